What follows belongs to an exercise in optimizing a design on an open flow for small area and a short achievable clock period; a production flow would make more cautious choices. At most, simulation tests tie the RTL to the original design; equivalence was not proved. Runs are listed by start time; runs that overlapped did not see each other's results, and the first one shown may already differ from the original design. The series may have gaps, and a smaller design here may also do less where the tests do not look. No functional check of the RTL was part of run 3. Power is estimated from default activity; no workload was simulated.

--- flow/config.mk ---
export PLATFORM = sky130hd
export DESIGN_NAME = ordered_queue_fifo_min_max
export DESIGN_NICKNAME = ordered_queue_fifo_min_max
export VERILOG_FILES = /design/flow/design.v
export SDC_FILE = /design/flow/constraint.sdc
export NUM_CORES = 4
export LEC_CHECK = 0
export CAP_MARGIN = 20
export CORE_MARGIN = 2
export CORE_UTILIZATION = 40
export SETUP_SLACK_MARGIN = 2.0
export SLEW_MARGIN = 20
--- flow/constraint.sdc ---
create_clock -name core_clock -period 6.5 [get_ports {i_clk}]
set_input_delay 1.3000 -clock core_clock [delete_from_list [all_inputs] [get_ports {i_clk}]]
set_output_delay 1.3000 -clock core_clock [all_outputs]
set_load 0.01 [all_outputs]
--- flow/design.v ---
`default_nettype none
package oqfmm_pkg;
    localparam logic [1:0] MODE_FIFO = 2'd0;
    localparam logic [1:0] MODE_MIN  = 2'd1;
    localparam logic [1:0] MODE_MAX  = 2'd2;
    localparam logic       FUNC_ENQ  = 1'b0;
    localparam logic       FUNC_DEQ  = 1'b1;
    localparam logic [1:0] STATUS_DONE  = 2'd0;
    localparam logic [1:0] STATUS_EMPTY = 2'd1;
    localparam logic [1:0] STATUS_FULL  = 2'd2;
    typedef struct packed {
        logic               enq;
        logic               deq;
        logic               mode_min;
        logic               mode_max;
        logic signed [31:0] value;
    } t_cell_cmd;
    typedef struct packed {
        logic [1:0]         status;
        logic signed [31:0] value_out;
        logic [4:0]         occupancy;
    } t_result;
endpackage
`default_nettype wire
`default_nettype none
module oqfmm_cell (
    input  wire                    i_clk,
    input  oqfmm_pkg::t_cell_cmd   i_cmd,
    input  wire                    i_occupied,
    input  wire                    i_found,
    input  wire signed [31:0]      i_left_value,
    input  wire signed [31:0]      i_right_value,
    output logic                   o_found,
    output logic signed [31:0]     o_value
);
    logic signed [31:0] r_value;
    logic signed [31:0] n_value;
    logic               w_here;
    always_comb begin
        w_here = !i_occupied
               || (i_cmd.mode_min && !(r_value < i_cmd.value))
               || (i_cmd.mode_max && !(i_cmd.value < r_value));
        o_found = i_found || w_here;
    end
    always_comb begin
        n_value = r_value;
        if (i_cmd.enq) begin
            if (i_found) begin
                n_value = i_left_value;
            end else if (w_here) begin
                n_value = i_cmd.value;
            end
        end else if (i_cmd.deq) begin
            n_value = i_right_value;
        end
    end
    always_ff @(posedge i_clk) begin
        r_value <= n_value;
    end
    assign o_value = r_value;
endmodule
`default_nettype wire
`default_nettype none
module oqfmm_rbuf (
    input  wire                 i_clk,
    input  wire                 i_rst_n,
    input  wire                 i_push,
    input  oqfmm_pkg::t_result  i_result,
    output logic                o_full,
    output logic                o_valid,
    input  wire                 i_stall,
    output oqfmm_pkg::t_result  o_result
);
    oqfmm_pkg::t_result r_slot0;
    oqfmm_pkg::t_result r_slot1;
    logic               r_wr;
    logic               n_wr;
    logic               r_rd;
    logic               n_rd;
    logic [1:0]         r_fill;
    logic [1:0]         n_fill;
    logic               w_pop;
    assign w_pop   = o_valid && !i_stall;
    assign o_valid = (r_fill != 2'd0);
    assign o_full  = (r_fill == 2'd2);
    assign o_result = r_rd ? r_slot1 : r_slot0;
    always_comb begin
        n_wr   = i_push ? !r_wr : r_wr;
        n_rd   = w_pop ? !r_rd : r_rd;
        n_fill = r_fill + {1'b0, i_push} - {1'b0, w_pop};
    end
    always_ff @(posedge i_clk) begin
        if (!i_rst_n) begin
            r_wr   <= 1'b0;
            r_rd   <= 1'b0;
            r_fill <= 2'd0;
        end else begin
            r_wr   <= n_wr;
            r_rd   <= n_rd;
            r_fill <= n_fill;
        end
    end
    always_ff @(posedge i_clk) begin
        if (i_push && !r_wr) begin
            r_slot0 <= i_result;
        end
        if (i_push && r_wr) begin
            r_slot1 <= i_result;
        end
    end
endmodule
`default_nettype wire
`default_nettype none
module ordered_queue_fifo_min_max #(
    parameter int DEPTH = 16
) (
    input  wire                i_clk,
    input  wire                i_rst_n,
    input  wire                i_in_valid,
    output logic               o_in_stall,
    input  wire                i_func,
    input  wire signed [31:0]  i_value_in,
    output logic               o_out_valid,
    input  wire                i_out_stall,
    output logic [1:0]         o_status,
    output logic signed [31:0] o_value_out,
    output logic [4:0]         o_occupancy,
    input  wire                i_cfg_valid,
    output logic               o_cfg_ready,
    input  wire [1:0]          i_cfg_data
);
    localparam int CW = $clog2(DEPTH + 1);
    logic [1:0]          r_mode;
    logic [CW-1:0]       r_count;
    logic [CW-1:0]       n_count;
    logic                w_accept;
    logic                w_full;
    logic                w_empty;
    logic                w_buf_full;
    oqfmm_pkg::t_cell_cmd w_cmd;
    oqfmm_pkg::t_result  w_result;
    oqfmm_pkg::t_result  w_out;
    logic [DEPTH:0]      w_found;
    logic [DEPTH-1:0][31:0] w_value;
    logic [CW+4:0]       w_occ_wide;
    assign o_cfg_ready = 1'b1;
    assign o_in_stall  = w_buf_full;
    assign w_accept    = i_in_valid && !w_buf_full;
    assign w_full      = (r_count == CW'(DEPTH));
    assign w_empty     = (r_count == '0);
    always_comb begin
        w_cmd.enq      = w_accept && (i_func == oqfmm_pkg::FUNC_ENQ) && !w_full;
        w_cmd.deq      = w_accept && (i_func == oqfmm_pkg::FUNC_DEQ) && !w_empty;
        w_cmd.mode_min = (r_mode == oqfmm_pkg::MODE_MIN);
        w_cmd.mode_max = (r_mode == oqfmm_pkg::MODE_MAX);
        w_cmd.value    = i_value_in;
    end
    always_comb begin
        n_count = r_count;
        if (w_cmd.enq) begin
            n_count = r_count + CW'(1);
        end else if (w_cmd.deq) begin
            n_count = r_count - CW'(1);
        end
    end
    always_comb begin
        w_occ_wide = {5'd0, n_count};
        w_result.occupancy = w_occ_wide[4:0];
        w_result.value_out = w_cmd.deq ? w_value[0] : 32'sd0;
        w_result.status    = oqfmm_pkg::STATUS_DONE;
        if (i_func == oqfmm_pkg::FUNC_ENQ && w_full) begin
            w_result.status = oqfmm_pkg::STATUS_FULL;
        end else if (i_func == oqfmm_pkg::FUNC_DEQ && w_empty) begin
            w_result.status = oqfmm_pkg::STATUS_EMPTY;
        end
    end
    always_ff @(posedge i_clk) begin
        if (!i_rst_n) begin
            r_mode  <= oqfmm_pkg::MODE_FIFO;
            r_count <= '0;
        end else begin
            if (i_cfg_valid && o_cfg_ready) begin
                r_mode <= i_cfg_data;
            end
            r_count <= n_count;
        end
    end
    assign w_found[0] = 1'b0;
    for (genvar g = 0; g < DEPTH; g++) begin : g_cell
        logic signed [31:0] w_left;
        logic signed [31:0] w_right;
        if (g == 0) begin : g_first
            assign w_left = 32'sd0;
        end else begin : g_mid
            assign w_left = w_value[g-1];
        end
        if (g == DEPTH - 1) begin : g_last
            assign w_right = 32'sd0;
        end else begin : g_inner
            assign w_right = w_value[g+1];
        end
        oqfmm_cell u_cell (
            .i_clk         (i_clk),
            .i_cmd         (w_cmd),
            .i_occupied    (CW'(g) < r_count),
            .i_found       (w_found[g]),
            .i_left_value  (w_left),
            .i_right_value (w_right),
            .o_found       (w_found[g+1]),
            .o_value       (w_value[g])
        );
    end
    oqfmm_rbuf u_rbuf (
        .i_clk    (i_clk),
        .i_rst_n  (i_rst_n),
        .i_push   (w_accept),
        .i_result (w_result),
        .o_full   (w_buf_full),
        .o_valid  (o_out_valid),
        .i_stall  (i_out_stall),
        .o_result (w_out)
    );
    assign o_status    = w_out.status;
    assign o_value_out = w_out.value_out;
    assign o_occupancy = w_out.occupancy;
endmodule
`default_nettype wire
--- flow/run.sh ---
#!/bin/bash
# synth_recipe.tcl (not shown) runs the flow's synth.tcl, then flattens the netlist and writes it again
# the make line also repeats each setting of config.mk as NAME=value (left out here)
make -C /OpenROAD-flow-scripts/flow DESIGN_CONFIG=/design/flow/config.mk WORK_HOME=/design/flow/orfs CLKGATE_MAP_FILE= SYNTH_SCRIPT=/design/flow/synth_recipe.tcl finish
==> results of run 1 <==
per-layer routing:
metal	vias up	routed length [um]	global-route usage
met5	-	26	0
met4	4	11900	0.148
met3	579	22100	0.0535
met2	2998	80400	0.469
met1	19900	71900	0.442
li1	17900	-	-
final cells by class:
type                    count  area (um2)  area share
clock buffers              91        1930      0.0337
clock inverters            35         387     0.00673
inverters                 137         554     0.00965
multi-input cells        3444       26300       0.458
flip-flops and latches    601       17900       0.312
well taps                1391        1740      0.0303
repair buffers            653        8550       0.149
power groups by stage:
stage	registers, uW	logic, uW	clock network, uW
finish	6690	6980	4190
global placement	6550	5160	0
CTS	6530	6040	4190
global route	6720	7470	4330
floorplan	6010	3390	0
detailed placement	6550	5310	0
kinds of logic after synthesis:
| logic type | count (synthesis) | synth area share |
|---|---|---|
| xor gates and xnor gates | 9 | 0.00186 |
| other | 1 | 0.0000883 |
| adders and majority gates | 517 | 0.152 |
| buffers and inverters | 474 | 0.0435 |
| DFF | 601 | 0.422 |
| AOI/OAI and AO/OA | 1268 | 0.184 |
| muxes | 145 | 0.0353 |
| and+or+nand+nor | 1501 | 0.161 |
critical path, stage by stage:
cell	delay, ns
buf_8	0.08
clkinvlp_4	0.17
buf_12	0.19
buf_4	0.13
buf_12	0.14
ha_4	0.26
and4_4	0.23
nand4_1	0.27
nor3_4	0.41
o31a_1	0.37
o31a_1	0.19
or2_4	0.13
o211a_4	0.16
nand4_1	0.12
buf_6	0.16
or4_4	0.59
buf_12	0.19
nor3_4	0.22
buf_6	0.13
a31oi_4	0.13
clkbuf_16	0.26
final timing paths:
| check | start | end | slack (ns) | depth (start not counted) |
|---|---|---|---|---|
| max | i_value_in[29] | g_cell[14].u_cell.r_value[1] | 1.04 | 21 |
| min | r_mode[1] | r_mode[1] | 0.62 | 2 |
| max reg2reg | g_cell[2].u_cell.r_value[25] | g_cell[11].u_cell.r_value[24] | 1.56 | 18 |
| min reg2reg | r_mode[1] | r_mode[1] | 0.62 | 2 |
metrics by stage:
step,setup TNS [ns],instance area (um2),util
floorplan,0,42900,-
global placement,-184.70,47600,0.452
detailed placement,-206.05,47600,0.452
CTS,0,53000,0.504
global route,0,57400,0.546
finish,0,57400,0.546
flip-flops by register name, summed over array words and instances (netlist names):
signal / count
g_cell.u_cell.r_value: 512
r_count: 5
r_mode: 2
u_rbuf.r_fill: 2
u_rbuf.r_rd: 1
u_rbuf.r_slot0: 39
u_rbuf.r_slot1: 39
u_rbuf.r_wr: 1
synthesized netlist by cell type (26+ instances only):
cell and number:
and2_1 44, o211ai_1 26, nand3_1 212, nor2b_1 26, o21ai_0 369, mux2_2 40
a31oi_1 296, edfxtp_1 590, nand2_1 478, o31ai_1 81, a21o_1 66, nor2_1 458
ha_1 517, clkbuf_1 296, inv_1 137, nor3_1 31, a21oi_1 258, mux2i_1 105
a41oi_1 32, nand4_1 153
cells in the final DEF (no fill, tap or decap), drive strengths merged, types with 9 or more instances in the layout:
cell           instances
o22ai                 10
a21boi                 9
and3                  13
buf                  535
nor2                 458
nand2                481
a41oi                 32
nor4                  18
a21oi                258
o21a                  12
a21o                  66
inv                  132
nand2b                13
edfxtp               590
and4                  16
nand4                154
mux2                  40
clkdlybuf4s50         48
o211ai                26
o21ai                374
nor3                  32
mux2i                105
a31oi                296
or4                   11
ha                   517
a211oi                20
clkbuf               145
nand3                212
clkinvlp              11
and2                  45
dfxtp                 11
o31ai                101
clkinv                21
nor2b                 26
timing repair:
action,CTS,global route
gates resized for setup,462,744
gates cloned,31,64
pin swaps,78,210
hold endpoints to repair,0,0
endpoints found under the setup margin,992,982
setup buffers,73,61
==> metrics.cfg, run 1 <==
[job]
maxCapViolations = 0

[global_routing]
antenna_found_initial = 5
grt_max_degree = 198
grtUsageTotal = 0.314
grt_pass1_wl_mm = 253
overflow = 0
grt_pass1_vias = 37500

[worst_setup_path]
endpoint_kind = flip-flop
worstSetupPathType = input port to flip-flop
startpoint_type = input port
cp.arrival_ns = 5.84
critPathRequiredTime_ns = 6.88
crit_fanout = 16

[floorplan]
die-area_mm2 = 0.109
ios = 82
placementRows = 119
fp.dieH_um = 330
chipWidth_um = 330
start_util = 0.404
core_area_mm2 = 0.105

[finish]
fill_cells = 8832
area_growth_pct = 35.2
drive_above_1_share = 0.257
antenna_cells = 0
nets = 5464
post_layout_nonfiller_instances = 6352

[power]
pwr-share-comb = 0.391
pwr-share-clk = 0.235
power.share.switching = 0.383
switchingPower_uw = 6840
ir_worst_vdd_mv = 0.232
p_leak_uw = 0.0224
p_int_uw = 11000
finalPower_uw = 17900
seqPwrFrac = 0.374
powerDensity_mw_per_mm2 = 311

[synthesis]
avgSynthCellArea_um2 = 9.41
async_flop_share = 0
synth_seq_cells = 601
synth_top_cell_area_share = 0.417
synth_edf_count = 590
netlist_instances = 4516
syn_nets = 5073
synth-seq-area-share = 0.422
synth_flop_cell = edfxtp_1
syn_area_mm2 = 0.0425
yosysUniqueCellTypes = 76
yosys_warnings = 3
synth_top_area_cell = edfxtp_1
netlist_top_cells_area = edfxtp_1 (42%), ha_1 (15%), a31oi_1 (4.4%)

[sta]
period_minus_slack_ns = 5.46
setup_slack_ns = 1.04
tightest_slew_ns = 1.15
relSlewSlack = 0.234
max_freq_mhz = 183
period_share = 0.840
slew_violations = 0
whs_ns = 0.619
fin_skew_ns = 0.0187
grt_setup_unrepaired = yes
hold_violations = 0
setup_violations = 0

[run_status]
outcome = no timing/DRC/antenna violations

[detailed_routing]
vias = 41400
drtPass1Iterations = 6
wl_per_cell_um = 29.3
drc = 0
via_per_inst = 6.52
postRouteAntennaNets = 0
drtIter0Drc = 5711
totalWireLength_mm = 186

[place]
place_ws_ns = -0.428
placedCellCount = 5997
dp.final_hpwl_mm = 121
portBuffers = 80
gp_congestion = 0.956

[clock_network]
cts_buffers = 70
cts_hold_buf = 0
cts_tree = built
cts_buffer_depth = 3
clock-root-buffer = clkbuf_16
cts_sinks = 601
worst_setup_hold_path_clk_slew_ns = 0.06
clock_latency_ns = 0.64
h-tree-depth = 3

[worst_hold_path]
hold_path.class = flip-flop to flip-flop

==> run 2: changes to the inputs <==
==> flow/design.v (replaced) <==
`default_nettype none
package oqfmm_pkg;
    localparam logic [1:0] MODE_FIFO = 2'd0;
    localparam logic [1:0] MODE_MIN  = 2'd1;
    localparam logic [1:0] MODE_MAX  = 2'd2;
    localparam logic       FUNC_ENQ  = 1'b0;
    localparam logic       FUNC_DEQ  = 1'b1;
    localparam logic [1:0] STATUS_DONE  = 2'd0;
    localparam logic [1:0] STATUS_EMPTY = 2'd1;
    localparam logic [1:0] STATUS_FULL  = 2'd2;
endpackage
`default_nettype wire
`default_nettype none
module oqfmm_cell (
    input  wire                    i_clk,
    input  wire                    i_ins,        
    input  wire                    i_rem,        
    input  wire                    i_min,        
    input  wire                    i_max,        
    input  wire                    i_occupied,
    input  wire                    i_found,
    input  wire signed [31:0]      i_new_value,
    input  wire signed [31:0]      i_left_value,
    input  wire signed [31:0]      i_right_value,
    output logic                   o_here,
    output logic signed [31:0]     o_value
);
    logic signed [31:0] r_value;
    logic signed [31:0] n_value;
    logic [32:0]        w_diff;
    logic               w_ge;
    assign w_diff = {1'b0, ~r_value[31], r_value[30:0]}
                  + {1'b0, i_new_value[31], ~i_new_value[30:0]}
                  + {32'd0, i_min};
    assign w_ge   = w_diff[32];
    assign o_here = !i_occupied || (i_min && w_ge) || (i_max && !w_ge);
    always_comb begin
        n_value = r_value;
        if (i_ins) begin
            if (i_found) begin
                n_value = i_left_value;
            end else if (o_here) begin
                n_value = i_new_value;
            end
        end else if (i_rem) begin
            n_value = i_right_value;
        end
    end
    always_ff @(posedge i_clk) begin
        r_value <= n_value;
    end
    assign o_value = r_value;
endmodule
`default_nettype wire
`default_nettype none
module oqfmm_rbuf (
    input  wire                 i_clk,
    input  wire                 i_rst_n,
    input  wire                 i_push,
    input  wire [38:0]          i_result,
    output logic                o_full,
    output logic                o_valid,
    input  wire                 i_stall,
    output logic [38:0]         o_result
);
    logic [38:0] r_slot0;
    logic [38:0] r_slot1;
    logic        r_wr;
    logic        r_rd;
    logic [1:0]  r_fill;
    logic        w_pop;
    assign w_pop    = o_valid && !i_stall;
    assign o_valid  = (r_fill != 2'd0);
    assign o_full   = r_fill[1];
    assign o_result = r_rd ? r_slot1 : r_slot0;
    always_ff @(posedge i_clk) begin
        if (!i_rst_n) begin
            r_wr   <= 1'b0;
            r_rd   <= 1'b0;
            r_fill <= 2'd0;
        end else begin
            r_wr   <= r_wr ^ i_push;
            r_rd   <= r_rd ^ w_pop;
            r_fill <= r_fill + {1'b0, i_push} - {1'b0, w_pop};
        end
    end
    always_ff @(posedge i_clk) begin
        if (i_push && !r_wr) begin
            r_slot0 <= i_result;
        end
        if (i_push && r_wr) begin
            r_slot1 <= i_result;
        end
    end
endmodule
`default_nettype wire
`default_nettype none
module ordered_queue_fifo_min_max #(
    parameter int DEPTH = 16
) (
    input  wire                i_clk,
    input  wire                i_rst_n,
    input  wire                i_in_valid,
    output logic               o_in_stall,
    input  wire                i_func,
    input  wire signed [31:0]  i_value_in,
    output logic               o_out_valid,
    input  wire                i_out_stall,
    output logic [1:0]         o_status,
    output logic signed [31:0] o_value_out,
    output logic [4:0]         o_occupancy,
    input  wire                i_cfg_valid,
    output logic               o_cfg_ready,
    input  wire [1:0]          i_cfg_data
);
    localparam int CW = $clog2(DEPTH + 1);
    logic [1:0]          r_mode;
    logic [CW-1:0]       r_count;      
    logic [CW-1:0]       n_count;
    logic [CW-1:0]       r_row_count;  
    logic                r_ins;        
    logic                r_rem;        
    logic                r_min;
    logic                r_max;
    logic signed [31:0]  r_new;
    logic                w_accept;
    logic                w_enq;
    logic                w_deq;
    logic                w_full;
    logic                w_empty;
    logic                w_buf_full;
    logic [1:0]          w_status;
    logic [31:0]         w_deq_value;
    logic [38:0]         w_out;
    logic [DEPTH:0]      w_found;
    logic [DEPTH-1:0]    w_here;
    logic [DEPTH-1:0][31:0] w_value;
    logic [31:0]         w_head_next;
    assign o_cfg_ready = 1'b1;
    assign o_in_stall  = w_buf_full;
    assign w_accept    = i_in_valid && !w_buf_full;
    assign w_full      = r_count[CW-1];
    assign w_empty     = (r_count == '0);
    assign w_enq       = w_accept && (i_func == oqfmm_pkg::FUNC_ENQ) && !w_full;
    assign w_deq       = w_accept && (i_func == oqfmm_pkg::FUNC_DEQ) && !w_empty;
    always_comb begin
        n_count = r_count;
        if (w_enq) begin
            n_count = r_count + CW'(1);
        end else if (w_deq) begin
            n_count = r_count - CW'(1);
        end
    end
    always_comb begin
        w_status = oqfmm_pkg::STATUS_DONE;
        if (i_func == oqfmm_pkg::FUNC_ENQ && w_full) begin
            w_status = oqfmm_pkg::STATUS_FULL;
        end else if (i_func == oqfmm_pkg::FUNC_DEQ && w_empty) begin
            w_status = oqfmm_pkg::STATUS_EMPTY;
        end
    end
    assign w_deq_value = w_deq ? w_head_next : 32'd0;
    always_ff @(posedge i_clk) begin
        if (!i_rst_n) begin
            r_mode      <= oqfmm_pkg::MODE_FIFO;
            r_count     <= '0;
            r_row_count <= '0;
            r_ins       <= 1'b0;
            r_rem       <= 1'b0;
        end else begin
            if (i_cfg_valid) begin
                r_mode <= i_cfg_data;
            end
            r_count <= n_count;
            if (r_ins) begin
                r_row_count <= r_row_count + CW'(1);
            end else if (r_rem) begin
                r_row_count <= r_row_count - CW'(1);
            end
            r_ins <= w_enq;
            r_rem <= w_deq;
        end
    end
    always_ff @(posedge i_clk) begin
        r_min <= (r_mode == oqfmm_pkg::MODE_MIN);
        r_max <= (r_mode == oqfmm_pkg::MODE_MAX);
        r_new <= i_value_in;
    end
    assign w_found[0] = 1'b0;
    for (genvar g = 0; g < DEPTH; g++) begin : g_cell
        logic signed [31:0] w_left;
        logic signed [31:0] w_right;
        if (g == 0) begin : g_first
            assign w_left = 32'sd0;
        end else begin : g_mid
            assign w_left = w_value[g-1];
        end
        if (g == DEPTH - 1) begin : g_last
            assign w_right = 32'sd0;
        end else begin : g_inner
            assign w_right = w_value[g+1];
        end
        oqfmm_cell u_cell (
            .i_clk         (i_clk),
            .i_ins         (r_ins),
            .i_rem         (r_rem),
            .i_min         (r_min),
            .i_max         (r_max),
            .i_occupied    (CW'(g) < r_row_count),
            .i_found       (w_found[g]),
            .i_new_value   (r_new),
            .i_left_value  (w_left),
            .i_right_value (w_right),
            .o_here        (w_here[g]),
            .o_value       (w_value[g])
        );
        assign w_found[g+1] = w_found[g] || w_here[g];
    end
    always_comb begin
        w_head_next = w_value[0];
        if (r_ins) begin
            if (w_here[0]) begin
                w_head_next = r_new;
            end
        end else if (r_rem) begin
            w_head_next = w_value[1];
        end
    end
    oqfmm_rbuf u_rbuf (
        .i_clk    (i_clk),
        .i_rst_n  (i_rst_n),
        .i_push   (w_accept),
        .i_result ({w_status, w_deq_value, n_count}),
        .o_full   (w_buf_full),
        .o_valid  (o_out_valid),
        .i_stall  (i_out_stall),
        .o_result (w_out)
    );
    assign o_status    = w_out[38:37];
    assign o_value_out = w_out[36:5];
    assign o_occupancy = w_out[4:0];
endmodule
`default_nettype wire
==> run 2 against run 1 <==
  * Via count decreased by 11%
  * Power fell by 16%
  * Sequential cell count rose by 41
  * Combinational power down 34%
  * Cell count fell by 6.9%
  * Worst hold slack got worse by 0.15 ns
  * Sequential power is 9.4% lower
  * Clock skew increased by 0.011 ns
  * Clock-buffer cell count grew 6
  * Critical path type is now flip-flop to flip-flop
  * Synthesized cell count fell by 4.0%
  * Clock power is 4% higher
==> metrics.cfg, run 2 <==
[global_routing]
overflow = 0
grtUsageTotal = 0.279
use_met3 = 0.0509
top_usage_layer = met2
use_met2 = 0.411
grt_max_degree = 233
met1_usage = 0.402
antenna_found_initial = 4
grt_pass1_wl_mm = 226
grt_pass1_vias = 33700

[synthesis]
netlist_instances = 4336
synth_common_cells = a21oi_1 (640), nor2_1 (622), edfxtp_1 (558), ha_1 (521), mux2i_1 (262)
synth_fa_ha_area_frac = 0.154
netlist_top_cells_area = edfxtp_1 (40%), ha_1 (15%), a21oi_1 (7.6%)
synthSimpleGateAreaFrac = 0.129
yosys_warnings = 3
synth_seq_cells = 642
synth_top_cell_area_share = 0.396
synth_flop_cell = edfxtp_1
synthMuxAreaShare = 0.0723
synth_compound_area_frac = 0.171
synth-seq-area-share = 0.435
synth_edf_count = 558
yosysUniqueCellTypes = 71
avgSynthCellArea_um2 = 9.77
async_flop_share = 0
synth_comb_area_leader = compound AO/OA/AOI/OAI gates
syn_nets = 4897
synth_top_area_cell = edfxtp_1
yosysMostFrequentCell = a21oi_1
synth_xor_area_frac = 0.00207
syn_area_mm2 = 0.0423

[sta]
relSlewSlack = 0.230
setup_violations = 0
period_share = 0.696
whs_ns = 0.464
max_freq_mhz = 221
hold_violations = 0
grt_setup_unrepaired = no
period_minus_slack_ns = 4.52
slew_violations = 0
fin_setup_tns_ns = 0
setup_slack_ns = 1.98
fin_skew_ns = 0.0292
tightest_slew_ns = 1.15

[worst_setup_path]
reg2reg_from = r_new[18]
cp.arrival_ns = 4.85
crit_buf_inv = 4
crit_top_cell = nand3_1
crit_fanout = 14
critical_path.top_delay_family = simple AND/OR/NAND/NOR gates
startpoint = r_new[18]
endpoint_kind = flip-flop
ff2ff_setup_slack_ns = 1.98
startpoint_type = flip-flop
crit_slowest_cell = or3_4
worstSetupPathType = flip-flop to flip-flop
crit_chain = buf_8 -> clkinvlp_4 -> buf_4 -> ha_1 -> nand2_1 -> o21ai_0 -> nand3_1 -> nand3_1 -> a21oi_2 -> mux2i_4 -> or4_4 -> or3_4 -> clkbuf_16 -> o21ai_1 -> a31oi_1
r2r_end = g_cell[11].u_cell.r_value[31]
ff2ff_path_depth = 15
critPathRequiredTime_ns = 6.83
max_stage_delay_ns = 0.57

[finish]
final_common_cell = a21oi_1
finalInstanceArea_mm2 = 0.0501
largest-register = g_cell.u_cell.r_value
largest_reg_flops = 512
fill_cells = 9680
top_regs = g_cell.u_cell.r_value x512, u_rbuf.r_slot0 x39, u_rbuf.r_slot1 x39
nets = 5028
area_growth_pct = 18.2
final_cell_mix = a21oi_1 (627), nor2_1 (613), edfxtp_1 (558)
final_core_util = 0.476
drive_above_1_share = 0.131

[floorplan]
chipWidth_um = 329
die-area_mm2 = 0.108
ios = 82
core_area_mm2 = 0.105
fp.dieH_um = 329
placementRows = 119
start_util = 0.403

[clock_network]
clock_latency_ns = 0.65
worst_setup_hold_path_clk_slew_ns = 0.07
cts_sinks = 642
cts_buffers = 74
h-tree-depth = 3
cts_buffer_depth = 3
cts_tree = built
clock-root-buffer = clkbuf_16

[detailed_routing]
postRouteAntennaNets = 0
vias = 36700
totalWireLength_mm = 158
drtPass1Iterations = 6
via_per_inst = 6.20
drtIter0Drc = 5339
wl_per_cell_um = 26.8
drc = 0

[worst_hold_path]
hold_path.class = flip-flop to flip-flop
hold_end = r_max
min_from = r_mode[0]
min_path_cells = 1

[place]
dp.final_hpwl_mm = 105
gp_congestion = 0.934
dpl_cell_area_mm2 = 0.0449
place_ws_ns = 0.798
portBuffers = 80

[run_status]
outcome = no timing/DRC/antenna violations

[job]
maxCapViolations = 0

[power]
ir_worst_vdd_mv = 0.324
p_leak_uw = 0.0195
powerDensity_mw_per_mm2 = 300

[run 2: changes by cell type in the layout (fill, tap and decap cells not counted), moves of 77 or more]
cell     change
a31oi_1    -130
nor2_1     +194
o21ai_2     -97
mux2i_1    +180
o21ai_1     -90
nand3_1     -90
buf_4      -122
a21oi_1    +426
nand2_1    -190
nand4_1     -77
[run 2: worst max-delay path by stage]
stage / depth (start not counted) / endpoint
detailed placement: 15 / g_cell[11].u_cell.r_value[10]
finish: 15 / g_cell[11].u_cell.r_value[31]
floorplan: 15 / g_cell[14].u_cell.r_value[0]
global route: 17 / g_cell[11].u_cell.r_value[10]
global placement: 15 / g_cell[11].u_cell.r_value[0]
CTS: 16 / g_cell[14].u_cell.r_value[31]
[run 2: repair_timing]
action,CTS,global route
hold endpoints to repair,0,0
pin swaps,41,59
gates cloned,13,7
resized for setup,168,152
hold buffers,0,0
setup buffers,76,32
endpoints found under the setup margin,965,789
[run 2: cell type report]
class	instances	area, um2	area share
tap	1391	1740	0.0348
antenna	2	5.00	0.000100
multi-input combinational	3342	23500	0.469
clock buffer	97	2060	0.0412
clock inverter	32	350	0.00700
timing repair buffer	329	3550	0.0709
sequential	642	18500	0.369
inverter	78	383	0.00765
[run 2: kinds of logic (layout without fill, tap and decap cells)]
group                    Yosys count  count (layout)
multiplexers                     301             301
buffers and inverters            358             536
flip-flops                       642             642
AO/OA/AOI/OAI                   1268            1271
adder cells (fa/ha/maj)          521             521
AND/OR/NAND/NOR                 1235            1238
XOR/XNOR                          10              10
other                              1               3
[run 2: stage by stage]
stage / std cells / power, uW
finish: 5913 / 15000
global route: 5912 / 15700
CTS: 5871 / 14800
detailed placement: 5653 / 10300
global placement: 5653 / 10200
floorplan: 4336 / 8630
[run 2: worst reg2reg max path: stages (launching register included)]
cell and delay, ns:
dfxtp_1 0.36, buf_8 0.19, clkinvlp_4 0.16, buf_4 0.24, ha_1 0.33, nand2_1 0.05, o21ai_0 0.51, nand3_1 0.16
nand3_1 0.26, a21oi_2 0.10, mux2i_4 0.24, or4_4 0.54, or3_4 0.57, clkbuf_16 0.25, o21ai_1 0.14, a31oi_1 0.10
[run 2: layer usage]
layer	part of all wire	vias to the layer above
met5	0	-
met4	0.045	0
met3	0.11	319
met2	0.42	2146
met1	0.42	17600
li1	-	16600
[run 2: power breakdown]
| part | switching, uW | internal, uW | leakage [uW] |
|---|---|---|---|
| logic | 2810 | 1820 | 0.0125 |
| registers | 669 | 5390 | 0.00588 |
| clock network | 1830 | 2510 | 0.00118 |
==> run 3: changes to the inputs <==
==> flow/design.v (replaced) <==
`default_nettype none
package oqfmm_pkg;
    localparam logic [1:0] MODE_FIFO = 2'd0;
    localparam logic [1:0] MODE_MIN  = 2'd1;
    localparam logic [1:0] MODE_MAX  = 2'd2;
    localparam logic       FUNC_ENQ  = 1'b0;
    localparam logic       FUNC_DEQ  = 1'b1;
    localparam logic [1:0] STATUS_DONE  = 2'd0;
    localparam logic [1:0] STATUS_EMPTY = 2'd1;
    localparam logic [1:0] STATUS_FULL  = 2'd2;
endpackage
`default_nettype wire
`default_nettype none
module oqfmm_cmp (
    input  wire         i_min,
    input  wire         i_max,
    input  wire [31:0]  i_stored,
    input  wire [31:0]  i_value,
    output logic        o_here
);
    logic [31:0] w_a;
    logic [31:0] w_nb;
    logic [31:0] w_g1, w_p1;
    logic [15:0] w_g2, w_p2;
    logic [7:0]  w_g3, w_p3;
    logic [3:0]  w_g4, w_p4;
    logic [1:0]  w_g5, w_p5;
    logic        w_g6, w_p6;
    logic        w_ge;
    assign w_a  = {~i_stored[31], i_stored[30:0]};
    assign w_nb = {i_value[31], ~i_value[30:0]};
    assign w_g1 = w_a & w_nb;
    assign w_p1 = w_a | w_nb;
    for (genvar i = 0; i < 16; i++) begin : g_l2
        assign w_g2[i] = w_g1[2*i+1] | (w_p1[2*i+1] & w_g1[2*i]);
        assign w_p2[i] = w_p1[2*i+1] & w_p1[2*i];
    end
    for (genvar i = 0; i < 8; i++) begin : g_l3
        assign w_g3[i] = w_g2[2*i+1] | (w_p2[2*i+1] & w_g2[2*i]);
        assign w_p3[i] = w_p2[2*i+1] & w_p2[2*i];
    end
    for (genvar i = 0; i < 4; i++) begin : g_l4
        assign w_g4[i] = w_g3[2*i+1] | (w_p3[2*i+1] & w_g3[2*i]);
        assign w_p4[i] = w_p3[2*i+1] & w_p3[2*i];
    end
    for (genvar i = 0; i < 2; i++) begin : g_l5
        assign w_g5[i] = w_g4[2*i+1] | (w_p4[2*i+1] & w_g4[2*i]);
        assign w_p5[i] = w_p4[2*i+1] & w_p4[2*i];
    end
    assign w_g6 = w_g5[1] | (w_p5[1] & w_g5[0]);
    assign w_p6 = w_p5[1] & w_p5[0];
    assign w_ge = w_g6 | (w_p6 & i_min);
    assign o_here = (i_min && w_ge) || (i_max && !w_ge);
endmodule
module oqfmm_cell (
    input  wire                    i_clk,
    input  wire                    i_ins,         
    input  wire                    i_rem,         
    input  wire                    i_occupied,
    input  wire                    i_found,
    input  wire signed [31:0]      i_new_value,   
    input  wire signed [31:0]      i_left_value,
    input  wire signed [31:0]      i_right_value,
    input  wire                    i_in_min,      
    input  wire                    i_in_max,
    input  wire signed [31:0]      i_in_value,    
    input  wire                    i_new_cmp,     
    input  wire                    i_left_cmp,    
    input  wire                    i_right_cmp,   
    output logic                   o_here,
    output logic                   o_cmp,         
    output logic signed [31:0]     o_value
);
    logic signed [31:0] r_value;
    logic signed [31:0] n_value;
    logic               r_cmp;
    logic               n_cmp;
    logic               w_take_left;
    logic               w_take_new;
    logic               w_take_right;
    logic               w_keep;
    assign o_here = !i_occupied || r_cmp;
    assign w_take_left  = i_ins && i_found;
    assign w_take_new   = i_ins && !i_found && o_here;
    assign w_take_right = i_rem;
    assign w_keep       = !(w_take_left || w_take_new || w_take_right);
    assign n_value = ({32{w_keep}}       & r_value)
                   | ({32{w_take_left}}  & i_left_value)
                   | ({32{w_take_new}}   & i_new_value)
                   | ({32{w_take_right}} & i_right_value);
    oqfmm_cmp u_cmp (
        .i_min    (i_in_min),
        .i_max    (i_in_max),
        .i_stored (r_value),
        .i_value  (i_in_value),
        .o_here   (o_cmp)
    );
    assign n_cmp = (w_keep       && o_cmp)
                || (w_take_left  && i_left_cmp)
                || (w_take_new   && i_new_cmp)
                || (w_take_right && i_right_cmp);
    always_ff @(posedge i_clk) begin
        r_value <= n_value;
        r_cmp   <= n_cmp;
    end
    assign o_value = r_value;
endmodule
`default_nettype wire
`default_nettype none
module oqfmm_rbuf (
    input  wire          i_clk,
    input  wire          i_rst_n,
    input  wire          i_push,
    input  wire [1:0]    i_kind,        
    input  wire [31:0]   i_value,       
    input  wire [31:0]   i_row_head,    
    input  wire [4:0]    i_count,       
    output logic         o_full,
    output logic         o_valid,
    input  wire          i_stall,
    output logic [1:0]   o_status,
    output logic [31:0]  o_value,
    output logic [4:0]   o_occupancy
);
    localparam logic [1:0] KIND_ENQ   = 2'd0;
    localparam logic [1:0] KIND_EMPTY = 2'd1;
    localparam logic [1:0] KIND_FULL  = 2'd2;
    localparam logic [1:0] KIND_DEQ   = 2'd3;
    logic [1:0]  r_fill;
    logic [1:0]  r_head_kind;
    logic [1:0]  r_tail_kind;
    logic [31:0] r_head_value;
    logic        w_pop;
    logic        w_load_new;
    logic        w_load_tail;
    logic        w_keep;
    logic        w_take_value;
    logic        w_take_row;
    assign w_pop    = o_valid && !i_stall;
    assign o_valid  = (r_fill != 2'd0);
    assign o_full   = r_fill[1];
    assign w_load_new  = i_push && (r_fill == 2'd0 || w_pop);
    assign w_load_tail = w_pop && r_fill[1];
    assign w_keep      = !(w_load_new || w_load_tail);
    always_ff @(posedge i_clk) begin
        if (!i_rst_n) begin
            r_fill <= 2'd0;
        end else begin
            r_fill <= r_fill + {1'b0, i_push} - {1'b0, w_pop};
        end
    end
    always_ff @(posedge i_clk) begin
        if (w_load_new) begin
            r_head_kind <= i_kind;
        end else if (w_load_tail) begin
            r_head_kind <= r_tail_kind;
        end
        if (i_push && !w_load_new) begin
            r_tail_kind <= i_kind;
        end
    end
    assign w_take_value = w_load_new && (i_kind == KIND_DEQ);
    assign w_take_row   = w_load_tail && (r_tail_kind == KIND_DEQ);
    always_ff @(posedge i_clk) begin
        r_head_value <= ({32{w_keep}}       & r_head_value)
                      | ({32{w_take_value}} & i_value)
                      | ({32{w_take_row}}   & i_row_head);
    end
    always_comb begin
        o_status = (r_head_kind == KIND_DEQ) ? 2'd0 : r_head_kind;
        o_value  = r_head_value;
        o_occupancy = i_count;
        if (r_fill[1]) begin
            if (r_tail_kind == KIND_ENQ) begin
                o_occupancy = i_count - 5'd1;
            end else if (r_tail_kind == KIND_DEQ) begin
                o_occupancy = i_count + 5'd1;
            end
        end
    end
endmodule
`default_nettype wire
`default_nettype none
module ordered_queue_fifo_min_max #(
    parameter int DEPTH = 16
) (
    input  wire                i_clk,
    input  wire                i_rst_n,
    input  wire                i_in_valid,
    output logic               o_in_stall,
    input  wire                i_func,
    input  wire signed [31:0]  i_value_in,
    output logic               o_out_valid,
    input  wire                i_out_stall,
    output logic [1:0]         o_status,
    output logic signed [31:0] o_value_out,
    output logic [4:0]         o_occupancy,
    input  wire                i_cfg_valid,
    output logic               o_cfg_ready,
    input  wire [1:0]          i_cfg_data
);
    localparam int CW = $clog2(DEPTH + 1);
    logic [1:0]          r_mode;
    logic [CW-1:0]       r_count;      
    logic [CW-1:0]       n_count;
    logic [CW-1:0]       r_row_count;  
    logic                r_ins;        
    logic                r_rem;        
    logic signed [31:0]  r_new;        
    logic                w_in_min;
    logic                w_in_max;
    logic                w_new_cmp;
    logic                w_accept;
    logic                w_enq;
    logic                w_deq;
    logic                w_full;
    logic                w_empty;
    logic                w_buf_full;
    logic                w_rem;
    logic [1:0]          w_kind;
    logic [DEPTH:0]      w_found;
    logic [DEPTH-1:0]    w_here;
    logic [DEPTH-1:0]    w_cmp;
    logic [DEPTH-1:0][31:0] w_value;
    logic [31:0]         w_head_next;
    assign o_cfg_ready = 1'b1;
    assign o_in_stall  = w_buf_full;
    assign w_accept    = i_in_valid && !w_buf_full;
    assign w_full      = r_count[CW-1];
    assign w_empty     = (r_count == '0);
    assign w_enq       = w_accept && (i_func == oqfmm_pkg::FUNC_ENQ) && !w_full;
    assign w_deq       = w_accept && (i_func == oqfmm_pkg::FUNC_DEQ) && !w_empty;
    assign w_in_min    = (r_mode == oqfmm_pkg::MODE_MIN);
    assign w_in_max    = (r_mode == oqfmm_pkg::MODE_MAX);
    always_comb begin
        n_count = r_count;
        if (w_enq) begin
            n_count = r_count + CW'(1);
        end else if (w_deq) begin
            n_count = r_count - CW'(1);
        end
    end
    always_comb begin
        if (i_func == oqfmm_pkg::FUNC_ENQ) begin
            w_kind = w_full ? 2'd2 : 2'd0;
        end else begin
            w_kind = w_empty ? 2'd1 : 2'd3;
        end
    end
    assign w_rem = r_rem && !w_buf_full;
    always_ff @(posedge i_clk) begin
        if (!i_rst_n) begin
            r_mode      <= oqfmm_pkg::MODE_FIFO;
            r_count     <= '0;
            r_row_count <= '0;
            r_ins       <= 1'b0;
            r_rem       <= 1'b0;
        end else begin
            if (i_cfg_valid) begin
                r_mode <= i_cfg_data;
            end
            r_count <= n_count;
            if (r_ins) begin
                r_row_count <= r_row_count + CW'(1);
            end else if (w_rem) begin
                r_row_count <= r_row_count - CW'(1);
            end
            r_ins <= w_enq;
            r_rem <= w_deq || (r_rem && w_buf_full);
        end
    end
    always_ff @(posedge i_clk) begin
        r_new <= i_value_in;
    end
    oqfmm_cmp u_new_cmp (
        .i_min    (w_in_min),
        .i_max    (w_in_max),
        .i_stored (r_new),
        .i_value  (i_value_in),
        .o_here   (w_new_cmp)
    );
    assign w_found[0] = 1'b0;
    for (genvar g = 0; g < DEPTH; g++) begin : g_cell
        logic signed [31:0] w_left;
        logic signed [31:0] w_right;
        logic               w_left_cmp;
        logic               w_right_cmp;
        if (g == 0) begin : g_first
            assign w_left     = 32'sd0;
            assign w_left_cmp = 1'b0;
        end else begin : g_mid
            assign w_left     = w_value[g-1];
            assign w_left_cmp = w_cmp[g-1];
        end
        if (g == DEPTH - 1) begin : g_last
            assign w_right     = 32'sd0;
            assign w_right_cmp = 1'b0;
        end else begin : g_inner
            assign w_right     = w_value[g+1];
            assign w_right_cmp = w_cmp[g+1];
        end
        oqfmm_cell u_cell (
            .i_clk         (i_clk),
            .i_ins         (r_ins),
            .i_rem         (w_rem),
            .i_occupied    (CW'(g) < r_row_count),
            .i_found       (w_found[g]),
            .i_new_value   (r_new),
            .i_left_value  (w_left),
            .i_right_value (w_right),
            .i_in_min      (w_in_min),
            .i_in_max      (w_in_max),
            .i_in_value    (i_value_in),
            .i_new_cmp     (w_new_cmp),
            .i_left_cmp    (w_left_cmp),
            .i_right_cmp   (w_right_cmp),
            .o_here        (w_here[g]),
            .o_cmp         (w_cmp[g]),
            .o_value       (w_value[g])
        );
        assign w_found[g+1] = |w_here[g:0];
    end
    always_comb begin
        w_head_next = w_value[0];
        if (r_ins) begin
            if (w_here[0]) begin
                w_head_next = r_new;
            end
        end else if (r_rem) begin
            w_head_next = w_value[1];
        end
    end
    oqfmm_rbuf u_rbuf (
        .i_clk       (i_clk),
        .i_rst_n     (i_rst_n),
        .i_push      (w_accept),
        .i_kind      (w_kind),
        .i_value     (w_head_next),
        .i_row_head  (w_value[0]),
        .i_count     (r_count),
        .o_full      (w_buf_full),
        .o_valid     (o_out_valid),
        .i_stall     (i_out_stall),
        .o_status    (o_status),
        .o_value     (o_value_out),
        .o_occupancy (o_occupancy)
    );
endmodule
`default_nettype wire
--- a/flow/config.mk
+++ b/flow/config.mk
@@ -8,5 +8,5 @@
 export CAP_MARGIN = 20
 export CORE_MARGIN = 2
 export CORE_UTILIZATION = 40
-export SETUP_SLACK_MARGIN = 2.0
+export SETUP_SLACK_MARGIN = 3.5
 export SLEW_MARGIN = 20
==> run 3 against run 2 <==
  * Critical endpoint is now g_cell[3].u_cell.r_cmp
  * Final area is 11% lower
  * Clock power grew 3%
  * Maximum frequency grew 27%
  * Largest power group unchanged
  * Via count is 12% higher
  * Combinational power rose by 57%
==> metrics.cfg, run 3 <==
[run_status]
outcome = no timing/DRC/antenna violations

[worst_setup_path]
endpoint_kind = flip-flop
startpoint_type = input port
reg2reg_from = g_cell[4].u_cell.r_value[10]
crit_chain = buf_8 -> buf_12 -> buf_12 -> a222oi_1 -> a221o_1 -> a222oi_1 -> a31o_2 -> o2111ai_4 -> or2_4 -> a221oi_2 -> nand3_1
crit_slowest_cell = a222oi_1
worstSetupPathType = input port to flip-flop
ff2ff_setup_slack_ns = 3.38
ff2ff_path_depth = 9
crit_fanout = 3
r2r_end = g_cell[3].u_cell.r_cmp
cp.arrival_ns = 4.09
max_stage_delay_ns = 0.97
critPathRequiredTime_ns = 7.04
startpoint = i_value_in[9]
endpoint = g_cell[3].u_cell.r_cmp

[power]
finalPower_uw = 19500
ir_worst_vdd_mv = 0.313
powerDensity_mw_per_mm2 = 438
p_leak_uw = 0.0171

[global_routing]
antenna_found_initial = 2
use_met3 = 0.121
grt_max_degree = 206
overflow = 0
use_met2 = 0.552
grt_pass1_wl_mm = 263
grt_pass1_vias = 37900
grtUsageTotal = 0.391
top_usage_layer = met2
met1_usage = 0.504

[clock_network]
cts_tree = built
cts_sinks = 612
cts_buffers = 75
cts_buffer_depth = 3
h-tree-depth = 3
clock_latency_ns = 0.66
worst_setup_hold_path_clk_slew_ns = 0.06
clock-root-buffer = clkbuf_16
cts_hold_buf = 0

[floorplan]
die-area_mm2 = 0.0896
start_util = 0.403
chipWidth_um = 299
ios = 82
fp.dieH_um = 299
core_area_mm2 = 0.0866
placementRows = 108

[sta]
setup_slack_ns = 2.95
period_minus_slack_ns = 3.55
period_share = 0.547
setup_violations = 0
fin_setup_tns_ns = 0
max_freq_mhz = 281
slew_violations = 0
fin_skew_ns = 0.0327
grt_setup_unrepaired = yes
hold_violations = 0
relSlewSlack = 0.204
tightest_slew_ns = 1.19

[synthesis]
syn_nets = 4437
synth_common_cells = nand2_1 (696), dfxtp_1 (608), clkbuf_1 (356), a222oi_1 (344), inv_1 (246)
synth_top_area_cell = dfxtp_1
async_flop_share = 0
synth_edf_count = 4
netlist_top_cells_area = dfxtp_1 (35%), a222oi_1 (9.9%), nand2_1 (7.5%)
yosysMostFrequentCell = nand2_1
synth_top_cell_area_share = 0.349
syn_area_mm2 = 0.0349
yosysUniqueCellTypes = 92
synth-seq-area-share = 0.352
netlist_instances = 4390
synth_seq_cells = 612
synth_flop_cell = dfxtp_1
avgSynthCellArea_um2 = 7.95
yosys_warnings = 3

[detailed_routing]
vias = 40900
postRouteAntennaNets = 0
via_per_inst = 7.13
wl_per_cell_um = 31.8
totalWireLength_mm = 183
drc = 0
drtIter0Drc = 8286
drtPass1Iterations = 11

[finish]
area_growth_pct = 27.4
largest_reg_flops = 512
largest-register = g_cell.u_cell.r_value
fill_cells = 8114
final_cell_mix = nand2_1 (688), dfxtp_1 (595), a222oi_1 (344)
nets = 4575
top_regs = g_cell.u_cell.r_value x512, r_new x32, u_rbuf.r_head_value x32
drive_above_1_share = 0.205
final_common_cell = nand2_1

[place]
gp_congestion = 1.07
dp.final_hpwl_mm = 116
portBuffers = 80
place_ws_ns = 0.812

[job]
maxCapViolations = 0

[worst_hold_path]
hold_path.class = flip-flop to flip-flop

==> run 3: cell types whose count changed after synthesis, sizes merged, moves of 122 or more <==
cell | before | now
a21oi | 640 | 204
a222oi | 1 | 344
a22o | 3 | 125
a22oi | 5 | 200
a31oi | 171 | 15
clkbuf | 221 | 357
dfxtp | 84 | 608
edfxtp | 558 | 4
ha | 521 | 7
inv | 77 | 254
mux2i | 262 | 4
nand2 | 242 | 696
nor2 | 622 | 191
==> run 3: per-stage QoR <==
step	hold slack [ns]	utilization	std cells	cell area (um2)
after floorplan	0.431	-	4390	35500
after global placement	0.444	0.427	5321	37000
after detailed placement	0.449	0.427	5323	37000
after CTS	0.457	0.508	5720	44000
after global routing	0.476	0.513	5738	44400
final	0.457	0.513	5742	44400
==> run 3: what timing repair did <==
action,in CTS,in global routing
endpoints found under the setup margin,374,196
setup buffers,249,18
gates cloned,16,0
pin swaps,197,73
resized for setup,669,63
==> run 3: kinds of logic after synthesis <==
group,count (synthesis),share of synthesized area
flip-flops,612,0.352
adder cells (fa/ha/maj),33,0.00997
AND/OR/NAND/NOR,1356,0.179
multiplexers,5,0.00147
AO/OA/AOI/OAI,1679,0.377
buffers and inverters,693,0.0769
XOR/XNOR,11,0.00276
other,1,0.000107
==> run 3: worst min path at each step <==
stage               depth (start not counted)                    startpoint                            to  slack [ns]
floorplan                                   2  g_cell[4].u_cell.r_value[10]  g_cell[4].u_cell.r_value[10]        0.43
global route                                2   g_cell[4].u_cell.r_value[3]   g_cell[4].u_cell.r_value[3]        0.48
detailed placement                          2  g_cell[4].u_cell.r_value[10]  g_cell[4].u_cell.r_value[10]        0.45
global placement                            2  g_cell[4].u_cell.r_value[10]  g_cell[4].u_cell.r_value[10]        0.44
CTS                                         2  g_cell[4].u_cell.r_value[10]  g_cell[4].u_cell.r_value[10]        0.46
finish                                      2  g_cell[4].u_cell.r_value[10]  g_cell[4].u_cell.r_value[10]        0.46
==> run 3: worst max-delay path: cells and delay by family <==
| kind | cells | cell delay, ns |
|---|---|---|
| buffers and inverters | 3 | 0.30 |
| AO/OA/AOI/OAI | 6 | 2.14 |
| AND/OR/NAND/NOR | 2 | 0.37 |
==> run 3: routing by layer <==
metal,part of all wire,vias to the layer above
li1,-,17200
met1,0.38,19500
met2,0.40,3391
met3,0.14,829
met4,0.081,4
met5,0.00012,-
==> run 3: layout make-up <==
cell class / count / area (um2) / area share
Multi-Input combinational cell: 3086 / 22200 / 0.499
Sequential cell: 612 / 12300 / 0.277
Timing Repair Buffer: 484 / 4710 / 0.106
Clock buffer: 109 / 2260 / 0.0509
Tap cell: 1155 / 1450 / 0.0325
Inverter: 263 / 1180 / 0.0266
Clock inverter: 23 / 295 / 0.00664
Timing Repair inverter: 6 / 45.0 / 0.00101
Antenna cell: 4 / 10.0 / 0.000225
==> run 3: power by group <==
part,internal (uW),total (uW),switching [uW]
Sequential,5300,7760,2460
Clock,2650,4460,1810
Combinational,3000,7270,4270
==> run 4: changes to the inputs <==
--- a/flow/design.v
+++ b/flow/design.v
@@ -56,7 +56,7 @@
     input  wire                    i_clk,
     input  wire                    i_ins,         
     input  wire                    i_rem,         
-    input  wire                    i_occupied,
+    input  wire                    i_occupied,    
     input  wire                    i_found,
     input  wire signed [31:0]      i_new_value,   
     input  wire signed [31:0]      i_left_value,
@@ -67,19 +67,20 @@
     input  wire                    i_new_cmp,     
     input  wire                    i_left_cmp,    
     input  wire                    i_right_cmp,   
-    output logic                   o_here,
+    output logic                   o_here,        
     output logic                   o_cmp,         
     output logic signed [31:0]     o_value
 );
     logic signed [31:0] r_value;
     logic signed [31:0] n_value;
-    logic               r_cmp;
-    logic               n_cmp;
+    logic               r_here;
+    logic               n_here;
+    logic               w_cmp;
     logic               w_take_left;
     logic               w_take_new;
     logic               w_take_right;
     logic               w_keep;
-    assign o_here = !i_occupied || r_cmp;
+    assign o_here = r_here;
     assign w_take_left  = i_ins && i_found;
     assign w_take_new   = i_ins && !i_found && o_here;
     assign w_take_right = i_rem;
@@ -93,15 +94,16 @@
         .i_max    (i_in_max),
         .i_stored (r_value),
         .i_value  (i_in_value),
-        .o_here   (o_cmp)
+        .o_here   (w_cmp)
     );
-    assign n_cmp = (w_keep       && o_cmp)
-                || (w_take_left  && i_left_cmp)
-                || (w_take_new   && i_new_cmp)
-                || (w_take_right && i_right_cmp);
+    assign o_cmp = !i_occupied || w_cmp;
+    assign n_here = (w_keep       && o_cmp)
+                 || (w_take_left  && i_left_cmp)
+                 || (w_take_new   && i_new_cmp)
+                 || (w_take_right && i_right_cmp);
     always_ff @(posedge i_clk) begin
         r_value <= n_value;
-        r_cmp   <= n_cmp;
+        r_here  <= n_here;
     end
     assign o_value = r_value;
 endmodule
@@ -113,6 +115,7 @@
     input  wire          i_push,
     input  wire [1:0]    i_kind,        
     input  wire [31:0]   i_value,       
+    input  wire [4:0]    i_occupancy,   
     input  wire [31:0]   i_row_head,    
     input  wire [4:0]    i_count,       
     output logic         o_full,
@@ -122,38 +125,41 @@
     output logic [31:0]  o_value,
     output logic [4:0]   o_occupancy
 );
-    localparam logic [1:0] KIND_ENQ   = 2'd0;
-    localparam logic [1:0] KIND_EMPTY = 2'd1;
-    localparam logic [1:0] KIND_FULL  = 2'd2;
-    localparam logic [1:0] KIND_DEQ   = 2'd3;
-    logic [1:0]  r_fill;
-    logic [1:0]  r_head_kind;
-    logic [1:0]  r_tail_kind;
+    localparam logic [1:0] KIND_DEQ = 2'd3;
+    logic        r_valid;
+    logic        r_full;
+    logic [1:0]  r_head_status;
+    logic [4:0]  r_head_occupancy;
     logic [31:0] r_head_value;
+    logic [1:0]  r_tail_kind;
     logic        w_pop;
     logic        w_load_new;
     logic        w_load_tail;
     logic        w_keep;
     logic        w_take_value;
     logic        w_take_row;
-    assign w_pop    = o_valid && !i_stall;
-    assign o_valid  = (r_fill != 2'd0);
-    assign o_full   = r_fill[1];
-    assign w_load_new  = i_push && (r_fill == 2'd0 || w_pop);
-    assign w_load_tail = w_pop && r_fill[1];
+    assign w_pop   = r_valid && !i_stall;
+    assign o_valid = r_valid;
+    assign o_full  = r_full;
+    assign w_load_new  = i_push && (!r_valid || w_pop);
+    assign w_load_tail = w_pop && r_full;
     assign w_keep      = !(w_load_new || w_load_tail);
     always_ff @(posedge i_clk) begin
         if (!i_rst_n) begin
-            r_fill <= 2'd0;
+            r_valid <= 1'b0;
+            r_full  <= 1'b0;
         end else begin
-            r_fill <= r_fill + {1'b0, i_push} - {1'b0, w_pop};
+            r_valid <= i_push || r_full || (r_valid && !w_pop);
+            r_full  <= (i_push && r_valid && !w_pop) || (r_full && !w_pop);
         end
     end
     always_ff @(posedge i_clk) begin
         if (w_load_new) begin
-            r_head_kind <= i_kind;
+            r_head_status    <= (i_kind == KIND_DEQ) ? 2'd0 : i_kind;
+            r_head_occupancy <= i_occupancy;
         end else if (w_load_tail) begin
-            r_head_kind <= r_tail_kind;
+            r_head_status    <= (r_tail_kind == KIND_DEQ) ? 2'd0 : r_tail_kind;
+            r_head_occupancy <= i_count;
         end
         if (i_push && !w_load_new) begin
             r_tail_kind <= i_kind;
@@ -166,18 +172,9 @@
                       | ({32{w_take_value}} & i_value)
                       | ({32{w_take_row}}   & i_row_head);
     end
-    always_comb begin
-        o_status = (r_head_kind == KIND_DEQ) ? 2'd0 : r_head_kind;
-        o_value  = r_head_value;
-        o_occupancy = i_count;
-        if (r_fill[1]) begin
-            if (r_tail_kind == KIND_ENQ) begin
-                o_occupancy = i_count - 5'd1;
-            end else if (r_tail_kind == KIND_DEQ) begin
-                o_occupancy = i_count + 5'd1;
-            end
-        end
-    end
+    assign o_status    = r_head_status;
+    assign o_value     = r_head_value;
+    assign o_occupancy = r_head_occupancy;
 endmodule
 `default_nettype wire
 `default_nettype none
@@ -294,7 +291,7 @@
         end
         if (g == DEPTH - 1) begin : g_last
             assign w_right     = 32'sd0;
-            assign w_right_cmp = 1'b0;
+            assign w_right_cmp = 1'b1;
         end else begin : g_inner
             assign w_right     = w_value[g+1];
             assign w_right_cmp = w_cmp[g+1];
@@ -336,6 +333,7 @@
         .i_push      (w_accept),
         .i_kind      (w_kind),
         .i_value     (w_head_next),
+        .i_occupancy (n_count),
         .i_row_head  (w_value[0]),
         .i_count     (r_count),
         .o_full      (w_buf_full),
--- a/flow/config.mk
+++ b/flow/config.mk
@@ -8,5 +8,5 @@
 export CAP_MARGIN = 20
 export CORE_MARGIN = 2
 export CORE_UTILIZATION = 40
-export SETUP_SLACK_MARGIN = 3.5
+export SETUP_SLACK_MARGIN = 4.0
 export SLEW_MARGIN = 20
==> run 4 against run 3 <==
  * Setup slack gained 0.29 ns
  * Cell count grew 1.6%
  * Global-route usage decreased by 1.8 points
  * Utilization rose by 2.3 points
  * Sequential share of layout area decreased by 0.90 points
  * Critical path depth rose by 2
  * Clock skew up 0.0051 ns
  * Clock-buffer cell count decreased by 10
  * Highest routed layer unchanged
  * Non-clock buffer count is 81 higher
  * Still clean
  * Power fell by 27%
  * Maximum frequency increased by 8.8%
  * Critical endpoint is now g_cell[11].u_cell.r_here
  * Via count up 2.3%
==> metrics.cfg, run 4 <==
[run_status]
outcome = no timing/DRC/antenna violations

[sta]
grt_setup_unrepaired = yes
fin_skew_ns = 0.0378
tightest_slew_ns = 1.17
hold_violations = 0
fin_setup_tns_ns = 0
slew_violations = 0
setup_violations = 0
period_minus_slack_ns = 3.27
max_freq_mhz = 306
period_share = 0.503
relSlewSlack = 0.219

[power]
pwr-share-comb = 0.284
p_int_uw = 8730
ir_worst_vdd_mv = 0.210
pwr-share-clk = 0.307
power.share.switching = 0.382
switchingPower_uw = 5400
powerDensity_mw_per_mm2 = 304
p_leak_uw = 0.0187
seqPwrFrac = 0.409

[finish]
final_core_util = 0.536
final_cell_mix = nand2_1 (806), dfxtp_1 (589), a222oi_1 (543)
top_regs = g_cell.u_cell.r_value x512, r_new x32, u_rbuf.r_head_value x32
largest_reg_flops = 512
finalInstanceArea_mm2 = 0.0465
drive_above_1_share = 0.242
area_growth_pct = 32.8
nets = 4666
final_common_cell = nand2_1
largest-register = g_cell.u_cell.r_value

[worst_setup_path]
crit_chain = buf_12 -> buf_12 -> buf_4 -> buf_4 -> nand2b_1 -> o221ai_2 -> nor3_2 -> nand4_1 -> a21oi_2 -> nor3_2 -> mux2_2 -> a22o_1 -> a211o_1
startpoint = i_value_in[27]
endpoint_kind = flip-flop
critPathRequiredTime_ns = 7.02
reg2reg_from = g_cell[1].u_cell.r_here
cp.arrival_ns = 3.79
crit_slowest_cell = nor3_2
startpoint_type = input port
max_stage_delay_ns = 0.41
crit_fanout = 6
worstSetupPathType = input port to flip-flop

[synthesis]
synth_common_cells = nand2_1 (921), dfxtp_1 (608), a222oi_1 (543), clkbuf_1 (381), inv_1 (259)
syn_area_mm2 = 0.0350
synth-seq-area-share = 0.355
yosysMostFrequentCell = nand2_1
netlist_instances = 4404
synth_top_area_cell = dfxtp_1
synth_edf_count = 9
yosys_warnings = 3
async_flop_share = 0
synth_top_cell_area_share = 0.347
syn_nets = 4449
synth_seq_cells = 617
yosysUniqueCellTypes = 90
avgSynthCellArea_um2 = 7.96
synth_flop_cell = dfxtp_1
netlist_top_cells_area = dfxtp_1 (35%), a222oi_1 (16%), nand2_1 (9.9%)

[global_routing]
antenna_found_initial = 6
grtUsageTotal = 0.373
overflow = 0
grt_max_degree = 93
grt_pass1_vias = 37500
grt_pass1_wl_mm = 254

[job]
maxCapViolations = 0

[floorplan]
start_util = 0.404
die-area_mm2 = 0.0900
chipWidth_um = 300
placementRows = 108
fp.dieH_um = 300
core_area_mm2 = 0.0868
ios = 82

[worst_hold_path]
min_from = u_rbuf.r_head_value[14]
hold_path.class = flip-flop to flip-flop

[clock_network]
cts_tree = built
cts_buffer_depth = 3
h-tree-depth = 3
clock_latency_ns = 0.67
worst_setup_hold_path_clk_slew_ns = 0.06
clock-root-buffer = clkbuf_16
cts_buffers = 73
cts_hold_buf = 0
cts_sinks = 617

[detailed_routing]
drtPass1Iterations = 14
postRouteAntennaNets = 0
vias = 41900
drc = 0
via_per_inst = 7.18
wl_per_cell_um = 31.5
drtIter0Drc = 9705
totalWireLength_mm = 184

[place]
gp_congestion = 0.990
dp.final_hpwl_mm = 108
portBuffers = 80
dpl_cell_area_mm2 = 0.0370

-- run 4: worst max-delay path: cells and delay by family --
| kind | cells | cell delay (ns) |
|---|---|---|
| buf+inv | 4 | 0.50 |
| mux | 1 | 0.30 |
| compound gates | 4 | 0.78 |
| simple gates | 4 | 0.89 |
-- run 4: logic make-up (layout without fill, tap and decap cells) --
| kind of cell | after synthesis | in the layout | share of synthesized area |
|---|---|---|---|
| other | 1 | 3 | 0.000107 |
| adder cells (fa/ha/maj) | 38 | 38 | 0.0112 |
| flip-flops | 617 | 617 | 0.355 |
| buffers and inverters | 713 | 980 | 0.0784 |
| AND/OR/NAND/NOR | 1495 | 1499 | 0.193 |
| multiplexers | 44 | 44 | 0.0127 |
| AO/OA/AOI/OAI | 1488 | 1489 | 0.347 |
| XOR/XNOR | 8 | 8 | 0.00200 |
-- run 4: final timing paths --
| kind | depth (start not counted) | endpoint | slack, ns |
|---|---|---|---|
| worst max-delay path | 13 | g_cell[11].u_cell.r_here | 3.23 |
| worst min register to register | 1 | u_rbuf.r_head_value[14] | 0.47 |
| worst min-delay path | 1 | u_rbuf.r_head_value[14] | 0.47 |
| worst max register to register | 13 | g_cell[12].u_cell.r_here | 3.37 |
-- run 4: timing repair --
| item | in CTS | in global routing |
|---|---|---|
| endpoints found under the hold margin | 0 | 0 |
| gates cloned | 50 | 23 |
| setup buffers | 226 | 85 |
| pin swaps | 157 | 158 |
| gates resized for setup | 797 | 348 |
| setup endpoints to repair | 599 | 464 |
-- run 4: layout make-up --
cell class	instances	area, um2
timing repair inverter	13	101
clock inverter	31	353
fill	7858	40200
sequential	617	12500
inverter	272	1180
tap	1155	1450
antenna	2	5.00
clock buffer	99	2100
timing repair buffer	565	6760
multi-input combinational	3079	22100
-- run 4: metal layers --
layer  routed length [um]  track usage  part of all wire
met1                64000        0.461              0.35
met2                76500        0.558              0.42
met3                27400        0.118              0.15
met4                15800        0.243             0.086
met5                  168            0           0.00091
-- run 4: through the flow --
| stage | setup WS, ns | power [uW] | cells | hold slack, ns |
|---|---|---|---|---|
| floorplan | 3.15 | 7440 | 4404 | 0.443 |
| global placement | 1.34 | 8760 | 5316 | 0.469 |
| detailed placement | 1.30 | 8790 | 5316 | 0.465 |
| CTS | 3.35 | 13600 | 5722 | 0.475 |
| global route | 3.25 | 14600 | 5831 | 0.483 |
| finish | 3.23 | 14100 | 5833 | 0.474 |
-- run 4: power by group through the flow --
stage / Sequential [uW] / Combinational (uW) / Clock [uW]
detailed placement: 5740 / 3060 / 0
finish: 5780 / 4020 / 4340
floorplan: 5240 / 2200 / 0
global route: 5850 / 4230 / 4490
CTS: 5680 / 3560 / 4340
global placement: 5740 / 3020 / 0
==> run 5: changes to the inputs <==
--- a/flow/config.mk
+++ b/flow/config.mk
@@ -6,7 +6,9 @@
 export NUM_CORES = 4
 export LEC_CHECK = 0
 export CAP_MARGIN = 20
+export CELL_PAD_IN_SITES_DETAIL_PLACEMENT = 1
 export CORE_MARGIN = 2
 export CORE_UTILIZATION = 40
 export SETUP_SLACK_MARGIN = 4.0
 export SLEW_MARGIN = 20
+export TNS_END_PERCENT = 5
==> run 5 against run 4 <==
  * Combinational power down 5.7%
  * Cell count down 2.5%
  * Non-clock buffer count down 135
  * First-iteration DRC count down 2.0%
  * Die area unchanged
  * Clock power about the same
  * Clock skew down 0.0084 ns
  * Wire length up 5.1%
  * Sequential power up 2%
  * Power down 1.1%
  * Still clean on timing, DRC and antenna
  * Critical path type unchanged
==> metrics.cfg, run 5 <==
[run_status]
outcome = no timing/DRC/antenna violations

[sta]
setup_violations = 0
grt_setup_unrepaired = yes
max_freq_mhz = 295
fin_skew_ns = 0.0294
period_minus_slack_ns = 3.39
period_share = 0.521
whs_ns = 0.483
fin_setup_tns_ns = 0
hold_violations = 0
slew_violations = 0
tightest_slew_ns = 1.29
relSlewSlack = 0.142

[synthesis]
synth-seq-area-share = 0.355
yosysUniqueCellTypes = 90
netlist_instances = 4404
synth_top_area_cell = dfxtp_1
synth_seq_cells = 617
yosysMostFrequentCell = nand2_1
netlist_top_cells_area = dfxtp_1 (35%), a222oi_1 (16%), nand2_1 (9.9%)
yosys_warnings = 3
synth_edf_count = 9
async_flop_share = 0
syn_nets = 4449
synth_flop_cell = dfxtp_1
synth_top_cell_area_share = 0.347
avgSynthCellArea_um2 = 7.96
syn_area_mm2 = 0.0350
synth_common_cells = nand2_1 (921), dfxtp_1 (608), a222oi_1 (543), clkbuf_1 (381), inv_1 (259)

[floorplan]
start_util = 0.404
die-area_mm2 = 0.0900
chipWidth_um = 300
fp.dieH_um = 300
placementRows = 108
ios = 82
core_area_mm2 = 0.0868

[clock_network]
worst_setup_hold_path_clk_slew_ns = 0.07
cts_sinks = 617
cts_buffers = 74
cts_buffer_depth = 3
cts_tree = built
cts_hold_buf = 0
h-tree-depth = 3
clock_latency_ns = 0.68
clock-root-buffer = clkbuf_16

[finish]
finalInstanceArea_mm2 = 0.0434
area_growth_pct = 23.8
nets = 4525
top_regs = g_cell.u_cell.r_value x512, r_new x32, u_rbuf.r_head_value x32
largest_reg_flops = 512
multi_input_area_mm2 = 0.0216
final_cell_mix = nand2_1 (915), dfxtp_1 (594), a222oi_1 (543)
final_common_cell = nand2_1
largest-register = g_cell.u_cell.r_value
fill_cells = 10100
drive_above_1_share = 0.180
final-seq-area_mm2 = 0.0125

[power]
pwr-share-clk = 0.309
finalPower_uw = 14000
power.share.switching = 0.395
p_leak_uw = 0.0172
seqPwrFrac = 0.420
ir_worst_vdd_mv = 0.200
pwr-share-comb = 0.271
powerDensity_mw_per_mm2 = 322
switchingPower_uw = 5530
p_int_uw = 8450

[worst_setup_path]
endpoint_kind = flip-flop
critPathRequiredTime_ns = 7.06
ff2ff_setup_slack_ns = 3.22
startpoint_type = input port
cp.arrival_ns = 3.95
worstSetupPathType = input port to flip-flop
crit_fanout = 7

[global_routing]
antenna_found_initial = 4
grt_pass1_vias = 40300
grtUsageTotal = 0.412
grt_max_degree = 159
grt_pass1_wl_mm = 280
overflow = 0

[place]
gp_congestion = 1.06
portBuffers = 80
dpl_cell_area_mm2 = 0.0371
dp.final_hpwl_mm = 122

[detailed_routing]
drtPass1Iterations = 15
via_per_inst = 7.41
drtIter0Drc = 9510
vias = 42200
postRouteAntennaNets = 0
wl_per_cell_um = 34.0
drc = 0
totalWireLength_mm = 193

[job]
maxCapViolations = 0

[worst_hold_path]
hold_path.class = flip-flop to flip-flop

==> run 5: logic make-up after synthesis <==
family,count (synthesis),synth area share
adders and majority gates,38,0.0112
other,1,0.000107
muxes,44,0.0127
buffers and inverters,713,0.0784
and+or+nand+nor,1495,0.193
DFF,617,0.355
AOI/OAI and AO/OA,1488,0.347
xor gates and xnor gates,8,0.00200
==> run 5: layout make-up <==
class,count,area share
clock inverters,28,0.00663
repair buffers,430,0.0988
repair inverters,7,0.000951
flip-flops and latches,617,0.287
diodes,1,0.0000577
well taps,1155,0.0333
clock buffers,101,0.0492
multi-input cells,3078,0.498
inverters,272,0.0262
==> run 5: power by group through the flow <==
stage               Clock [uW]  Sequential (uW)  Combinational [uW]
floorplan                    0             5230                2170
detailed placement           0             5820                3140
global placement             0             5800                3040
finish                    4320             5870                3790
CTS                       4310             5760                3560
global route              4470             5920                3990
==> run 5: final timing paths <==
path	endpoint	cells after the start	start
hold reg to reg	g_cell[13].u_cell.r_value[1]	2	g_cell[12].u_cell.r_value[1]
setup reg to reg	g_cell[8].u_cell.r_value[17]	11	g_cell[3].u_cell.r_here
setup / recovery	g_cell[2].u_cell.r_here	13	i_value_in[22]
hold / removal	g_cell[13].u_cell.r_value[1]	2	g_cell[12].u_cell.r_value[1]
==> run 5: repair_timing <==
action,CTS,global route
setup endpoints to repair,616,620
gates resized for setup,554,58
endpoints found under the hold margin,0,0
setup buffers,184,16
gates cloned,23,1
pin swaps,143,73
==> run 5: critical path: stages <==
cell	delay (ns)
buf_6	0.08
buf_6	0.14
clkinvlp_4	0.15
buf_8	0.16
buf_4	0.13
a21oi_1	0.20
o22ai_1	0.25
o21bai_1	0.33
a21o_1	0.31
a221oi_1	0.39
a31oi_1	0.18
o21ai_0	0.22
nand3_1	0.10
==> run 5: per-layer routing <==
metal  track usage  up-vias  share of wire
met2         0.583     3503           0.40
li1              -    17200              -
met4         0.288        6          0.081
met1         0.536    20600           0.37
met5             0        -        0.00019
met3         0.120      851           0.14
==> run 5: stage by stage <==
stage	util	worst slack, ns	instances
2_1_floorplan	-	3.15	4404
3_3_place_gp	0.427	0.334	5332
3_5_place_dp	0.427	0.384	5335
4_1_cts	0.496	3.31	5671
5_1_grt	0.500	3.15	5688
6_report	0.500	3.11	5689
==> run 6: changes to the inputs <==
--- a/flow/config.mk
+++ b/flow/config.mk
@@ -8,7 +8,7 @@
 export CAP_MARGIN = 20
 export CELL_PAD_IN_SITES_DETAIL_PLACEMENT = 1
 export CORE_MARGIN = 2
-export CORE_UTILIZATION = 40
+export CORE_UTILIZATION = 55
 export SETUP_SLACK_MARGIN = 4.0
 export SLEW_MARGIN = 20
 export TNS_END_PERCENT = 5
==> run 6 against run 5 <==
  * The run now fails in global routing
  * Synthesized cell count is the same
  * Area after synthesis did not move
==> metrics.cfg, run 6 <==
[place]
dp.final_hpwl_mm = 118
placedCellCount = 5017
gp_congestion = 1.05
portBuffers = 80

[global_routing]
grt_max_degree = 150
grtUsageTotal = 0.793
overflow = 3

[clock_network]
h-tree-depth = 3
cts_buffer_depth = 3
clock-root-buffer = clkbuf_16
cts_sinks = 617
cts_buffers = 71

[synthesis]
netlist_top_cells_area = dfxtp_1 (35%), a222oi_1 (16%), nand2_1 (9.9%)
synth-seq-area-share = 0.355
synth_top_area_cell = dfxtp_1
synth_seq_cells = 617
syn_area_mm2 = 0.0350
avgSynthCellArea_um2 = 7.96
synth_flop_cell = dfxtp_1
yosysMostFrequentCell = nand2_1
synth_top_cell_area_share = 0.347
yosysUniqueCellTypes = 90
synth_edf_count = 9
async_flop_share = 0
synth_common_cells = nand2_1 (921), dfxtp_1 (608), a222oi_1 (543), clkbuf_1 (381), inv_1 (259)
syn_nets = 4449
yosys_warnings = 3
netlist_instances = 4404

[floorplan]
chipWidth_um = 256
fp.dieH_um = 256
ios = 82
placementRows = 92
start_util = 0.556

[run_status]
stop_error = [ERROR GRT-0232] Routing congestion too high. Check the congestion heatmap in the GUI.
outcome = aborted with a tool error
lastStage = global routing

[run 6: cell counts after synthesis]
Identical to the previous run, type by type.
[run 6: worst min-delay path by stage]
stage                                  from                      endpoint  slack, ns
3_5_place_dp    g_cell[9].u_cell.r_value[1]   g_cell[9].u_cell.r_value[1]       0.47
4_1_cts         g_cell[9].u_cell.r_value[1]   g_cell[9].u_cell.r_value[1]       0.48
2_1_floorplan   g_cell[9].u_cell.r_value[0]   g_cell[9].u_cell.r_value[0]       0.44
3_3_place_gp   g_cell[14].u_cell.r_value[0]  g_cell[14].u_cell.r_value[0]       0.46
[run 6: cell families after synthesis]
logic type | Yosys count | synth area share
and+or+nand+nor | 1495 | 0.193
muxes | 44 | 0.0127
xor gates and xnor gates | 8 | 0.00200
buffers and inverters | 713 | 0.0784
AOI/OAI and AO/OA | 1488 | 0.347
other | 1 | 0.000107
DFF | 617 | 0.355
adders and majority gates | 38 | 0.0112
[run 6: power by group through the flow]
stage | Sequential [uW] | Clock (uW) | Combinational (uW)
after CTS | 5720 | 4090 | 3640
after detailed placement | 5770 | 0 | 3190
after global placement | 5730 | 0 | 3050
after floorplan | 5230 | 0 | 2170
[run 6: per-stage QoR]
step                setup WS, ns  area, um2  hold WS [ns]
global placement           0.411      36600         0.463
floorplan                   3.15      35500         0.443
detailed placement         0.753      36600         0.471
CTS                         3.23      42700         0.477
[run 6: what timing repair did]
item | 4_1_cts
cloned | 25
gates resized for setup | 535
pin swaps | 171
hold buffers | 0
setup endpoints to repair | 611
setup buffers | 203
[run 6: layer usage]
layer	overflow	track usage
met1	0	0.807
met2	2	0.924
met4	1	0.743
met5	0	0.483
met3	0	0.672
==> run 7: changes to the inputs <==
--- a/flow/config.mk
+++ b/flow/config.mk
@@ -5,10 +5,10 @@
 export SDC_FILE = /design/flow/constraint.sdc
 export NUM_CORES = 4
 export LEC_CHECK = 0
-export CAP_MARGIN = 20
+export CAP_MARGIN = 0
 export CELL_PAD_IN_SITES_DETAIL_PLACEMENT = 1
 export CORE_MARGIN = 2
-export CORE_UTILIZATION = 55
+export CORE_UTILIZATION = 40
 export SETUP_SLACK_MARGIN = 4.0
-export SLEW_MARGIN = 20
+export SLEW_MARGIN = 0
 export TNS_END_PERCENT = 5
==> run 7 against run 6 <==
  * The run now finishes clean
  * Synthesized cell count did not move
  * Area after synthesis did not move
==> metrics.cfg, run 7 <==
[detailed_routing]
drtPass1Iterations = 13
drc = 0
postRouteAntennaNets = 0
drtIter0Drc = 9918
wl_per_cell_um = 35.0
totalWireLength_mm = 201
via_per_inst = 7.50
vias = 42900

[global_routing]
overflow = 0
grt_pass1_wl_mm = 279
grtUsageTotal = 0.412
grt_max_degree = 159
grt_pass1_vias = 40200
antenna_found_initial = 6

[power]
powerDensity_mw_per_mm2 = 323
p_int_uw = 8710
seqPwrFrac = 0.411
switchingPower_uw = 5600
pwr-share-comb = 0.271
ir_worst_vdd_mv = 0.225
power.share.switching = 0.391
pwr-share-clk = 0.318
p_leak_uw = 0.0175

[sta]
period_minus_slack_ns = 3.47
grt_setup_unrepaired = yes
fin_setup_tns_ns = 0
hold_violations = 0
fin_skew_ns = 0.0322
slew_violations = 0
max_freq_mhz = 289
relSlewSlack = 0.0858
setup_violations = 0
setup_slack_ns = 3.03
period_share = 0.533
tightest_slew_ns = 1.37
whs_ns = 0.483

[synthesis]
synth-seq-area-share = 0.355
synth_top_area_cell = dfxtp_1
netlist_top_cells_area = dfxtp_1 (35%), a222oi_1 (16%), nand2_1 (9.9%)
synthSimpleGateAreaFrac = 0.193
syn_nets = 4449
synth_top_cell_area_share = 0.347
synth_compound_area_frac = 0.347
netlist_instances = 4404
synth_flop_cell = dfxtp_1
synth_comb_area_leader = compound AO/OA/AOI/OAI gates
synth_xor_area_frac = 0.00200
yosys_warnings = 3
synth_fa_ha_area_frac = 0.0112
synthMuxAreaShare = 0.0127
avgSynthCellArea_um2 = 7.96
yosysMostFrequentCell = nand2_1
synth_common_cells = nand2_1 (921), dfxtp_1 (608), a222oi_1 (543), clkbuf_1 (381), inv_1 (259)
synth_edf_count = 9
yosysUniqueCellTypes = 90
synth_seq_cells = 617
syn_area_mm2 = 0.0350
async_flop_share = 0

[floorplan]
ios = 82
fp.dieH_um = 300
placementRows = 108
die-area_mm2 = 0.0900
chipWidth_um = 300
core_area_mm2 = 0.0868
start_util = 0.404

[place]
portBuffers = 80
dp.final_hpwl_mm = 122
place_ws_ns = 0.378
gp_congestion = 1.06

[finish]
nets = 4553
final_core_util = 0.510
drive_above_1_share = 0.189
area_growth_pct = 26.2
largest-register = g_cell.u_cell.r_value
largest_reg_flops = 512
top_regs = g_cell.u_cell.r_value x512, r_new x32, u_rbuf.r_head_value x32
fill_cells = 9963
final_common_cell = nand2_1
final_cell_mix = nand2_1 (908), dfxtp_1 (595), a222oi_1 (543)

[clock_network]
cts_sinks = 617
cts_hold_buf = 0
cts_buffers = 74
worst_setup_hold_path_clk_slew_ns = 0.07
cts_buffer_depth = 3
clock_latency_ns = 0.67
h-tree-depth = 3
clock-root-buffer = clkbuf_16
cts_tree = built

[worst_setup_path]
critPathRequiredTime_ns = 7.02
ff2ff_setup_slack_ns = 3.30
crit_fanout = 4
startpoint_type = input port
cp.arrival_ns = 3.99
endpoint_kind = flip-flop
worstSetupPathType = input port to flip-flop

[run_status]
outcome = no timing/DRC/antenna violations

[worst_hold_path]
hold_path.class = flip-flop to flip-flop

[job]
maxCapViolations = 0

[run 7: cell counts after synthesis]
No cell type changed its count.
[run 7: what timing repair did]
item                                    4_1_cts  5_1_grt
gates resized for setup                     570       87
gates cloned                                 23       16
pin swaps                                   168       69
setup buffers                               182       33
endpoints found under the setup margin      616      618
[run 7: kinds of logic (layout without fill, tap and decap cells)]
kind of cell,count (synthesis),after routing
xor+xnor,8,8
compound gates,1488,1490
other cells,1,7
flops,617,617
simple gates,1495,1497
buf+inv,713,870
fa+ha+maj,38,38
mux,44,44
[run 7: worst paths after layout]
| check | cells past startpoint | end | startpoint |
|---|---|---|---|
| hold / removal | 2 | g_cell[13].u_cell.r_value[1] | g_cell[12].u_cell.r_value[1] |
| setup reg to reg | 8 | g_cell[7].u_cell.r_value[9] | g_cell[0].u_cell.r_here |
| hold reg to reg | 2 | g_cell[13].u_cell.r_value[1] | g_cell[12].u_cell.r_value[1] |
| setup / recovery | 13 | g_cell[8].u_cell.r_here | i_value_in[16] |
[run 7: layout make-up]
cell class	count	area (um2)	area share
Sequential cell	617	12500	0.282
Timing Repair Buffer	458	4890	0.111
Inverter	272	1150	0.0259
Clock buffer	103	2210	0.0499
Antenna cell	6	15.0	0.000340
Timing Repair inverter	7	42.5	0.000962
Multi-Input combinational cell	3078	21600	0.489
Tap cell	1155	1450	0.0327
Clock inverter	30	373	0.00843
[run 7: critical path, cell delays in order]
cell       delay (ns)
buf_6            0.09
buf_8            0.12
buf_4            0.13
buf_6            0.12
nand2b_4         0.15
a2111oi_4        0.44
a2111oi_2        0.10
or3b_4           0.48
a31o_4           0.28
and4_1           0.19
a211o_1          0.31
a22oi_2          0.17
nand3_1          0.10
[run 7: stage by stage]
stage,std cells,cell area (um2),total power [uW]
floorplan,4404,35500,7410
global placement,5332,37000,8840
detailed placement,5333,37000,8970
CTS,5671,43200,13900
global route,5720,44200,14700
finish,5726,44200,14300
[run 7: power groups by stage]
| stage | registers, uW | clock network, uW | logic [uW] |
|---|---|---|---|
| finish | 5880 | 4550 | 3880 |
| global route | 5930 | 4680 | 4060 |
| CTS | 5760 | 4530 | 3570 |
| detailed placement | 5820 | 0 | 3150 |
| global placement | 5800 | 0 | 3040 |
| floorplan | 5230 | 0 | 2170 |
[run 7: metal layers]
| metal | vias to the layer above | share of wire | track usage |
|---|---|---|---|
| met5 | - | 0.00099 | 0.00794 |
| met4 | 4 | 0.081 | 0.281 |
| met3 | 924 | 0.15 | 0.113 |
| met2 | 3847 | 0.40 | 0.586 |
| met1 | 20900 | 0.36 | 0.540 |
| li1 | 17200 | - | - |
==> run 8: changes to the inputs <==
--- a/flow/config.mk
+++ b/flow/config.mk
@@ -5,10 +5,12 @@
 export SDC_FILE = /design/flow/constraint.sdc
 export NUM_CORES = 4
 export LEC_CHECK = 0
-export CAP_MARGIN = 0
+export CAP_MARGIN = 20
 export CELL_PAD_IN_SITES_DETAIL_PLACEMENT = 1
 export CORE_MARGIN = 2
 export CORE_UTILIZATION = 40
+export CTS_CLUSTER_DIAMETER = 80
+export CTS_CLUSTER_SIZE = 25
 export SETUP_SLACK_MARGIN = 4.0
-export SLEW_MARGIN = 0
+export SLEW_MARGIN = 20
 export TNS_END_PERCENT = 5
==> run 8 against run 7 <==
  * Still clean
  * Cell count is 1.1% lower
  * Setup slack improved by 0.081 ns
  * Non-clock buffer count is 1 lower
  * Die area unchanged
  * Clock power decreased by 33%
  * Register-to-register slack worse by 0.04 ns
  * Critical endpoint is now g_cell[1].u_cell.r_here
  * Largest cell class unchanged
  * Highest routed layer unchanged
==> metrics.cfg, run 8 <==
[worst_setup_path]
crit_fanout = 4
crit_slowest_cell = or4b_4
crit_chain = buf_4 -> buf_8 -> a222oi_1 -> buf_4 -> or4b_4 -> nor4_4 -> buf_4 -> nand2_2 -> a2bb2oi_2 -> o211ai_1 -> buf_4 -> a22oi_2 -> nand3_1
critPathRequiredTime_ns = 7.09
cp.arrival_ns = 3.97
startpoint_type = input port
cp.depth = 13
worstSetupPathType = input port to flip-flop
ff2ff_path_depth = 11
critical_path.top_delay_family = simple AND/OR/NAND/NOR gates
crit_buf_inv = 5
endpoint_kind = flip-flop
crit_top_cell = buf_4
max_stage_delay_ns = 0.60

[synthesis]
synth_seq_cells = 617
syn_nets = 4449
yosysUniqueCellTypes = 90
yosys_warnings = 3
netlist_instances = 4404
async_flop_share = 0
synth_top_area_cell = dfxtp_1
syn_area_mm2 = 0.0350
synth_common_cells = nand2_1 (921), dfxtp_1 (608), a222oi_1 (543), clkbuf_1 (381), inv_1 (259)
synth-seq-area-share = 0.355
synth_top_cell_area_share = 0.347
netlist_top_cells_area = dfxtp_1 (35%), a222oi_1 (16%), nand2_1 (9.9%)
synth_flop_cell = dfxtp_1
avgSynthCellArea_um2 = 7.96
synth_edf_count = 9
yosysMostFrequentCell = nand2_1

[finish]
final_core_util = 0.494
largest_reg_flops = 512
final_cell_mix = nand2_1 (915), dfxtp_1 (594), a222oi_1 (543)
final_common_cell = nand2_1
largest-register = g_cell.u_cell.r_value
nets = 4519
finalInstanceArea_mm2 = 0.0428
top_regs = g_cell.u_cell.r_value x512, r_new x32, u_rbuf.r_head_value x32
drive_above_1_share = 0.180
post_layout_nonfiller_instances = 5664
area_growth_pct = 22.2

[floorplan]
placementRows = 108
core_area_mm2 = 0.0868
start_util = 0.404
chipWidth_um = 300
die-area_mm2 = 0.0900
ios = 82
fp.dieH_um = 300

[power]
p_leak_uw = 0.0169
pwr-share-clk = 0.241
p_int_uw = 7370
seqPwrFrac = 0.460
switchingPower_uw = 5380
ir_worst_vdd_mv = 0.201
power.share.switching = 0.422
pwr-share-comb = 0.299
finalPower_uw = 12800
powerDensity_mw_per_mm2 = 298

[sta]
fin_setup_tns_ns = 0
max_freq_mhz = 295
period_share = 0.521
setup_violations = 0
grt_setup_unrepaired = yes
slew_violations = 0
period_minus_slack_ns = 3.39
tightest_slew_ns = 1.23
hold_violations = 0
fin_skew_ns = 0.0389
relSlewSlack = 0.177

[place]
dpl_cell_area_mm2 = 0.0371
portBuffers = 80
dp.final_hpwl_mm = 122
placedCellCount = 5335
gp_congestion = 1.06

[detailed_routing]
via_per_inst = 7.43
drtPass1Iterations = 13
drtIter0Drc = 9901
drc = 0
postRouteAntennaNets = 0
wl_per_cell_um = 34.2
totalWireLength_mm = 194
vias = 42100

[clock_network]
cts_buffer_depth = 3
clock-root-buffer = clkbuf_16
cts_sinks = 617
cts_tree = built
cts_hold_buf = 0
clock_latency_ns = 0.66
cts_buffers = 40
worst_setup_hold_path_clk_slew_ns = 0.10
h-tree-depth = 2

[global_routing]
grt_pass1_wl_mm = 277
overflow = 0
grtUsageTotal = 0.407
grt_pass1_vias = 39800
grt_max_degree = 159
antenna_found_initial = 4

[worst_hold_path]
min_path_cells = 2
hold_path.class = flip-flop to flip-flop

[run_status]
outcome = no timing/DRC/antenna violations

[job]
maxCapViolations = 0

[run 8: cell type report]
class	instances	area (um2)
Antenna cell	4	10.0
Multi-Input combinational cell	3078	21600
Timing Repair inverter	8	46.3
Sequential cell	617	12500
Clock inverter	27	374
Clock buffer	46	1080
Tap cell	1155	1450
Timing Repair Buffer	457	4660
Fill cell	10100	43900
Inverter	272	1130
[run 8: worst min-delay path: stages (launching register included)]
cell and delay [ns]:
dfxtp_1 0.34, nand2_1 0.06, nand2_1 0.04
[run 8: worst paths after layout]
kind / startpoint / slack, ns / end
worst max register to register: g_cell[0].u_cell.r_here / 3.26 / g_cell[15].u_cell.r_value[26]
worst min register to register: g_cell[12].u_cell.r_value[1] / 0.49 / g_cell[13].u_cell.r_value[1]
worst min-delay path: g_cell[12].u_cell.r_value[1] / 0.49 / g_cell[13].u_cell.r_value[1]
worst max-delay path: i_value_in[18] / 3.11 / g_cell[1].u_cell.r_here
[run 8: through the flow]
step / hold WS, ns / worst slack [ns]
detailed placement: 0.475 / 0.384
global placement: 0.465 / 0.334
floorplan: 0.443 / 3.15
finish: 0.485 / 3.11
global route: 0.510 / 3.13
CTS: 0.487 / 3.29
[run 8: repair_timing]
item                       CTS  global route
gates resized for setup    534           103
setup buffers              178            46
pin swaps                  166            99
setup endpoints to repair  617           621
cloned                      23             5
[run 8: kinds of logic after synthesis]
group,Yosys count,share of synthesized area
flip-flops,617,0.355
XOR/XNOR,8,0.00200
AND/OR/NAND/NOR,1495,0.193
other,1,0.000107
adder cells (fa/ha/maj),38,0.0112
buffers and inverters,713,0.0784
AO/OA/AOI/OAI,1488,0.347
multiplexers,44,0.0127
[run 8: power by group through the flow]
stage	Combinational (uW)	Clock [uW]	Sequential, uW
2_1_floorplan	2170	0	5230
3_3_place_gp	3040	0	5800
3_5_place_dp	3140	0	5820
4_1_cts	3530	3060	5750
5_1_grt	4000	3200	5910
6_report	3820	3070	5860
[run 8: routing by layer]
layer	wire, um	vias to the layer above	global-route usage
li1	-	17100	-
met1	71300	20500	0.533
met2	78900	3653	0.581
met3	28200	826	0.115
met4	15200	4	0.268
met5	105	-	0.00741

[afterwards: timing with drivers on the ports]
Ports are ideal in the flow. The routed layouts listed here were re-timed in OpenROAD. Step 1 sets driving cells, clkbuf_16 on the clock port and buf_2 on the other inputs (assumed; they add their load-dependent delay and slew). Step 2 times the ports against the registers' clock, not the clock port: input delays grow and output delays shrink by t, the midpoint of the rising clock arrivals with the driver on. a / b / c = no drivers / after step 1 / after step 2; a / b = the first two.
run	t (ns)	setup WS [ns]	worst setup path after step 2	worst register clock-pin slew, ns	worst slew at a driven data input, ns
run 1	0.710	1.037 / 1.041 / 0.330	input to register	0.07 / 0.07	0.10
run 2	0.710	1.978 / 1.978 / 1.978	register to register	0.07 / 0.07	0.09
run 3	0.723	2.945 / 2.975 / 2.252	input to register	0.07 / 0.07	0.09
run 4	0.720	3.233 / 3.254 / 2.533	input to register	0.07 / 0.07	0.08
run 5	0.734	3.112 / 3.143 / 2.409	input to register	0.07 / 0.07	0.06
run 7	0.723	3.034 / 3.066 / 2.343	input to register	0.07 / 0.07	0.06
run 8	0.711	3.115 / 3.141 / 2.430	input to register	0.11 / 0.11	0.10
After both steps setup and hold are still met in every run listed. The setup slack of run 1, which loses most, moves by +0.004 ns with the drivers and by -0.707 ns with both steps.
